Source: an optimization exercise on an open RTL-to-GDS flow (aim: small area, a short achievable clock period and few clock cycles). Production flows keep margins and buffers that such runs may drop.
Function was checked by simulation only, so behaviour that the tests miss may differ from the original.
Order is by start time. A run may have started before the one above it ended, and the first run may already hold edits.
Not every run is shown, and edits may drop behaviour that the tests do not exercise.
Power and IR drop assume default switching activity. The flow treats the clock pin as an ideal source, which a real chip does not have.

--- flow/design.v ---
`default_nettype none
module instr_mem_ctrl #(
  parameter int XLEN        = 32,
  parameter int DEPTH       = 64,
  parameter int WAIT_STATES = 1,
  parameter int AW          = $clog2(DEPTH)
) (
  input  logic            clk,
  input  logic            reset,
  input  logic            fetch_req,
  input  logic [31:0]     fetch_addr,
  output logic            fetch_ready,
  output logic            instr_valid,
  output logic [XLEN-1:0] instr,
  output logic            fetch_fault,
  input  logic            prog_we,
  input  logic [31:0]     prog_addr,
  input  logic [XLEN-1:0] prog_data,
  input  logic            prog_inj_err,
  output logic            prog_busy,
  output logic            parity_err
);
  localparam logic [31:0]     c_BYTE_LIMIT = 32'(DEPTH * 4);
  localparam logic [3:0]      c_WAIT_LAST  = 4'(WAIT_STATES - 1);
  localparam logic [AW-1:0]   c_CLR_LAST   = AW'(DEPTH - 1);
  localparam logic [XLEN-1:0] c_NOP        = XLEN'(32'h0000_0013);
  typedef enum logic [1:0] {
    S_CLEAR = 2'd0,
    S_IDLE  = 2'd1,
    S_WAIT  = 2'd2,
    S_RESP  = 2'd3
  } state_t;
  state_t          r_state;
  state_t          w_state_nxt;
  logic [AW-1:0]   r_clr_cnt;
  logic [3:0]      r_wait_cnt;
  logic [31:0]     r_addr;
  logic [XLEN-1:0] r_mem [DEPTH];
  logic            w_accept;
  logic            w_enter_resp;
  logic [31:0]     w_rd_addr;
  logic            w_rd_fault;
  logic [AW-1:0]   w_rd_idx;
  logic            w_prog_ok;
  logic [AW-1:0]   w_prog_idx;
  always_ff @(posedge clk) begin
    if (reset) r_state <= S_CLEAR;
    else       r_state <= w_state_nxt;
  end
  always_comb begin
    w_state_nxt = r_state;
    fetch_ready = 1'b0;
    prog_busy   = 1'b0;
    instr_valid = 1'b0;
    case (r_state)
      S_CLEAR: begin
        prog_busy = 1'b1;
        if (r_clr_cnt == c_CLR_LAST) w_state_nxt = S_IDLE;
      end
      S_IDLE: begin
        fetch_ready = 1'b1;
        if (fetch_req) w_state_nxt = (WAIT_STATES > 0) ? S_WAIT : S_RESP;
      end
      S_WAIT: begin
        if (r_wait_cnt == c_WAIT_LAST) w_state_nxt = S_RESP;
      end
      S_RESP: begin
        instr_valid = 1'b1;
        w_state_nxt = S_IDLE;
      end
      default: w_state_nxt = S_CLEAR;
    endcase
  end
  assign w_accept     = fetch_ready & fetch_req;
  assign w_enter_resp = (w_state_nxt == S_RESP) && (r_state != S_RESP);
  assign w_rd_addr  = (r_state == S_IDLE) ? fetch_addr : r_addr;
  assign w_rd_fault = (w_rd_addr[1:0] != 2'b00) || (w_rd_addr >= c_BYTE_LIMIT);
  assign w_rd_idx   = w_rd_addr[AW+1:2];
  assign w_prog_ok  = prog_we && (r_state != S_CLEAR) &&
                      (prog_addr[1:0] == 2'b00) && (prog_addr < c_BYTE_LIMIT);
  assign w_prog_idx = prog_addr[AW+1:2];
  always_ff @(posedge clk) begin
    if (reset) begin
      r_clr_cnt  <= '0;
      r_wait_cnt <= '0;
      r_addr     <= '0;
    end else begin
      if (r_state == S_CLEAR) r_clr_cnt <= r_clr_cnt + AW'(1);
      if (w_accept) begin
        r_addr     <= fetch_addr;
        r_wait_cnt <= '0;
      end else if (r_state == S_WAIT) begin
        r_wait_cnt <= r_wait_cnt + 4'd1;
      end
    end
  end
  always_ff @(posedge clk) begin
    if (!reset) begin
      if (r_state == S_CLEAR) r_mem[r_clr_cnt]  <= '0;
      else if (w_prog_ok)     r_mem[w_prog_idx] <= prog_data;
    end
  end
  always_ff @(posedge clk) begin
    if (reset) begin
      instr       <= '0;
      fetch_fault <= 1'b0;
    end else if (w_enter_resp) begin
      if (w_rd_fault) begin
        instr       <= c_NOP;
        fetch_fault <= 1'b1;
      end else begin
        instr       <= r_mem[w_rd_idx];
        fetch_fault <= 1'b0;
      end
    end
  end
  logic r_par [DEPTH];
  always_ff @(posedge clk) begin
    if (!reset) begin
      if (r_state == S_CLEAR) r_par[r_clr_cnt]  <= 1'b0;
      else if (w_prog_ok)     r_par[w_prog_idx] <= (^prog_data) ^ prog_inj_err;
    end
  end
  always_ff @(posedge clk) begin
    if (reset)             parity_err <= 1'b0;
    else if (w_enter_resp) parity_err <= !w_rd_fault && ((^r_mem[w_rd_idx]) != r_par[w_rd_idx]);
  end
endmodule
`default_nettype wire
--- flow/run.sh ---
#!/bin/bash
# synth_recipe.tcl (not shown) runs the flow's synth.tcl, then flattens the netlist and writes it again
# the make line also repeats each setting of config.mk as NAME=value (left out here)
make -C /OpenROAD-flow-scripts/flow DESIGN_CONFIG=/design/flow/config.mk WORK_HOME=/design/flow/orfs CLKGATE_MAP_FILE= SYNTH_SCRIPT=/design/flow/synth_recipe.tcl finish
--- flow/config.mk ---
export PLATFORM = sky130hd
export DESIGN_NAME = instr_mem_ctrl
export DESIGN_NICKNAME = instr_mem_ctrl
export VERILOG_FILES = /design/flow/design.v
export SDC_FILE = /design/flow/constraint.sdc
export NUM_CORES = 4
export LEC_CHECK = 0
export CAP_MARGIN = 20
export CORE_MARGIN = 2
export CORE_UTILIZATION = 40
export SLEW_MARGIN = 20
--- flow/constraint.sdc ---
create_clock -name core_clock -period 6.0 [get_ports {clk}]
set_input_delay 1.2000 -clock core_clock [delete_from_list [all_inputs] [get_ports {clk}]]
set_output_delay 1.2000 -clock core_clock [all_outputs]
set_load 0.01 [all_outputs]
==> impl_results.md, run 1 <==
- Slew Limit Fails: 0
- Mapped Cells: 4,699
- Largest cells by area after synthesis: edfxtp_1 (74%), mux4_2 (9.5%), nand2_1 (2.6%)
- Sequential area share after synthesis: 0.754
- Row Count: 170
- #FFs+latches synth: about 2,200
- Placed cells: just under 8,000
- Final nets: ~5,400
- Initial core utilization: 0.402
- Clk buf depth: 3
- Via count: roughly 49,000
- Final cell count without fillers: between 8,000 and 9,000
- Lkg Pwr: between 0.03 and 0.04 uW
- Yosys cell types: between 80 and 90
- Drt total wl: 262 mm
- Ports: 138
- Clock Sink Count: 2,190
- Most frequent cell after synthesis: edfxtp_1
- Achievable frequency: roughly 170 MHz
- Global-route wire length before repair: around 360 mm
- TritonCTS Buffers: 208
- Via/cell ratio: 5.89
- Highest-delay cell along the critical path: a211oi_1
- CTS tree: built
- Final period util: 0.960
- Critical path class: in2reg
- CP bufs+invs: 6
- Setup Buffers After CTS: 0
- Total track usage: 0.236
- Die ar.: ~220,000 um2
- Design Area, Final: a little over 100,000 um2
- Hold-fix buffers, CTS: 0
- Comb power frac: 0.022
- Initial DRC Count: roughly 6,700
- Area grow syn2layout: 18.4%
- WL/cell: roughly 31 um
- Yosys top cell area share: 0.736
- Net Sw Frac: 0.203
- Post-synth EDFFs: about 2,100
- Final hold violations: 0
- Hold WC Path Type: reg2reg
- RePlAce Congestion: between 0.8 and 0.9
- CP max stage delay: about 0.69 ns
- Max cap viols: 0
- Mean area per synthesized cell: about 18 um2
- CP dominant cell by count: buf_4
- Worst path cell trace: clkdlybuf4s50_1 -> nand3b_1 -> buf_4 -> o21ai_4 -> buf_4 -> buf_4 -> mux2i_1 -> o22ai_1 -> a222oi_1 -> buf_4 -> a2bb2oi_1 -> a211oi_1 -> xnor3_1 -> xnor2_1 -> xnor3_1 -> buf_4 -> xnor3_1 -> o21ai_1 -> nor2b_4
- Synth warnings: 1
- CTS-repair resized insts: 0
- Slew headroom: 0.180
- HPWL Detailed: between 150 and 200 mm
- Status: timing/DRC/antenna clean
- Final Setup Violations: 0
- Core area: 214,000 um2
- Final global-route overflow total: 0
- Post-synth top cells: edfxtp_1 (2,112), nand2_1 (590), mux4_2 (365)
- Ys flop type: edfxtp_1
- Area of placed instances: approximately 95,000 um2
- Clock latency on the worst-skew pair: roughly 0.88 ns
- Sequential power share: 0.549
- P_sw: between 6000 and 7000 uW
- TritonRoute pass-1 iters: 6
- Crit path max fanout: 19
- Largest net degree at the start of global routing: 65
- Slew @ Worst Pin: between 1 and 1.5 ns
- DRC viols: 0
- Clock Pin Slew Worst Setup and Hold Paths: 0.06 ns
- Netlist Area Pre-Place: 86,200 um2
- IO buf count: roughly 140
- PD cells: between 200 and 300 nW/um2
- Initial antenna violation count: 7
- RSZ-0062 raised after global routing: no
- Worst Reg2Reg Path Length in Cells: 17
- Period minus WS final: a little under 6 ns
- Post-synth ARST share: 0
- Die H: ~470 um
- H-tree levels: 4
- Delay-heaviest family, CP: compound AO/OA/AOI/OAI gates
- CP Capture Type: flip-flop
- Root Buffer: clkbuf_16
- Synth area leader: edfxtp_1
- Vias in the first global route: ~48,000
- Clk pwr share: 0.429
- WP data required: about 7 ns
- VDD IR-drop max: between 0.3 and 0.4 mV
- Die W: ~470 um
- Internal power: between 20,000 and 25,000 uW
- Post-route ant nets: 0
- Share of layout cells above drive strength 1: 0.247
- Net Count, Synth: 4,803
- Hold depth: 2
- Skew final: ~0.025 ns
- Stages on worst setup path: 19
- Startpoint types: primary input
- CP arrival: roughly 6.6 ns
[power groups by stage]
| stage | clock network [uW] | registers [uW] | logic, uW |
|---|---|---|---|
| after global placement | 0 | 16900 | 660 |
| after global routing | 13700 | 16600 | 673 |
| after CTS | 13100 | 16600 | 662 |
| after floorplan | 0 | 16900 | 267 |
| final | 12900 | 16600 | 663 |
| after detailed placement | 0 | 16900 | 658 |
[through the flow]
| step | util | TNS [ns] | hold WS [ns] | setup WS, ns | power [uW] |
|---|---|---|---|---|---|
| after floorplan | - | 0 | 0.436 | 0.855 | 17200 |
| after global placement | 0.445 | -0.492 | 0.443 | -0.492 | 17600 |
| after detailed placement | 0.445 | -0.524 | 0.449 | -0.524 | 17600 |
| after CTS | 0.476 | 0 | 0.457 | 0.408 | 30300 |
| after global routing | 0.476 | 0 | 0.480 | 0.201 | 30900 |
| final | 0.476 | 0 | 0.456 | 0.240 | 30200 |
[kinds of logic after synthesis]
family,after synthesis,synth area share
buffers and inverters,302,0.0235
xor gates and xnor gates,61,0.00756
adders and majority gates,3,0.000435
DFF,2190,0.754
and+or+nand+nor,1055,0.0528
AOI/OAI and AO/OA,529,0.0428
muxes,559,0.119
[flip-flops by register name, indices dropped and copies added, names as in the netlist]
register / flops
r_state: 2
r_addr: 32
r_mem: 2048
instr: 32
fetch_fault: 1
r_par: 64
r_wait_cnt: 4
parity_err: 1
r_clr_cnt: 6
[metal layers]
metal / vias up / track usage / part of all wire
met5: - / 0 / 0
met4: 0 / 0.0990 / 0.044
met3: 461 / 0.0395 / 0.083
met2: 2495 / 0.385 / 0.48
met1: 25900 / 0.315 / 0.39
li1: 20000 / - / -
[layout by cell type (no fill, tap or decap), types with 13 or more instances in the layout]
master / instances
edfxtp_1: 2112
nand2_1: 588
buf_4: 422
mux4_2: 365
clkbuf_16: 210
mux2i_1: 166
a21oi_1: 143
nand3_1: 137
clkdlybuf4s50_1: 136
buf_12: 112
nor2_1: 104
dfxtp_1: 78
nor2_4: 64
clkbuf_1: 53
a22oi_1: 51
xnor2_1: 43
a31oi_1: 42
o211ai_1: 38
clkinv_1: 36
o21ai_0: 34
clkinv_2: 34
and2_2: 33
o22ai_1: 30
nand4_1: 26
a32oi_1: 24
inv_1: 22
nor4_1: 22
a211oi_1: 22
nor3_1: 19
a2111oi_0: 16
clkbuf_8: 16
mux2_2: 15
nand2b_1: 14
a311oi_1: 14
bufinv_16: 13
[final timing paths]
| kind | endpoint | slack, ns | start |
|---|---|---|---|
| setup / recovery | parity_err$_SDFFE_PP0P_ | 0.24 | fetch_addr[2] |
| hold / removal | r_addr[8]$_SDFFE_PP0P_ | 0.46 | r_addr[8]$_SDFFE_PP0P_ |
| setup reg to reg | parity_err$_SDFFE_PP0P_ | 0.30 | r_addr[2]$_SDFFE_PP0P_ |
| hold reg to reg | r_addr[8]$_SDFFE_PP0P_ | 0.46 | r_addr[8]$_SDFFE_PP0P_ |
[final cells by class]
type	count	area, um2
Timing Repair Buffer	671	6800
Antenna cell	4	10.0
Fill cell	17800	112000
Clock inverter	104	1010
Multi-Input combinational cell	2207	20000
Sequential cell	2190	65000
Tap cell	2838	3550
Inverter	23	91.3
Clock buffer	279	5650
[worst register-to-register path: cells and delay by family (launching register included)]
family	cells	cell delay (ns)
XOR/XNOR	4	1.56
flip-flops	1	0.78
multiplexers	1	0.08
buffers and inverters	5	1.06
AO/OA/AOI/OAI	6	2.02
AND/OR/NAND/NOR	1	0.14
Testbench counts, summed over its fixed seeds: cycles 36,000.
==> run 2, diff against run 1 <==
==> flow/design.v (replaced) <==
`default_nettype none
module instr_mem_ctrl #(
  parameter int XLEN        = 32,
  parameter int DEPTH       = 64,
  parameter int WAIT_STATES = 1,
  parameter int AW          = $clog2(DEPTH)
) (
  input  logic            clk,
  input  logic            reset,
  input  logic            fetch_req,
  input  logic [31:0]     fetch_addr,
  output logic            fetch_ready,
  output logic            instr_valid,
  output logic [XLEN-1:0] instr,
  output logic            fetch_fault,
  input  logic            prog_we,
  input  logic [31:0]     prog_addr,
  input  logic [XLEN-1:0] prog_data,
  input  logic            prog_inj_err,
  output logic            prog_busy,
  output logic            parity_err
);
  localparam logic [31:0]     c_BYTE_LIMIT = 32'(DEPTH * 4);
  localparam logic [AW-1:0]   c_CLR_LAST   = AW'(DEPTH - 1);
  localparam logic [XLEN-1:0] c_NOP        = XLEN'(32'h0000_0013);
  localparam int PW = 1;
  localparam int MW = XLEN + PW;
  logic          r_busy;
  logic          r_ready;
  logic [AW-1:0] r_clr_cnt;
  logic          w_clr_done;
  assign w_clr_done = r_busy && (r_clr_cnt == c_CLR_LAST);
  always_ff @(posedge clk) begin
    if (reset) begin
      r_busy    <= 1'b1;
      r_ready   <= 1'b0;
      r_clr_cnt <= '0;
    end else begin
      if (w_clr_done) begin
        r_busy  <= 1'b0;
        r_ready <= 1'b1;
      end
      if (r_busy) r_clr_cnt <= r_clr_cnt + AW'(1);
    end
  end
  assign prog_busy   = r_busy;
  assign fetch_ready = r_ready;
  logic            r1_v;
  logic            r1_fault;
  logic            w_fault;
  logic            w_prog_ok;
  logic [7:0]      r1_sel_hi;
  logic [7:0]      r1_sel_lo;
  logic [7:0]      rw_sel_hi;
  logic [7:0]      rw_sel_lo;
  logic [XLEN-1:0] rw_data;
  logic [PW-1:0]   rw_par;
  assign w_fault   = (fetch_addr[1:0] != 2'b00) || (fetch_addr >= c_BYTE_LIMIT);
  assign w_prog_ok = r_ready && prog_we &&
                     (prog_addr[1:0] == 2'b00) && (prog_addr < c_BYTE_LIMIT);
  always_ff @(posedge clk) begin
    r1_v      <= !reset && r_ready && fetch_req;
    r1_fault  <= w_fault;
    r1_sel_hi <= w_fault ? 8'd0 : (8'd1 << fetch_addr[7:5]);
    r1_sel_lo <= 8'd1 << fetch_addr[4:2];
    if (reset) begin
      rw_sel_hi <= 8'hFF;
      rw_sel_lo <= 8'hFF;
      rw_data   <= '0;
    end else begin
      rw_sel_hi <= w_prog_ok ? (8'd1 << prog_addr[7:5]) : 8'd0;
      rw_sel_lo <= 8'd1 << prog_addr[4:2];
      rw_data   <= prog_data;
    end
  end
  always_ff @(posedge clk) rw_par <= reset ? 1'b0 : (^prog_data) ^ prog_inj_err;
  logic [MW-1:0] r_mem [DEPTH];
  logic [MW-1:0] w_wr_word;
  assign w_wr_word = {rw_par, rw_data};
  always_ff @(posedge clk) begin
    for (int i = 0; i < DEPTH; i++)
      if (rw_sel_hi[i / 8] && rw_sel_lo[i % 8]) r_mem[i] <= w_wr_word;
  end
  logic          r2_v;
  logic          r2_fault;
  logic [MW-1:0] r2_word;
  logic [MW-1:0] w_rd_grp [8];
  logic [MW-1:0] w_rd_word;
  for (genvar g = 0; g < 8; g++) begin : g_rd_grp
    assign w_rd_grp[g] =
      ({MW{r1_sel_lo[0]}} & r_mem[8*g+0]) | ({MW{r1_sel_lo[1]}} & r_mem[8*g+1]) |
      ({MW{r1_sel_lo[2]}} & r_mem[8*g+2]) | ({MW{r1_sel_lo[3]}} & r_mem[8*g+3]) |
      ({MW{r1_sel_lo[4]}} & r_mem[8*g+4]) | ({MW{r1_sel_lo[5]}} & r_mem[8*g+5]) |
      ({MW{r1_sel_lo[6]}} & r_mem[8*g+6]) | ({MW{r1_sel_lo[7]}} & r_mem[8*g+7]);
  end
  assign w_rd_word =
    ({MW{r1_sel_hi[0]}} & w_rd_grp[0]) | ({MW{r1_sel_hi[1]}} & w_rd_grp[1]) |
    ({MW{r1_sel_hi[2]}} & w_rd_grp[2]) | ({MW{r1_sel_hi[3]}} & w_rd_grp[3]) |
    ({MW{r1_sel_hi[4]}} & w_rd_grp[4]) | ({MW{r1_sel_hi[5]}} & w_rd_grp[5]) |
    ({MW{r1_sel_hi[6]}} & w_rd_grp[6]) | ({MW{r1_sel_hi[7]}} & w_rd_grp[7]);
  always_ff @(posedge clk) begin
    r2_v     <= !reset && r1_v;
    r2_fault <= r1_fault;
    r2_word  <= w_rd_word;
  end
  always_ff @(posedge clk) begin
    instr_valid <= !reset && r2_v;
    fetch_fault <= r2_fault;
    instr       <= r2_word[XLEN-1:0] | (r2_fault ? c_NOP : '0);
  end
  always_ff @(posedge clk) parity_err <= ^r2_word;
endmodule
`default_nettype wire
--- a/flow/config.mk
+++ b/flow/config.mk
@@ -9,3 +9,6 @@
 export CORE_MARGIN = 2
-export CORE_UTILIZATION = 40
+export CORE_UTILIZATION = 45
+export CTS_CLUSTER_DIAMETER = 100
+export CTS_CLUSTER_SIZE = 25
+export SETUP_SLACK_MARGIN = 3.5
 export SLEW_MARGIN = 20
==> run 2 against run 1 <==
Setup slack improved by 3.1 ns; total power fell by 4.1%; area after synthesis fell by 7.3%; global-route usage rose by 0.88 points; count of clock-buffer cells in the layout fell by 103; largest power group unchanged.
==> impl_results.md, run 2 <==
- Period minus WS final: 2.61 ns (-3.15 ns)
- Total track usage: 0.245 (+0.00880)
- Initial antenna violation count: 4 (-3)
- VDD IR-drop max: 0.218 mV (-37%)
- WL/cell: 33.6 um (+6.7%)
- Design Area, Final: 87,400 um2 (-14%)
- Share of layout cells above drive strength 1: 0.0933 (-0.154)
- Row Count: 154 (-9.4%)
- Max reg flops: 2,112 (+3.1%)
- RSZ-0062 raised after global routing: no
- #FFs+latches synth: 2,257 (+3.1%)
- Commonest non-fill, non-tap cells in the layout: edfxtp_1 (2,112), a22oi_1 (1,181), nand4_1 (301)
- Critical path class: reg2reg
- CTS tree: built
- TritonCTS Buffers: 100 (-52%)
- Routed wl met3: 21.4 mm (-1.2%)
- HPWL Detailed: 116 mm (-27%)
- Post-synth top cells: edfxtp_1 (2,112), a22oi_1 (1,188), nand4_1 (301)
- Clock Sink Count: 2,257 (+3.1%)
- Via/cell ratio: 6.41 (+8.8%)
- Biggest regs: r_mem x2112, r2_word x33
- H-tree levels: 3 (-1)
- Post-synth EDFFs: 2,112 (unchanged)
- Setup TNS: 0 ns (unchanged)
- Netlist Area Pre-Place: 79,900 um2 (-7.3%)
- Hold WC Path Type: reg2reg
- Largest cells by area after synthesis: edfxtp_1 (79%), a22oi_1 (11%), dfxtp_1 (3.6%)
- DRC viols: 0 (unchanged)
- Final global-route overflow total: 0 (unchanged)
- Global-route wire length before repair: 316 mm (-13%)
- Reg2reg setup slack: 3.39 ns (+3.09 ns)
- Clock latency on the worst-skew pair: 0.77 ns (-0.11 ns)
- Initial core utilization: 0.453 (+0.0511)
- Clock Pin Slew Worst Setup and Hold Paths: 0.10 ns (+0.04 ns)
- CP Capture Type: flip-flop
- Top sig layer: met4
- Max cap viols: 0 (unchanged)
- Final cell count without fillers: 6,791 (-18%)
- Most frequent cell after synthesis: edfxtp_1
- Final Hold Slack: 0.338 ns (-0.118 ns)
- Synth warnings: 3 (+2)
- Synth area leader: edfxtp_1
- Die H: 425 um (-9.2%)
- Clk buf depth: 3 (unchanged)
- Final period util: 0.435 (-0.525)
- Slew headroom: 0.192 (+0.0125)
- TritonRoute pass-1 iters: 6 (unchanged)
- Startpoint types: flip-flop
- Status: timing/DRC/antenna clean
- Area of placed instances: 84,400 um2 (-11%)
- Via count: 43,500 (-11%)
- Achievable frequency: 383 MHz (+120%)
- Fillers: 14,300 (-20%)
- PD cells: 331 nW/um2 (+12%)
- Vias in the first global route: 41,800 (-12%)
- Root Buffer: clkbuf_16
- Net Count, Synth: 4,379 (-8.8%)
- Crit path max fanout: 104 (+85)
- Yosys top cell area share: 0.794 (+0.0580)
- Final hold violations: 0 (unchanged)
- Lkg Pwr: 0.0257 uW (-27%)
- Initial DRC Count: 6,058 (-9.1%)
- Post-route ant nets: 0 (unchanged)
- Most flops, register: r_mem
- Placed cells: 6,601 (-17%)
- Mean area per synthesized cell: 18.7 um2 (+1.8%)
- Drt total wl: 228 mm (-13%)
- Skew final: 0.0439 ns (+0.0191 ns)
- Post-synth ARST share: 0 (unchanged)
- Die W: 425 um (-9.2%)
- Ports: 138 (unchanged)
- Largest net degree at the start of global routing: 120 (+85%)
- RePlAce Congestion: 0.786 (-10%)
- Commonest non-fill, non-tap cell in the layout: edfxtp_1
- Slew @ Worst Pin: 1.21 ns (-0.0187 ns)
- Met1 wire length: 93.4 mm (-9.1%)
- DR WL met2: 107 mm (-15%)
- Ys flop type: edfxtp_1
- Slew Limit Fails: 0 (unchanged)
- IO buf count: 137 (unchanged)
- WP data required: 6.60 ns (-0.22 ns)
- Area grow syn2layout: 9.36%
- Final nets: 4,472 (-17%)
- Final Setup Violations: 0 (unchanged)
- Core area: 176,000 um2 (-18%)
- Mapped Cells: 4,277 (-9.0%)
- Yosys cell types: 31 (-64%)
- Sequential area share after synthesis: 0.830 (+0.0763)
- CP arrival: 3.21 ns (-3.37 ns)
- Die ar.: 181,000 um2 (-17%)
[run 2: cell types whose count changed in the layout (fill, tap and decap cells not counted), moves of 108 or more]
cell	change
a21oi_1	-142
a22oi_1	+1130
buf_4	-318
clkbuf_16	-108
mux2i_1	-165
mux4_2	-365
nand2_1	-565
nand3_1	-132
nand4_1	+275
[run 2: critical path: stages (launching register included)]
cell     delay, ns
dfxtp_4       0.53
buf_12        0.29
a22oi_1       0.36
nand4_1       0.16
a22oi_1       0.64
nand4_1       0.16
[run 2: timing repair]
action                                  in CTS  in global routing
endpoints found under the hold margin        0                  0
hold buffers                                 0                  0
setup buffers                                4                  3
gates resized for setup                    170                 10
endpoints found under the setup margin      64                 13
[run 2: area by class of cell]
type,instances,area (um2),share of cell area
antenna,2,5.00,0.0000573
clock buffer,176,2830,0.0324
clock inverter,5,73.8,0.000845
inverter,5,18.8,0.000215
multi-input combinational,1743,12700,0.145
sequential,2257,66500,0.761
tap,2340,2930,0.0335
timing repair buffer,263,2400,0.0275
[run 2: kinds of logic after synthesis]
| logic type | share of synthesized area |
|---|---|
| and+or+nand+nor | 0.0363 |
| muxes | 0.000313 |
| buffers and inverters | 0.0130 |
| AOI/OAI and AO/OA | 0.113 |
| DFF | 0.830 |
| xor gates and xnor gates | 0.00753 |
| adders and majority gates | 0.000157 |
[run 2: per-stage QoR]
stage	setup WS, ns	util	power, uW
global route	3.50	0.496	29700
finish	3.39	0.496	28900
CTS	3.39	0.495	29000
floorplan	3.54	-	20200
global placement	2.94	0.479	21200
detailed placement	2.96	0.479	21300
[run 2: final timing paths]
check | cells past startpoint | end | from
max | 5 | r2_word[26]$_DFF_P_ | r1_sel_lo[5]$_SDFF_PN0_
min | 0 | r2_fault$_DFF_P_ | r1_fault$_DFF_P_
max reg2reg | 5 | r2_word[26]$_DFF_P_ | r1_sel_lo[5]$_SDFF_PN0_
min reg2reg | 0 | r2_fault$_DFF_P_ | r1_fault$_DFF_P_
[run 2: metal layers]
metal,global-route usage,up-vias
met5,0,-
li1,-,18100
met4,0.0725,0
met2,0.385,2342
met3,0.0371,282
met1,0.356,22800
[run 2: report_power, final]
group          internal [uW]  leakage (uW)  switching, uW
Combinational            500       0.00445           1370
Sequential             18600        0.0199            483
Clock                   3260       0.00138           4700
Testbench counts for the RTL of run 2, summed over its fixed seeds: cycles 12,024.
==> run 3, diff against run 2 <==
==> flow/flow/run.sh (new file) <==
#!/bin/bash
set -euo pipefail
export BUFFER_PORTS_ARGS="-buffer_cell sky130_fd_sc_hd__buf_1"
bash standard.sh finish > layout.log 2>&1
==> flow/standard.sh (new file) <==
#!/bin/bash
# synth_recipe.tcl (not shown) runs the flow's synth.tcl, then flattens the netlist and writes it again
# the make line also repeats each setting of config.mk as NAME=value (left out here)
make -C /OpenROAD-flow-scripts/flow DESIGN_CONFIG=/design/flow/config.mk WORK_HOME=/design/flow/orfs CLKGATE_MAP_FILE= SYNTH_SCRIPT=/design/flow/synth_recipe.tcl "${@:-finish}"
--- a/flow/config.mk
+++ b/flow/config.mk
@@ -11,3 +11,3 @@
 export CTS_CLUSTER_DIAMETER = 100
-export CTS_CLUSTER_SIZE = 25
+export CTS_CLUSTER_SIZE = 30
 export SETUP_SLACK_MARGIN = 3.5
removed: flow/run.sh
==> run 3 against run 2 <==
Still clean; setup slack better by 0.016 ns; critical path depth unchanged; synthesized cell count unchanged; core utilization down 0.60 points; register-to-register slack better by 0.02 ns; count of clock-buffer cells in the layout down 28.
==> impl_results.md, run 3 <==
- Status: timing/DRC/antenna clean
- CP Capture Type: flip-flop
- Post-synth EDFFs: 2,112 (unchanged)
- Slew @ Worst Pin: 0.989 ns (-0.222 ns)
- Synth warnings: 3 (unchanged)
- Area grow syn2layout: 8.05%
- Die ar.: 181,000 um2 (unchanged)
- Fillers: 14,300 (+0.35%)
- Biggest regs: r_mem x2112, r2_word x33
- Critical path class: reg2reg
- Clock latency on the worst-skew pair: 0.75 ns (-0.02 ns)
- Hold endpoint: r2_fault$_DFF_P_
- Most flops, register: r_mem
- Final hold violations: 0 (unchanged)
- Max reg flops: 2,112 (unchanged)
- Hold_sp: r1_fault$_DFF_P_
- HPWL Detailed: 114 mm (-1.5%)
- Delay-heaviest family, CP: compound AO/OA/AOI/OAI gates
- Startpoint types: flip-flop
- Mean area per synthesized cell: 18.7 um2 (unchanged)
- Ports: 138 (unchanged)
- CP arrival: 3.21 ns (about the same)
- Hold WC Path Type: reg2reg
- Total track usage: 0.242 (-0.00295)
- Final global-route overflow total: 0 (unchanged)
- Commonest non-fill, non-tap cell in the layout: edfxtp_1
- Achievable frequency: 385 MHz (+0.63%)
- Net Count, Synth: 4,379 (unchanged)
- Most frequent cell after synthesis: edfxtp_1
- Clock Pin Slew Worst Setup and Hold Paths: 0.11 ns (about the same)
- Mapped Cells: 4,277 (unchanged)
- VDD IR-drop max: 0.245 mV (+13%)
- Slew Limit Fails: 0 (unchanged)
- #FFs+latches synth: 2,257 (unchanged)
- Commonest non-fill, non-tap cells in the layout: edfxtp_1 (2,112), a22oi_1 (1,176), nand4_1 (301)
- WP data required: 6.61 ns (about the same)
- Period minus WS final: 2.60 ns (-0.0164 ns)
- Vias in the first global route: 41,100 (-1.7%)
- WL/cell: 33.2 um (-0.99%)
- Worst R2R End: r2_word[23]$_DFF_P_
- Skew final: 0.0427 ns (-0.00126 ns)
- Post-synth top cells: edfxtp_1 (2,112), a22oi_1 (1,188), nand4_1 (301)
- Yosys cell types: 31 (unchanged)
- Slew headroom: 0.336 (+0.143)
- Net Sw Frac: 0.226 (about the same)
- Post-route ant nets: 0 (unchanged)
- Internal power: 21,900 uW (-1.9%)
- Post-synth ARST share: 0 (unchanged)
- Drt total wl: 225 mm (-1.5%)
- Die H: 425 um (unchanged)
- Area of the multi-input gates: 12,700 um2 (+0.20%)
- P_sw: 6420 uW (-2.0%)
- Root Buffer: clkbuf_16
- TritonCTS Buffers: 86 (-14%)
- Global-route wire length before repair: 314 mm (-0.88%)
- Synth area leader: edfxtp_1
- Comb power frac: 0.063 (-0.002)
- Sequential power share: 0.673 (+0.013)
- Worst path cell trace: buf_16 -> a22oi_1 -> nand4_1 -> a22oi_1 -> nand4_1
- Worst Reg2Reg Path Length in Cells: 5 (unchanged)
- Final period util: 0.433 (-0.00273)
- Share of layout cells above drive strength 1: 0.0799 (-0.0134)
- Final Setup Violations: 0 (unchanged)
- Initial core utilization: 0.453 (unchanged)
- Lkg Pwr: 0.0251 uW (-2.4%)
- PD cells: 329 nW/um2 (-0.70%)
- Reg2reg setup slack: 3.40 ns (+0.02 ns)
- Max cap viols: 0 (unchanged)
- Hold-fix buffers, CTS: 0 (unchanged)
- RSZ-0062 raised after global routing: yes
- Ys flop type: edfxtp_1
- IO buf count: 137 (unchanged)
- CP bufs+invs: 1 (unchanged)
- Netlist Area Pre-Place: 79,900 um2 (unchanged)
- Largest cells by area after synthesis: edfxtp_1 (79%), a22oi_1 (11%), dfxtp_1 (3.6%)
- Via/cell ratio: 6.40 (-0.14%)
- Hold depth: 0 (unchanged)
- Die W: 425 um (unchanged)
- Clk pwr share: 0.263 (-0.012)
- Sequential area share after synthesis: 0.830 (unchanged)
- Highest-delay cell along the critical path: a22oi_1
- CP max stage delay: 0.73 ns (+0.09 ns)
- Clock Sink Count: 2,257 (unchanged)
- Via count: 43,200 (-0.63%)
- Largest net degree at the start of global routing: 129 (+7.5%)
- Final nets: 4,451 (-0.47%)
- Initial DRC Count: 5,943 (-1.9%)
- Crit path max fanout: 114 (+9.6%)
- TritonRoute pass-1 iters: 6 (unchanged)
- Core area: 176,000 um2 (unchanged)
- Storage cell area: 66,500 um2 (about the same)
- Worst flop-to-flop path startpoint: r1_sel_lo[1]$_SDFF_PP0_
- Initial antenna violation count: 3 (-1)
- RePlAce Congestion: 0.798 (+1.5%)
- Yosys top cell area share: 0.794 (unchanged)
- Row Count: 154 (unchanged)
- Setup TNS: 0 ns (unchanged)
- Total power: 28,400 uW (-1.9%)
- Clk buf depth: 3 (unchanged)
- DRC viols: 0 (unchanged)
- H-tree levels: 3 (unchanged)
- CTS tree: built
-- run 3: cell type report --
class                      count  share of cell area
antenna                        1           0.0000290
clock buffer                 148              0.0286
timing repair buffer         256              0.0194
inverter                       5            0.000217
multi-input combinational   1743               0.147
tap                         2340              0.0339
sequential                  2257               0.770
clock inverter                 8             0.00120
-- run 3: how the worst max path moves through the flow --
stage	startpoint	endpoint	slack, ns	depth (start not counted)
floorplan	prog_data[29]	rw_par$_SDFF_PP0_	3.54	5
global placement	reset	rw_par$_SDFF_PP0_	3.09	4
detailed placement	reset	rw_par$_SDFF_PP0_	3.05	4
CTS	r_busy$_SDFFE_PP1P_	prog_busy	3.38	1
global route	r1_sel_lo[1]$_SDFF_PP0_	r2_word[23]$_DFF_P_	3.41	5
finish	r1_sel_lo[1]$_SDFF_PP0_	r2_word[23]$_DFF_P_	3.40	5
-- run 3: repair_timing --
item | in CTS | in global routing
setup endpoints to repair | 32 | 24
endpoints found under the hold margin | 0 | 0
setup buffers | 2 | 3
gates resized for setup | 8 | 17
pin swaps | 0 | 0
-- run 3: power groups by stage --
| stage | Clock [uW] | Combinational (uW) | Sequential, uW |
|---|---|---|---|
| floorplan | 0 | 899 | 19300 |
| detailed placement | 0 | 1780 | 19500 |
| global placement | 0 | 1760 | 19400 |
| CTS | 7560 | 1790 | 19100 |
| global route | 8080 | 1910 | 19200 |
| finish | 7470 | 1800 | 19100 |
-- run 3: cells by family after synthesis --
family / count (synthesis) / share of synthesized area
flip-flops: 2257 / 0.830
AO/OA/AOI/OAI: 1199 / 0.113
AND/OR/NAND/NOR: 477 / 0.0363
buffers and inverters: 277 / 0.0130
XOR/XNOR: 64 / 0.00753
multiplexers: 2 / 0.000313
adder cells (fa/ha/maj): 1 / 0.000157
-- run 3: metrics by stage --
step	std cells	area, um2	hold slack (ns)	setup slack (ns)	util
4_1_cts	6754	86200	0.341	3.38	0.489
6_report	6758	86300	0.340	3.40	0.490
3_3_place_gp	6596	83500	0.312	3.09	0.474
5_1_grt	6757	86300	0.350	3.41	0.490
3_5_place_dp	6596	83500	0.315	3.05	0.474
2_1_floorplan	4277	79900	0.310	3.54	-
-- run 3: layer usage --
metal / wire length (um) / global-route usage / vias up
li1: - / - / 18000
met1: 91700 / 0.353 / 22700
met2: 106000 / 0.380 / 2308
met3: 20900 / 0.0375 / 230
met4: 6140 / 0.0667 / 6
met5: 40 / 0 / -
==> run 4, diff against run 3 <==
--- a/flow/design.v
+++ b/flow/design.v
@@ -23,4 +23,3 @@
   localparam logic [31:0]     c_BYTE_LIMIT = 32'(DEPTH * 4);
-  localparam logic [AW-1:0]   c_CLR_LAST   = AW'(DEPTH - 1);
-  localparam logic [XLEN-1:0] c_NOP        = XLEN'(32'h0000_0013);
+    localparam logic [XLEN-1:0] c_NOP        = XLEN'(32'h0000_0013);
   localparam int PW = 1;
@@ -29,5 +28,7 @@
   logic          r_ready;
-  logic [AW-1:0] r_clr_cnt;
-  logic          w_clr_done;
-  assign w_clr_done = r_busy && (r_clr_cnt == c_CLR_LAST);
+  logic [AW:0]   r_clr_cnt;
+  logic          w_run;
+  logic          w_clr_last;
+  assign w_run      = r_clr_cnt[AW];
+  assign w_clr_last = (r_clr_cnt == (AW+1)'(DEPTH - 1));
   always_ff @(posedge clk) begin
@@ -38,3 +39,3 @@
     end else begin
-      if (w_clr_done) begin
+      if (w_clr_last) begin
         r_busy  <= 1'b0;
@@ -42,3 +43,3 @@
       end
-      if (r_busy) r_clr_cnt <= r_clr_cnt + AW'(1);
+      if (!w_run) r_clr_cnt <= r_clr_cnt + (AW+1)'(1);
     end
@@ -58,6 +59,6 @@
   assign w_fault   = (fetch_addr[1:0] != 2'b00) || (fetch_addr >= c_BYTE_LIMIT);
-  assign w_prog_ok = r_ready && prog_we &&
+  assign w_prog_ok = w_run && prog_we &&
                      (prog_addr[1:0] == 2'b00) && (prog_addr < c_BYTE_LIMIT);
   always_ff @(posedge clk) begin
-    r1_v      <= !reset && r_ready && fetch_req;
+    r1_v      <= !reset && w_run && fetch_req;
     r1_fault  <= w_fault;
--- a/flow/config.mk
+++ b/flow/config.mk
@@ -12,3 +12,3 @@
 export CTS_CLUSTER_SIZE = 30
-export SETUP_SLACK_MARGIN = 3.5
+export SETUP_SLACK_MARGIN = 3.7
 export SLEW_MARGIN = 20
==> run 4 against run 3 <==
Critical endpoint is now instr[10]; still clean; setup slack improved by 0.089 ns; design area rose by 0.10%; sequential share of layout area barely moved; flip-flop and latch count is 1 higher.
==> impl_results.md, run 4 <==
- Die ar.: 181,000 um2 (about the same)
- Hold_sp: r2_word[24]$_DFF_P_
- Final worst setup slack: 3.49 ns (+0.0893 ns)
- Period minus WS final: 2.51 ns (-0.0893 ns)
- Crit path launch: instr[10]$_DFF_P_
- Total track usage: 0.261 (+0.0192)
- PD cells: 328 nW/um2 (-0.20%)
- Global-route wire length before repair: 332 mm (+5.8%)
- CP Capture Type: output port
- Slew headroom: 0.258 (-0.0777)
- Ports: 138 (unchanged)
- Clock Pin Slew Worst Setup and Hold Paths: 0.11 ns (about the same)
- Commonest non-fill, non-tap cells in the layout: edfxtp_1 (2,112), a22oi_1 (1,178), nand4_1 (299)
- Die H: 425 um (about the same)
- Final global-route overflow total: 0 (unchanged)
- Synth warnings: 3 (unchanged)
- Clock latency on the worst-skew pair: 0.75 ns (about the same)
- Yosys top cell area share: 0.793 (about the same)
- Ys flop type: edfxtp_1
- Achievable frequency: 399 MHz (+3.6%)
- CTS tree: built
- Largest cells by area after synthesis: edfxtp_1 (79%), a22oi_1 (11%), dfxtp_1 (3.7%)
- Via/cell ratio: 6.59 (+3.0%)
- Net Count, Synth: 4,384 (+0.11%)
- Die W: 425 um (about the same)
- Lkg Pwr: 0.0252 uW (+0.29%)
- TritonRoute pass-1 iters: 6 (unchanged)
- Share of layout cells above drive strength 1: 0.0845 (+0.00459)
- TritonCTS Buffers: 85 (-1.2%)
- Most frequent cell after synthesis: edfxtp_1
- Post-route ant nets: 0 (unchanged)
- CP bufs+invs: 1 (unchanged)
- Sequential area share after synthesis: 0.830 (about the same)
- Post-synth ARST share: 0 (unchanged)
- Max reg flops: 2,112 (unchanged)
- Core Util, Final: 0.490 (+0.000511)
- DRC viols: 0 (unchanged)
- Row Count: 154 (unchanged)
- CP max stage delay: 0.45 ns (-0.28 ns)
- Dpl ws: 2.82 ns (-0.223 ns)
- Mapped Cells: 4,282 (+0.12%)
- Slew @ Worst Pin: 1.11 ns (+0.124 ns)
- Area grow syn2layout: 8.11% (about the same)
- Yosys cell types: 34 (+9.7%)
- IO buf count: 137 (unchanged)
- Highest-delay cell along the critical path: dfxtp_4
- Worst path cell trace: buf_6
- Final hold violations: 0 (unchanged)
- Critical path class: reg2out
- RSZ-0062 raised after global routing: yes
- Initial DRC Count: 7,367 (+24%)
- Root Buffer: clkbuf_16
- WP data required: 4.80 ns (-1.81 ns)
- Initial antenna violation count: 5 (+2)
- Final nets: 4,430 (-0.47%)
- Largest net degree at the start of global routing: 126 (-2.3%)
- Final Setup Violations: 0 (unchanged)
- Vias in the first global route: 41,500 (+0.89%)
- Most flops, register: r_mem
- Post-synth EDFFs: 2,112 (unchanged)
- Crit path max fanout: 1 (-99%)
- Clock Sink Count: 2,258 (+0.044%)
- Worst flop-to-flop path startpoint: r1_sel_lo[4]$_SDFF_PN0_
- Mean area per synthesized cell: 18.7 um2 (about the same)
- Netlist Area Pre-Place: 79,900 um2 (about the same)
- Slew Limit Fails: 0 (unchanged)
- Drt total wl: 244 mm (+8.6%)
- Setup TNS: 0 ns (unchanged)
- Final cell count without fillers: 6,734 (-0.36%)
- Via count: 44,400 (+2.6%)
- Core area: 176,000 um2 (unchanged)
- #FFs+latches synth: 2,258 (+0.044%)
- Hold WC Path Type: reg2reg
- Biggest regs: r_mem x2112, r2_word x33
- Initial core utilization: 0.453 (about the same)
- Placed cells: 6,570 (-0.39%)
- Synth area leader: edfxtp_1
- Status: timing/DRC/antenna clean
- HPWL Detailed: 117 mm (+2.5%)
- Post-synth top cells: edfxtp_1 (2,112), a22oi_1 (1,188), nand4_1 (299)
- WL/cell: 36.2 um (+9.0%)
- RePlAce Congestion: 0.804 (+0.79%)
- Max cap viols: 0 (unchanged)
- Final period util: 0.418 (-0.0149)
- Commonest non-fill, non-tap cell in the layout: edfxtp_1
- VDD IR-drop max: 0.223 mV (-9.2%)
- Startpoint types: flip-flop
- Skew final: 0.0342 ns (-0.00851 ns)
- Delay-heaviest family, CP: flip-flops
- H-tree levels: 3 (unchanged)
- CP arrival: 1.31 ns (-1.90 ns)
- Clk buf depth: 3 (unchanged)
[run 4: per-stage QoR]
| step | instance area, um2 | total power [uW] | hold WS (ns) |
|---|---|---|---|
| floorplan | 80000 | 20200 | 0.310 |
| finish | 86400 | 28300 | 0.370 |
| global placement | 83400 | 21200 | 0.358 |
| global route | 86400 | 29100 | 0.384 |
| detailed placement | 83400 | 21300 | 0.361 |
| CTS | 86200 | 28300 | 0.370 |
[run 4: cell families (layout without fill, tap and decap cells)]
| family | after synthesis | count (layout) | share of synthesized area |
|---|---|---|---|
| buffers and inverters | 277 | 385 | 0.0130 |
| AO/OA/AOI/OAI | 1199 | 1199 | 0.113 |
| adder cells (fa/ha/maj) | 1 | 1 | 0.000156 |
| multiplexers | 2 | 2 | 0.000313 |
| flip-flops | 2258 | 2258 | 0.830 |
| XOR/XNOR | 64 | 64 | 0.00753 |
| other | 0 | 4 | 0 |
| AND/OR/NAND/NOR | 481 | 481 | 0.0365 |
[run 4: area by class of cell]
class / instances / area, um2
timing repair buffer: 231 / 1770
sequential: 2258 / 66500
tap: 2340 / 2930
multi-input combinational: 1747 / 12700
fill: 14400 / 89900
antenna: 4 / 10.0
inverter: 5 / 20.0
clock inverter: 3 / 33.8
clock buffer: 146 / 2400
[run 4: final timing paths]
path | cells after the start | slack [ns] | endpoint
setup reg to reg | 5 | 3.60 | r2_word[31]$_DFF_P_
hold reg to reg | 0 | 0.37 | instr[24]$_DFF_P_
hold / removal | 0 | 0.37 | instr[24]$_DFF_P_
setup / recovery | 1 | 3.49 | instr[10]
[run 4: repair_timing]
action / CTS / global route
pin swaps: 0 / 1
gates cloned: 1 / 2
setup endpoints to repair: 72 / 54
hold buffers: 0 / 0
gates resized for setup: 70 / 24
setup buffers: 5 / 2
[run 4: where the power goes]
part / switching, uW / total (uW) / internal [uW]
logic: 1320 / 1770 / 455
clock network: 4570 / 7360 / 2790
registers: 593 / 19200 / 18600
total: 6480 / 28300 / 21900
[run 4: routing by layer]
| metal | part of all wire | global-route usage | vias up |
|---|---|---|---|
| li1 | - | - | 18000 |
| met1 | 0.39 | 0.380 | 23300 |
| met2 | 0.47 | 0.410 | 2791 |
| met3 | 0.11 | 0.0394 | 277 |
| met4 | 0.026 | 0.0771 | 0 |
| met5 | 0 | 0 | - |
Testbench counts for the RTL of run 4, summed over its fixed seeds: cycles 12,024.
==> run 5, diff against run 4 <==
==> flow/run.sh (new file) <==
#!/bin/bash
# synth_recipe.tcl (not shown) runs the flow's synth.tcl, then flattens the netlist and writes it again
# the make line also repeats each setting of config.mk as NAME=value (left out here)
make -C /OpenROAD-flow-scripts/flow DESIGN_CONFIG=/design/flow/config.mk WORK_HOME=/design/flow/orfs CLKGATE_MAP_FILE= SYNTH_SCRIPT=/design/flow/synth_recipe.tcl finish
removed: flow/flow/run.sh
removed: flow/standard.sh
==> run 5 against run 4 <==
Combinational power grew 6%; sequential power is essentially flat; critical path depth is the same; via count grew 0.22%; die area is the same; largest power group unchanged.
==> impl_results.md, run 5 <==
- Status: timing/DRC/antenna clean
- Mapped Cells: 4,282 (unchanged)
- TritonRoute pass-1 iters: 5 (-1)
- Largest net degree at the start of global routing: 128 (+1.6%)
- Yosys cell types: 34 (unchanged)
- Biggest regs: r_mem x2112, r2_word x33
- Total track usage: 0.263 (+0.00156)
- Clk buf depth: 3 (unchanged)
- Highest-delay cell along the critical path: dfxtp_4
- Slew @ Worst Pin: 1.09 ns (-0.0190 ns)
- Initial core utilization: 0.453 (unchanged)
- Max cap viols: 0 (unchanged)
- H-tree levels: 3 (unchanged)
- Lkg Pwr: 0.0255 uW (+1.5%)
- Core area: 176,000 um2 (unchanged)
- PD cells: 327 nW/um2 (-0.41%)
- Post-route ant nets: 0 (unchanged)
- HPWL Detailed: 113 mm (-3.6%)
- Clock Sink Count: 2,258 (unchanged)
- Mean area per synthesized cell: 18.7 um2 (unchanged)
- Commonest non-fill, non-tap cells in the layout: edfxtp_1 (2,112), a22oi_1 (1,177), nand4_1 (299)
- CTS tree: built
- WP data required: 4.80 ns (about the same)
- Crit path max fanout: 1 (unchanged)
- Most frequent cell after synthesis: edfxtp_1
- Critical path class: reg2out
- Root Buffer: clkbuf_16
- Largest cells by area after synthesis: edfxtp_1 (79%), a22oi_1 (11%), dfxtp_1 (3.7%)
- Global-route wire length before repair: 334 mm (+0.48%)
- Initial antenna violation count: 4 (-1)
- Slew Limit Fails: 0 (unchanged)
- Die H: 425 um (unchanged)
- #FFs+latches synth: 2,258 (unchanged)
- Final period util: 0.418 (+0.000540)
- Sequential area share after synthesis: 0.830 (unchanged)
- Clock Pin Slew Worst Setup and Hold Paths: 0.11 ns (about the same)
- DRC viols: 0 (unchanged)
- Ports: 138 (unchanged)
- Vias in the first global route: 41,600 (+0.45%)
- VDD IR-drop max: 0.271 mV (+22%)
- Synth area leader: edfxtp_1
- WL/cell: 36.2 um (about the same)
- Delay-heaviest family, CP: flip-flops
- Die W: 425 um (unchanged)
- Area grow syn2layout: 9.07%
- Period minus WS final: 2.51 ns (+0.00324 ns)
- Drt total wl: 244 mm (about the same)
- Fillers: 14,300 (-0.82%)
- Most flops, register: r_mem
- Final nets: 4,422 (-0.18%)
- Ys flop type: edfxtp_1
- CP bufs+invs: 1 (unchanged)
- Slew headroom: 0.271 (+0.0126)
- Yosys top cell area share: 0.793 (unchanged)
- RSZ-0062 raised after global routing: yes
- RePlAce Congestion: 0.792 (-1.5%)
- Max reg flops: 2,112 (unchanged)
- Hold-fix buffers, CTS: 0 (unchanged)
- Die ar.: 181,000 um2 (unchanged)
- Clock latency on the worst-skew pair: 0.74 ns (about the same)
- Via count: 44,500 (+0.22%)
- CP arrival: 1.31 ns (about the same)
- Netlist Area Pre-Place: 79,900 um2 (unchanged)
- Row Count: 154 (unchanged)
- Worst path cell trace: buf_6
- Post-synth ARST share: 0 (unchanged)
- Final global-route overflow total: 0 (unchanged)
- Final hold violations: 0 (unchanged)
- IO buf count: 137 (unchanged)
- Design Area, Final: 87,200 um2 (+0.88%)
- Startpoint types: flip-flop
- Post-synth top cells: edfxtp_1 (2,112), a22oi_1 (1,188), nand4_1 (299)
- Post-synth EDFFs: 2,112 (unchanged)
- TritonCTS Buffers: 85 (unchanged)
- Synth warnings: 3 (unchanged)
- CP Capture Type: output port
- Initial DRC Count: 7,334 (-0.45%)
- Via/cell ratio: 6.61 (+0.27%)
- Net Count, Synth: 4,384 (unchanged)
- Setup TNS: 0 ns (unchanged)
- Skew final: 0.0275 ns (-0.00663 ns)
- Final Setup Violations: 0 (unchanged)
- Hold WC Path Type: reg2reg
- Area of placed instances: 84,200 um2 (+0.92%)
- CP max stage delay: 0.44 ns (about the same)
- Commonest non-fill, non-tap cell in the layout: edfxtp_1
- Achievable frequency: 398 MHz (-0.13%)
- Share of layout cells above drive strength 1: 0.0852 (+0.000703)
## run 5: final cells by class
class | count | area (um2) | share of cell area
antenna | 2 | 5.00 | 0.0000574
clock buffer | 155 | 2480 | 0.0285
clock inverter | 1 | 20.0 | 0.000230
inverter | 5 | 22.5 | 0.000258
multi-input combinational | 1747 | 12800 | 0.147
sequential | 2258 | 66500 | 0.763
tap | 2340 | 2930 | 0.0336
timing repair buffer | 223 | 2410 | 0.0276
## run 5: through the flow
stage	power, uW	std cells	hold WS (ns)	worst slack, ns	util
6_report	28500	6731	0.374	3.49	0.495
3_5_place_dp	21300	6562	0.359	2.90	0.478
5_1_grt	29200	6729	0.379	3.48	0.494
2_1_floorplan	20200	4282	0.310	3.55	-
3_3_place_gp	21300	6562	0.359	2.89	0.477
4_1_cts	28500	6724	0.374	3.43	0.493
## run 5: kinds of logic after synthesis
family          share of synthesized area
compound gates                      0.113
xor+xnor                          0.00753
fa+ha+maj                        0.000156
buf+inv                            0.0130
flops                               0.830
mux                              0.000313
simple gates                       0.0365
## run 5: final timing paths
check                                from             endpoint  slack [ns]  cells past startpoint
setup / recovery        instr[10]$_DFF_P_            instr[10]        3.49                      1
hold / removal        r2_word[20]$_DFF_P_    instr[20]$_DFF_P_        0.37                      0
setup reg to reg  r1_sel_lo[7]$_SDFF_PN0_  r2_word[18]$_DFF_P_        3.61                      5
hold reg to reg       r2_word[20]$_DFF_P_    instr[20]$_DFF_P_        0.37                      0
## run 5: per-layer routing
layer / share of wire / wire (um) / GRT usage / up-vias
met3: 0.11 / 25700 / 0.0427 / 283
met4: 0.027 / 6700 / 0.0717 / 0
met5: 0 / 0 / 0 / -
met1: 0.40 / 96800 / 0.378 / 23400
li1: - / - / - / 18000
met2: 0.47 / 115000 / 0.417 / 2805
## run 5: what timing repair did
action	4_1_cts	5_1_grt
setup buffers	3	2
resized for setup	192	45
endpoints found under the hold margin	0	0
pin swaps	0	11
endpoints found under the setup margin	71	84
cloned	3	1
## run 5: where the power goes
| group | internal, uW | switching, uW |
|---|---|---|
| clock | 2870 | 4570 |
| combinational | 500 | 1370 |
| sequential | 18600 | 547 |
## run 5: worst register-to-register path, cell delays in order, from the launching register on
cell and delay [ns]:
dfxtp_4 0.52, buf_16 0.32, a22oi_1 0.64, nand4_1 0.31
a22oi_1 0.35, nand4_1 0.13
==> run 6, diff against run 5 <==
==> flow/flow/run.sh (new file) <==
#!/bin/bash
set -euo pipefail
export BUFFER_PORTS_ARGS="-buffer_cell sky130_fd_sc_hd__buf_1"
bash standard.sh place > layout_place.log 2>&1
PLACE_ODB="$PWD/orfs/results/$FLOW_PLATFORM/instr_mem_ctrl/base/3_place.odb" \
  openroad -no_init -exit flow/move_out_flops.tcl > move_out_flops.log 2>&1
bash standard.sh finish > layout_finish.log 2>&1
==> flow/flow/move_out_flops.tcl (new file) <==
# Moves each flip-flop that drives an output port's buffer next to that
# buffer, makes that buffer a buf_4, then legalizes the placement. Reads and rewrites the placed design
# given by $::env(PLACE_ODB).
read_db $::env(PLACE_ODB)
set block [ord::get_db_block]
set out_buf sky130_fd_sc_hd__buf_4
set moved 0
foreach bterm [$block getBTerms] {
  if {[$bterm getIoType] != "OUTPUT"} { continue }
  set net [$bterm getNet]
  set buf ""
  foreach it [$net getITerms] { if {[$it isOutputSignal]} { set buf [$it getInst] } }
  if {$buf == ""} { continue }
  set in_net ""
  foreach it [$buf getITerms] { if {[$it isInputSignal]} { set in_net [$it getNet] } }
  if {$in_net == ""} { continue }
  set ff ""
  foreach it [$in_net getITerms] {
    if {[$it isOutputSignal] && [string match "*df*" [[[$it getInst] getMaster] getName]]} { set ff [$it getInst] }
  }
  if {$ff == ""} { continue }
  # only when the flop drives nothing but this buffer
  if {[llength [$in_net getITerms]] != 2} { continue }
  set loc [$buf getLocation]
  puts "move [$ff getName] from [$ff getLocation] to $loc"
  $ff setLocation [lindex $loc 0] [lindex $loc 1]
  incr moved
  # a stronger output buffer than the buffer_ports default
  if {[[$buf getMaster] getName] != $out_buf} {
    $buf swapMaster [[ord::get_db] findMaster $out_buf]
  }
}
puts "moved $moved flip-flops"
detailed_placement
check_placement -verbose
write_db $::env(PLACE_ODB)
==> flow/standard.sh (new file) <==
#!/bin/bash
# synth_recipe.tcl (not shown) runs the flow's synth.tcl, then flattens the netlist and writes it again
# the make line also repeats each setting of config.mk as NAME=value (left out here)
make -C /OpenROAD-flow-scripts/flow DESIGN_CONFIG=/design/flow/config.mk WORK_HOME=/design/flow/orfs CLKGATE_MAP_FILE= SYNTH_SCRIPT=/design/flow/synth_recipe.tcl "${@:-finish}"
removed: flow/run.sh
==> run 6 against run 5 <==
Largest power group unchanged; fmax is 3.7% higher; design area is 0.66% lower; flip-flop and latch count unchanged; first-iteration DRC count decreased by 1.0%; core utilization down 0.33 points; count of clock-buffer cells in the layout down 6; register-to-register slack barely moved; die area did not move; combinational power fell by 5%; cell count grew 0.13%; routed wire length is essentially flat; critical path type unchanged.
==> impl_results.md, run 6 <==
- PD cells: 328 nW/um2 (+0.36%)
- Initial antenna violation count: 7 (+3)
- Net Sw Frac: 0.229 (+0.00121)
- Mapped Cells: 4,282 (unchanged)
- Via/cell ratio: 6.59 (-0.24%)
- TritonCTS Buffers: 85 (unchanged)
- Post-synth ARST share: 0 (unchanged)
- Post-synthesis simple-gate area fraction: 0.0365 (unchanged)
- Clock Sink Count: 2,258 (unchanged)
- Final hold violations: 0 (unchanged)
- Die H: 425 um (unchanged)
- IO buf count: 137 (unchanged)
- Final global-route overflow total: 0 (unchanged)
- Clk buf depth: 3 (unchanged)
- Status: timing/DRC/antenna clean
- Global-route wire length before repair: 333 mm (-0.24%)
- Mean area per synthesized cell: 18.7 um2 (unchanged)
- Initial core utilization: 0.453 (unchanged)
- Max reg flops: 2,112 (unchanged)
- WP data required: 4.80 ns (about the same)
- Post-synthesis xor/xnor area fraction: 0.00753 (unchanged)
- VDD IR-drop max: 0.196 mV (-27%)
- Internal power: 21,900 uW (-0.46%)
- Period minus WS final: 2.42 ns (-0.0890 ns)
- Yosys top cell area share: 0.793 (unchanged)
- Commonest non-fill, non-tap cells in the layout: edfxtp_1 (2,112), a22oi_1 (1,178), nand4_1 (299)
- RePlAce Congestion: 0.804 (+1.5%)
- Final Setup Violations: 0 (unchanged)
- #FFs+latches synth: 2,258 (unchanged)
- Synth area leader: edfxtp_1
- Worst path cell trace: buf_6
- Most crowded layer after global routing: met2
- RSZ-0062 raised after global routing: yes
- Final nets: 4,430 (+0.18%)
- CP Capture Type: output port
- Comb power frac: 0.062 (-0.004)
- Area of placed instances: 83,400 um2 (-0.91%)
- Sequential area share after synthesis: 0.830 (unchanged)
- CTS tree: built
- Drt total wl: 244 mm (about the same)
- Slew Limit Fails: 0 (unchanged)
- Ys flop type: edfxtp_1
- Post-route ant nets: 0 (unchanged)
- Core area: 176,000 um2 (unchanged)
- Die ar.: 181,000 um2 (unchanged)
- Highest-delay cell along the critical path: dfxtp_2
- Yosys cell types: 34 (unchanged)
- DRC viols: 0 (unchanged)
- CP max stage delay: 0.35 ns (-0.09 ns)
- Skew final: 0.0444 ns (+0.0169 ns)
- Final cell count without fillers: 6,740 (+0.13%)
- Delay-heaviest family, CP: flip-flops
- H-tree levels: 3 (unchanged)
- Post-synth EDFFs: 2,112 (unchanged)
- Routing usage on met3: 0.0445 (+0.00182)
- Clock latency on the worst-skew pair: 0.77 ns (+0.03 ns)
- Total track usage: 0.262 (-0.000842)
- Setup TNS: 0 ns (unchanged)
- Initial DRC Count: 7,261 (-1.0%)
- Most flops, register: r_mem
- Design Area, Final: 86,600 um2 (-0.66%)
- Share of layout cells above drive strength 1: 0.0905 (+0.00528)
- Most frequent cell after synthesis: edfxtp_1
- WL/cell: 36.2 um (about the same)
- Root Buffer: clkbuf_16
- Critical path class: reg2out
- TritonRoute pass-1 iters: 5 (unchanged)
- Ports: 138 (unchanged)
- Slew @ Worst Pin: 1.10 ns (+0.00133 ns)
- Clk pwr share: 0.261 (about the same)
- Via count: 44,400 (-0.11%)
- Hold WC Path Type: reg2reg
- Largest net degree at the start of global routing: 126 (-1.6%)
- Vias in the first global route: 41,600 (-0.11%)
- Die W: 425 um (unchanged)
- Max cap viols: 0 (unchanged)
- CP bufs+invs: 1 (unchanged)
- Commonest non-fill, non-tap cell in the layout: edfxtp_1
- Met1 Use GR: 0.378 (-0.000637)
- Largest family of logic cells by synthesized area: compound AO/OA/AOI/OAI gates
- Slew headroom: 0.270 (-0.000888)
- Largest cells by area after synthesis: edfxtp_1 (79%), a22oi_1 (11%), dfxtp_1 (3.7%)
- Clock Pin Slew Worst Setup and Hold Paths: 0.11 ns (about the same)
- Compound-cell area share of the yosys netlist: 0.113 (unchanged)
- Lkg Pwr: 0.0252 uW (-1.3%)
- Row Count: 154 (unchanged)
- Post-synth top cells: edfxtp_1 (2,112), a22oi_1 (1,188), nand4_1 (299)
- Achievable frequency: 413 MHz (+3.7%)
- Crit path max fanout: 2 (+1)
- P_sw: 6510 uW (+0.23%)
- HPWL Detailed: 117 mm (+3.7%)
- Sequential power share: 0.677 (+0.004)
- Synth warnings: 3 (unchanged)
- Adder-Cell Fraction of Synth Area: 0.000157 (unchanged)
- Met2 Use GR: 0.409 (-0.00771)
- Placed cells: 6,570 (+0.12%)
- Multiplexer area fraction after synthesis: 0.000313 (unchanged)
- Final period util: 0.403 (-0.0148)
- Netlist Area Pre-Place: 79,900 um2 (unchanged)
- CP arrival: 1.22 ns (-0.09 ns)
- Area grow syn2layout: 8.35%
- Net Count, Synth: 4,384 (unchanged)
- Startpoint types: flip-flop
- Biggest regs: r_mem x2112, r2_word x33
run 6: cell count changes in the layout (fill, tap and decap cells not counted), moves of 17 or more:
cell	delta
buf_1	+99
buf_2	-17
buf_6	+17
clkdlybuf4s50_1	-89
dfxtp_1	-18
dfxtp_2	+24
run 6: logic make-up after synthesis:
logic type | Yosys count
flops | 2258
compound gates | 1199
simple gates | 481
buf+inv | 277
xor+xnor | 64
mux | 2
fa+ha+maj | 1
run 6: timing repair:
action / in CTS / in global routing
setup buffers: 5 / 3
resized for setup: 85 / 11
setup endpoints to repair: 72 / 69
cloned: 1 / 1
pin swaps: 0 / 2
hold buffers: 0 / 0
run 6: layout make-up:
class	instances	area (um2)
multi-input cells	1747	12700
well taps	2340	2930
inverters	5	20.0
diodes	2	5.00
fillers	14400	89700
repair buffers	231	1900
clock inverters	8	70.1
clock buffers	149	2410
flip-flops and latches	2258	66500
run 6: path summary, 6_finish.rpt:
check | slack (ns) | to | start | cells past startpoint
worst min-delay path | 0.39 | instr[8]$_DFF_P_ | r2_word[8]$_DFF_P_ | 0
worst max-delay path | 3.58 | prog_busy | r_busy$_SDFFE_PP1N_ | 1
worst min register to register | 0.39 | instr[8]$_DFF_P_ | r2_word[8]$_DFF_P_ | 0
worst max register to register | 3.60 | r2_word[31]$_DFF_P_ | r1_sel_lo[6]$_SDFF_PN0_ | 5
run 6: power groups by stage:
| stage | clock network [uW] | logic [uW] | registers (uW) |
|---|---|---|---|
| 2_1_floorplan | 0 | 900 | 19300 |
| 3_3_place_gp | 0 | 1690 | 19500 |
| 3_5_place_dp | 0 | 1710 | 19600 |
| 4_1_cts | 7450 | 1740 | 19200 |
| 5_1_grt | 7980 | 1840 | 19300 |
| 6_report | 7410 | 1770 | 19200 |
run 6: metrics by stage:
stage | worst slack (ns) | total power [uW] | util | hold WS [ns]
after CTS | 3.54 | 28400 | 0.490 | 0.388
after global routing | 3.55 | 29100 | 0.491 | 0.391
after floorplan | 3.55 | 20200 | - | 0.310
after global placement | 2.82 | 21200 | 0.473 | 0.358
final | 3.58 | 28400 | 0.491 | 0.389
after detailed placement | 2.82 | 21300 | 0.473 | 0.361
run 6: metal layers:
layer  vias to the layer above  part of all wire
met2                      2685              0.47
met4                         0             0.031
met1                     23500              0.40
met5                         -                 0
met3                       298              0.10
li1                      18000                 -
==> run 7, diff against run 6 <==
--- a/flow/config.mk
+++ b/flow/config.mk
@@ -12,3 +12,3 @@
 export CTS_CLUSTER_SIZE = 30
-export SETUP_SLACK_MARGIN = 3.7
+export SETUP_SLACK_MARGIN = 3.85
 export SLEW_MARGIN = 20
==> run 7 against run 6 <==
Sequential share of layout area shrank 0.61 points; clock power about the same; setup slack worse by 0.0086 ns; clock skew is 0.019 ns lower; design area grew 0.82%; critical endpoint unchanged.
==> impl_results.md, run 7 <==
- Most frequent cell after synthesis: edfxtp_1
- Startpoint types: flip-flop
- H-tree levels: 3 (unchanged)
- Final period util: 0.405 (+0.00143)
- HPWL Detailed: 120 mm (+2.5%)
- Fillers: 14,300 (-0.58%)
- Netlist Area Pre-Place: 79,900 um2 (unchanged)
- TritonCTS Buffers: 85 (unchanged)
- Largest net degree at the start of global routing: 103 (-18%)
- Initial antenna violation count: 5 (-2)
- Slew Limit Fails: 0 (unchanged)
- Max cap viols: 0 (unchanged)
- Die W: 425 um (unchanged)
- DRC viols: 0 (unchanged)
- Synth warnings: 3 (unchanged)
- Ys flop type: edfxtp_1
- Net Count, Synth: 4,384 (unchanged)
- CP Capture Type: output port
- Final hold violations: 0 (unchanged)
- Core area: 176,000 um2 (unchanged)
- Mapped Cells: 4,282 (unchanged)
- Commonest non-fill, non-tap cell in the layout: edfxtp_1
- RePlAce Congestion: 0.810 (+0.70%)
- Skew final: 0.0255 ns (-0.0189 ns)
- Mean area per synthesized cell: 18.7 um2 (unchanged)
- Area of the multi-input gates: 12,800 um2 (+0.79%)
- Total track usage: 0.267 (+0.00531)
- Lkg Pwr: 0.0255 uW (+1.1%)
- Share of layout cells above drive strength 1: 0.101 (+0.0104)
- RSZ-0062 raised after global routing: yes
- Biggest regs: r_mem x2112, r2_word x33
- Period minus WS final: 2.43 ns (+0.00860 ns)
- Most flops, register: r_mem
- Root Buffer: clkbuf_16
- Reg2reg setup slack: 3.73 ns (+0.13 ns)
- Hold-fix buffers, CTS: 0 (unchanged)
- Design Area, Final: 87,300 um2 (+0.82%)
- Die H: 425 um (unchanged)
- Yosys cell types: 34 (unchanged)
- CTS tree: built
- Hold WC Path Type: reg2reg
- Highest-delay cell along the critical path: dfxtp_2
- IO buf count: 137 (unchanged)
- Hold endpoint: instr[21]$_DFF_P_
- Crit path max fanout: 2 (unchanged)
- Worst flop-to-flop path startpoint: r1_sel_lo[4]$_SDFF_PN0_
- CP bufs+invs: 1 (unchanged)
- Vias in the first global route: 42,300 (+1.7%)
- Clock latency on the worst-skew pair: 0.75 ns (-0.02 ns)
- Final Setup Violations: 0 (unchanged)
- Slew @ Worst Pin: 1.13 ns (+0.0395 ns)
- Total power: 28,500 uW (+0.29%)
- Worst R2R End: r2_word[22]$_DFF_P_
- Clock Sink Count: 2,258 (unchanged)
- Setup TNS: 0 ns (unchanged)
- Max reg flops: 2,112 (unchanged)
- Delay-heaviest family, CP: flip-flops
- TritonRoute pass-1 iters: 5 (unchanged)
- Ports: 138 (unchanged)
- Hold depth: 0 (unchanged)
- Area grow syn2layout: 9.23%
- Initial DRC Count: 7,944 (+9.4%)
- Via count: 45,200 (+1.7%)
- Slew headroom: 0.243 (-0.0264)
- Largest cells by area after synthesis: edfxtp_1 (79%), a22oi_1 (11%), dfxtp_1 (3.7%)
- WL/cell: 36.9 um (+1.9%)
- Critical path class: reg2out
- Post-synth EDFFs: 2,112 (unchanged)
- Via/cell ratio: 6.66 (+1.0%)
- Initial core utilization: 0.453 (unchanged)
- Yosys top cell area share: 0.793 (unchanged)
- Synth area leader: edfxtp_1
- CP arrival: 1.23 ns (about the same)
- Clock Pin Slew Worst Setup and Hold Paths: 0.11 ns (about the same)
- Area of placed instances: 83,500 um2 (+0.11%)
- Storage cell area: 66,500 um2 (about the same)
- PD cells: 326 nW/um2 (-0.52%)
- Drt total wl: 250 mm (+2.6%)
- Global-route wire length before repair: 339 mm (+2.0%)
- Worst Reg2Reg Path Length in Cells: 5 (unchanged)
- Post-synth ARST share: 0 (unchanged)
- WP data required: 4.80 ns (about the same)
- CP max stage delay: 0.37 ns (+0.02 ns)
- Status: timing/DRC/antenna clean
- Post-route ant nets: 0 (unchanged)
- #FFs+latches synth: 2,258 (unchanged)
- Post-synth top cells: edfxtp_1 (2,112), a22oi_1 (1,188), nand4_1 (299)
- Clk buf depth: 3 (unchanged)
- VDD IR-drop max: 0.188 mV (-4.3%)
- Row Count: 154 (unchanged)
- Sequential area share after synthesis: 0.830 (unchanged)
- Worst path cell trace: buf_6
- Final global-route overflow total: 0 (unchanged)
- Hold_sp: r2_word[21]$_DFF_P_
- Final nets: 4,461 (+0.70%)
- Die ar.: 181,000 um2 (unchanged)
- Commonest non-fill, non-tap cells in the layout: edfxtp_1 (2,112), a22oi_1 (1,166), nand4_1 (299)
- Achievable frequency: 412 MHz (-0.35%)
-- run 7: cell families (layout without fill, tap and decap cells) --
group | after synthesis | count (layout) | share of synthesized area
buffers and inverters | 277 | 424 | 0.0130
muxes | 2 | 2 | 0.000313
AOI/OAI and AO/OA | 1199 | 1199 | 0.113
xor gates and xnor gates | 64 | 64 | 0.00753
other | 0 | 13 | 0
DFF | 2258 | 2258 | 0.830
and+or+nand+nor | 481 | 481 | 0.0365
adders and majority gates | 1 | 1 | 0.000156
-- run 7: area by class of cell --
class,instances,share of cell area
diodes,13,0.000373
clock buffers,150,0.0276
clock inverters,7,0.000817
inverters,5,0.000229
multi-input cells,1747,0.147
flip-flops and latches,2258,0.762
well taps,2340,0.0335
repair buffers,262,0.0282
-- run 7: what timing repair did --
item | 4_1_cts | 5_1_grt
cloned | 4 | 5
resized for setup | 121 | 31
setup endpoints to repair | 282 | 174
pin swaps | 2 | 5
setup buffers | 9 | 8
-- run 7: power by group --
| part | switching, uW | internal [uW] | total (uW) |
|---|---|---|---|
| Clock | 4610 | 2810 | 7420 |
| Sequential | 606 | 18600 | 19200 |
| Combinational | 1350 | 484 | 1830 |
| Total | 6560 | 21900 | 28500 |
-- run 7: how the worst max path moves through the flow --
stage,slack [ns],from,cells after the start,to
detailed placement,2.77,reset,4,rw_par$_SDFF_PP0_
floorplan,3.55,prog_data[10],5,rw_par$_SDFF_PP0_
CTS,3.53,r_busy$_SDFFE_PP1N_,1,prog_busy
global route,3.55,r_busy$_SDFFE_PP1N_,1,prog_busy
global placement,2.85,reset,4,rw_par$_SDFF_PP0_
finish,3.57,r_busy$_SDFFE_PP1N_,1,prog_busy
-- run 7: metal layers --
metal	global-route usage	up-vias	wire [um]	share of wire
met5	0	-	0	0
met4	0.0742	0	6960	0.028
met3	0.0408	300	25300	0.10
met2	0.428	2909	119000	0.48
met1	0.383	23900	98800	0.39
li1	-	18100	-	-
-- run 7: stage by stage --
stage	instances	util	hold WS [ns]	setup slack (ns)
after floorplan	4282	-	0.310	3.55
after global placement	6585	0.474	0.385	2.85
after detailed placement	6585	0.474	0.386	2.77
after CTS	6755	0.493	0.401	3.53
after global routing	6779	0.495	0.400	3.55
final	6782	0.495	0.394	3.57
-- run 7: worst reg2reg max path: stages (launching register included) --
cell and delay (ns):
dfxtp_4 0.52, buf_16 0.30, a22oi_1 0.50, nand4_1 0.13, a22oi_1 0.53, nand4_1 0.17
==> run 8, diff against run 7 <==
--- a/flow/flow/run.sh
+++ b/flow/flow/run.sh
@@ -3,2 +3,3 @@
 export BUFFER_PORTS_ARGS="-buffer_cell sky130_fd_sc_hd__buf_1"
+export CTS_ARGS="-sink_clustering_enable -repair_clock_nets -sink_clustering_size 30 -sink_clustering_max_diameter 100 -dont_use_dummy_load"
 bash standard.sh place > layout_place.log 2>&1
==> run 8 against run 7 <==
Die area unchanged; total power down 1.5%; still clean; cell count down 1.1%; hold slack better by 0.0015 ns; critical path type unchanged; sequential share of layout area up 0.35 points; synthesized cell count unchanged; clock skew up 0.018 ns; largest cell class unchanged; first-iteration DRC count down 1.8%; non-clock buffer count down 2; clock power down 5.7%.
==> impl_results.md, run 8 <==
- Drt total wl: 250 mm (-0.25%)
- Final hold violations: 0 (unchanged)
- Clock Pin Slew Worst Setup and Hold Paths: 0.11 ns (about the same)
- CP bufs+invs: 1 (unchanged)
- Most flops, register: r_mem
- Worst Reg2Reg Path Length in Cells: 5 (unchanged)
- Ports: 138 (unchanged)
- Slew headroom: 0.247 (+0.00387)
- Slew Limit Fails: 0 (unchanged)
- Root Buffer: clkbuf_16
- Yosys top cell area share: 0.793 (unchanged)
- Netlist Area Pre-Place: 79,900 um2 (unchanged)
- Lkg Pwr: 0.0253 uW (-0.59%)
- Max reg flops: 2,112 (unchanged)
- Most frequent cell after synthesis: edfxtp_1
- Synth area leader: edfxtp_1
- Clock Sink Count: 2,258 (unchanged)
- H-tree levels: 3 (unchanged)
- RePlAce Congestion: 0.810 (unchanged)
- Core area: 176,000 um2 (unchanged)
- DRC viols: 0 (unchanged)
- Hold-fix buffers, CTS: 0 (unchanged)
- Die ar.: 181,000 um2 (unchanged)
- Worst R2R End: r2_word[22]$_DFF_P_
- Mean area per synthesized cell: 18.7 um2 (unchanged)
- Share of layout cells above drive strength 1: 0.0999 (-0.00104)
- Critical path class: reg2out
- CP Capture Type: output port
- Vias in the first global route: 42,200 (-0.21%)
- Highest-delay cell along the critical path: dfxtp_2
- Hold WC Path Type: reg2reg
- Biggest regs: r_mem x2112, r2_word x33
- #FFs+latches synth: 2,258 (unchanged)
- Startpoint types: flip-flop
- Core Util, Final: 0.493 (-0.00224)
- Mapped Cells: 4,282 (unchanged)
- Delay-heaviest family, CP: flip-flops
- Final nets: 4,459 (-0.045%)
- TritonRoute pass-1 iters: 6 (+1)
- Largest net degree at the start of global routing: 103 (unchanged)
- Max cap viols: 0 (unchanged)
- Fillers: 14,300 (-0.014%)
- HPWL Detailed: 120 mm (unchanged)
- Clk buf depth: 3 (unchanged)
- IO buf count: 137 (unchanged)
- Area grow syn2layout: 8.74%
- Die H: 425 um (unchanged)
- Sequential area share after synthesis: 0.830 (unchanged)
- Commonest non-fill, non-tap cells in the layout: edfxtp_1 (2,112), a22oi_1 (1,167), nand4_1 (299)
- TritonCTS Buffers: 85 (unchanged)
- Clock latency on the worst-skew pair: 0.74 ns (about the same)
- Initial antenna violation count: 4 (-1)
- Via count: 44,900 (-0.56%)
- Reg2reg setup slack: 3.72 ns (about the same)
- Final Setup Violations: 0 (unchanged)
- Hold_sp: r2_word[20]$_DFF_P_
- Worst flop-to-flop path startpoint: r1_sel_lo[4]$_SDFF_PN0_
- CP arrival: 1.22 ns (about the same)
- VDD IR-drop max: 0.184 mV (-2.3%)
- Global-route wire length before repair: 339 mm (-0.19%)
- Commonest non-fill, non-tap cell in the layout: edfxtp_1
- Post-synth ARST share: 0 (unchanged)
- Post-synth EDFFs: 2,112 (unchanged)
- Hold depth: 0 (unchanged)
- Largest cells by area after synthesis: edfxtp_1 (79%), a22oi_1 (11%), dfxtp_1 (3.7%)
- Hold endpoint: instr[20]$_DFF_P_
- PD cells: 323 nW/um2 (-1.0%)
- Row Count: 154 (unchanged)
- Synth warnings: 3 (unchanged)
- Post-route ant nets: 0 (unchanged)
- Skew final: 0.0431 ns (+0.0176 ns)
- CTS tree: built
- Total track usage: 0.267 (-0.000522)
- Ys flop type: edfxtp_1
- Post-synth top cells: edfxtp_1 (2,112), a22oi_1 (1,188), nand4_1 (299)
- Net Count, Synth: 4,384 (unchanged)
- Initial core utilization: 0.453 (unchanged)
- Setup TNS: 0 ns (unchanged)
- WL/cell: 37.2 um (+0.88%)
- Worst path cell trace: buf_6
- Initial DRC Count: 7,799 (-1.8%)
- CP max stage delay: 0.37 ns (about the same)
- Status: timing/DRC/antenna clean
- Slew @ Worst Pin: 1.13 ns (-0.00580 ns)
- Die W: 425 um (unchanged)
- Crit path max fanout: 2 (unchanged)
- WP data required: 4.80 ns (about the same)
- Via/cell ratio: 6.70 (+0.56%)
- RSZ-0062 raised after global routing: yes
- Final global-route overflow total: 0 (unchanged)
- Period minus WS final: 2.42 ns (-0.0134 ns)
- Achievable frequency: 414 MHz (+0.55%)
- Yosys cell types: 34 (unchanged)
- Final period util: 0.403 (-0.00223)
run 8: cell counts after synthesis:
No cell type changed its count.
run 8: metal layers:
| metal | routed length, um | vias up | track usage |
|---|---|---|---|
| met5 | 0 | - | 0 |
| met4 | 6550 | 0 | 0.0759 |
| met3 | 25600 | 285 | 0.0398 |
| met2 | 120000 | 3028 | 0.426 |
| met1 | 97800 | 23600 | 0.383 |
| li1 | - | 18000 | - |
run 8: report_power, final:
part	leakage, uW	switching [uW]	internal [uW]	total, uW
registers	0.0199	609	18600	19200
clock network	0.00105	4430	2570	7000
logic	0.00441	1340	482	1820
total	0.0253	6380	21700	28000
run 8: through the flow:
step | cell area, um2 | hold WS, ns | setup slack (ns) | instances | power (uW)
CTS | 86500 | 0.401 | 3.54 | 6683 | 28000
finish | 86900 | 0.396 | 3.58 | 6706 | 28000
global placement | 83500 | 0.385 | 2.85 | 6585 | 21200
floorplan | 80000 | 0.310 | 3.55 | 4282 | 20200
detailed placement | 83500 | 0.386 | 2.77 | 6585 | 21300
global route | 86900 | 0.400 | 3.56 | 6704 | 28700
run 8: how the worst max path moves through the flow:
| stage | startpoint | cells after the start | end | slack (ns) |
|---|---|---|---|---|
| 6_report | r_busy$_SDFFE_PP1N_ | 1 | prog_busy | 3.58 |
| 5_1_grt | r_busy$_SDFFE_PP1N_ | 1 | prog_busy | 3.56 |
| 4_1_cts | r_busy$_SDFFE_PP1N_ | 1 | prog_busy | 3.54 |
| 3_5_place_dp | reset | 4 | rw_par$_SDFF_PP0_ | 2.77 |
| 3_3_place_gp | reset | 4 | rw_par$_SDFF_PP0_ | 2.85 |
| 2_1_floorplan | prog_data[10] | 5 | rw_par$_SDFF_PP0_ | 3.55 |
run 8: layout make-up:
cell class                      instances  area [um2]  share of cell area
Sequential cell                      2258       66500               0.766
Multi-Input combinational cell       1747       12800               0.148
Tap cell                             2340        2930              0.0337
Timing Repair Buffer                  260        2440              0.0280
Clock buffer                           85        2130              0.0245
Antenna cell                           11        27.5            0.000317
Inverter                                5        20.0            0.000230
run 8: repair_timing:
action / 4_1_cts / 5_1_grt
endpoints found under the hold margin: 0 / 0
pin swaps: 1 / 3
endpoints found under the setup margin: 284 / 136
setup buffers: 9 / 7
cloned: 4 / 5
resized for setup: 124 / 22
run 8: logic make-up after synthesis:
logic type / Yosys count / synth area share
DFF: 2258 / 0.830
AOI/OAI and AO/OA: 1199 / 0.113
and+or+nand+nor: 481 / 0.0365
buffers and inverters: 277 / 0.0130
xor gates and xnor gates: 64 / 0.00753
muxes: 2 / 0.000313
adders and majority gates: 1 / 0.000156
==> run 9, diff against run 8 <==
--- a/flow/config.mk
+++ b/flow/config.mk
@@ -12,3 +12,3 @@
 export CTS_CLUSTER_SIZE = 30
-export SETUP_SLACK_MARGIN = 3.85
+export SETUP_SLACK_MARGIN = 4.0
 export SLEW_MARGIN = 20
==> run 9 against run 8 <==
Design area grew 2.3%; clock skew is 0.028 ns higher; flip-flop and latch count unchanged; clock power grew 0.6%; via count up 1.4%; fmax up 0.89%; hold slack worse by 0.055 ns; setup slack better by 0.021 ns; count of clock-buffer cells in the layout is the same; critical path type unchanged; still clean; register-to-register slack better by 0.14 ns; first-iteration DRC count up 0.56%; total power increased by 0.73%.
==> impl_results.md, run 9 <==
- Row Count: 154 (unchanged)
- Mean area per synthesized cell: 18.7 um2 (unchanged)
- Setup TNS: 0 ns (unchanged)
- Hold-fix buffers, CTS: 0 (unchanged)
- Final worst setup slack: 3.61 ns (+0.0213 ns)
- Worst flop-to-flop path startpoint: r1_sel_lo[1]$_SDFF_PP0_
- Clk buf depth: 3 (unchanged)
- Slew @ Worst Pin: 1.08 ns (-0.0441 ns)
- Met1 wire length: 99.5 mm (+1.8%)
- PD cells: 318 nW/um2 (-1.6%)
- Slew headroom: 0.277 (+0.0294)
- Hold WC Path Type: reg2reg
- Total power: 28,200 uW (+0.73%)
- Largest net degree at the start of global routing: 119 (+16%)
- Post-route ant nets: 0 (unchanged)
- Stages on worst setup path: 1 (unchanged)
- CP max stage delay: 0.35 ns (-0.02 ns)
- Initial antenna violation count: 11 (+7)
- Drt total wl: 257 mm (+2.8%)
- Worst R2R End: r2_word[22]$_DFF_P_
- WP data required: 4.80 ns (about the same)
- Post-synth ARST share: 0 (unchanged)
- HPWL Detailed: 117 mm (-2.4%)
- CP arrival: 1.19 ns (-0.03 ns)
- Yosys cell types: 34 (unchanged)
- Post-synth top cells: edfxtp_1 (2,112), a22oi_1 (1,188), nand4_1 (299)
- Global-route wire length before repair: 336 mm (-0.83%)
- WL/cell: 37.9 um (+1.8%)
- TritonCTS Buffers: 85 (unchanged)
- CTS tree: built
- H-tree levels: 3 (unchanged)
- Final period util: 0.399 (-0.00355)
- #FFs+latches synth: 2,258 (unchanged)
- Root Buffer: clkbuf_16
- Via count: 45,500 (+1.4%)
- Ys flop type: edfxtp_1
- Ports: 138 (unchanged)
- Initial DRC Count: 7,843 (+0.56%)
- Worst Reg2Reg Path Length in Cells: 6 (+1)
- Most flops, register: r_mem
- DRC viols: 0 (unchanged)
- Dpl ws: 2.82 ns (+0.0437 ns)
- RSZ-0062 raised after global routing: yes
- Crit path launch: r_busy$_SDFFE_PP1N_
- Slew Limit Fails: 0 (unchanged)
- Final Setup Violations: 0 (unchanged)
- Commonest non-fill, non-tap cell in the layout: edfxtp_1
- Commonest non-fill, non-tap cells in the layout: edfxtp_1 (2,112), a22oi_1 (1,063), nand4_1 (299)
- TritonRoute pass-1 iters: 6 (unchanged)
- Routed wl met3: 28.3 mm (+11%)
- Reg2reg setup slack: 3.86 ns (+0.14 ns)
- DR WL met2: 123 mm (+2.3%)
- Final global-route overflow total: 0 (unchanged)
- Vias in the first global route: 42,200 (-0.13%)
- Lkg Pwr: 0.0261 uW (+3.1%)
- IO buf count: 137 (unchanged)
- Die H: 425 um (unchanged)
- Final hold violations: 0 (unchanged)
- Worst path cell trace: buf_6
- Die W: 425 um (unchanged)
- Final cell count without fillers: 6,777 (+1.1%)
- Synth warnings: 3 (unchanged)
- Final nets: 4,539 (+1.8%)
- Total track usage: 0.264 (-0.00292)
- Netlist Area Pre-Place: 79,900 um2 (unchanged)
- Post-synth EDFFs: 2,112 (unchanged)
- VDD IR-drop max: 0.209 mV (+14%)
- Crit path max fanout: 2 (unchanged)
- Max cap viols: 0 (unchanged)
- RePlAce Congestion: 0.810 (about the same)
- Mapped Cells: 4,282 (unchanged)
- Area grow syn2layout: 11.3%
- Highest-delay cell along the critical path: dfxtp_2
- Top sig layer: met5
- Status: timing/DRC/antenna clean
- Initial core utilization: 0.453 (unchanged)
- Skew final: 0.0715 ns (+0.0284 ns)
- Clock Sink Count: 2,258 (unchanged)
- CP Capture Type: output port
- Die ar.: 181,000 um2 (unchanged)
- Sequential area share after synthesis: 0.830 (unchanged)
- Share of layout cells above drive strength 1: 0.147 (+0.0469)
- Period minus WS final: 2.39 ns (-0.0213 ns)
- Startpoint types: flip-flop
- Critical path class: reg2out
- CP endpoint: prog_busy
- CP bufs+invs: 1 (unchanged)
- Achievable frequency: 418 MHz (+0.89%)
- Net Count, Synth: 4,384 (unchanged)
- Core area: 176,000 um2 (unchanged)
- Largest cells by area after synthesis: edfxtp_1 (79%), a22oi_1 (11%), dfxtp_1 (3.7%)
- Most frequent cell after synthesis: edfxtp_1
- Delay-heaviest family, CP: flip-flops
- Clock Pin Slew Worst Setup and Hold Paths: 0.11 ns (about the same)
- Clock latency on the worst-skew pair: 0.74 ns (about the same)
- Yosys top cell area share: 0.793 (unchanged)
- Via/cell ratio: 6.72 (+0.33%)
- Core Util, Final: 0.505 (+0.0115)
- Max reg flops: 2,112 (unchanged)
- Placed cells: 6,573 (-0.18%)
- Synth area leader: edfxtp_1
- Biggest regs: r_mem x2112, r2_word x33
[run 9: routing by layer]
| metal | vias to the layer above | global-route usage |
|---|---|---|
| li1 | 18100 | - |
| met1 | 24000 | 0.376 |
| met2 | 3093 | 0.427 |
| met3 | 281 | 0.0397 |
| met4 | 2 | 0.0675 |
| met5 | - | 0.000794 |
[run 9: metrics by stage]
step	instance area (um2)	hold slack, ns
2_1_floorplan	80100	0.310
3_3_place_gp	83500	0.314
3_5_place_dp	83500	0.313
4_1_cts	87200	0.340
5_1_grt	89000	0.349
6_report	89000	0.340
[run 9: cells by family (layout without fill, tap and decap cells)]
group                    after synthesis  count (layout)  synth area share
AND/OR/NAND/NOR                      481             482            0.0365
multiplexers                           2               2          0.000313
other                                  0               2                 0
adder cells (fa/ha/maj)                1               1          0.000156
XOR/XNOR                              64              64           0.00753
buffers and inverters                277             429            0.0130
flip-flops                          2258            2258             0.830
AO/OA/AOI/OAI                       1199            1199             0.113
[run 9: how the worst min path moves through the flow]
stage / end / slack [ns] / from / cells after the start
finish: r2_fault$_DFF_P_ / 0.34 / r1_fault$_DFF_P_ / 0
CTS: r2_fault$_DFF_P_ / 0.34 / r1_fault$_DFF_P_ / 0
detailed placement: r2_fault$_DFF_P_ / 0.31 / r1_fault$_DFF_P_ / 0
floorplan: r2_fault$_DFF_P_ / 0.31 / r1_fault$_DFF_P_ / 0
global route: r2_fault$_DFF_P_ / 0.35 / r1_fault$_DFF_P_ / 0
global placement: r2_fault$_DFF_P_ / 0.31 / r1_fault$_DFF_P_ / 0
[run 9: timing repair]
action	CTS	global route
pin swaps	14	92
endpoints found under the setup margin	462	546
setup buffers	34	43
gates cloned	12	27
resized for setup	169	169
[run 9: area by class of cell]
type,instances,area (um2)
timing repair buffer,339,3760
sequential,2258,66600
antenna,2,5.00
clock buffer,85,2130
fill,14100,87300
inverter,5,22.5
multi-input combinational,1748,13500
tap,2340,2930
[run 9: where the power goes]
part,switching (uW),leakage [uW],total [uW],internal (uW)
Combinational,1450,0.00518,2010,563
Clock,4470,0.00105,7040,2570
Sequential,589,0.0199,19200,18600
==> run 10, diff against run 9 <==
--- a/flow/config.mk
+++ b/flow/config.mk
@@ -9,3 +9,3 @@
 export CORE_MARGIN = 2
-export CORE_UTILIZATION = 45
+export CORE_UTILIZATION = 50
 export CTS_CLUSTER_DIAMETER = 100
==> run 10 against run 9 <==
Core utilization grew 4.4 points; flip-flop and latch count did not move; sequential power about the same; critical path type unchanged; design area fell by 2.2%; cell count fell by 4.9%; area after synthesis is the same; setup slack lost 0.022 ns.
==> impl_results.md, run 10 <==
- Clk buf depth: 3 (unchanged)
- Initial core utilization: 0.504 (+0.0507)
- Hold-fix buffers, CTS: 0 (unchanged)
- Most flops, register: r_mem
- Share of layout cells above drive strength 1: 0.109 (-0.0375)
- Post-synth ARST share: 0 (unchanged)
- Via/cell ratio: 7.10 (+5.7%)
- CP max stage delay: 0.37 ns (+0.02 ns)
- Drt total wl: 256 mm (-0.29%)
- Ports: 138 (unchanged)
- CTS tree: built
- Delay-heaviest family, CP: flip-flops
- CP endpoint: prog_busy
- HPWL Detailed: 115 mm (-1.8%)
- RePlAce Congestion: 0.797 (-1.6%)
- Commonest non-fill, non-tap cell in the layout: edfxtp_1
- Total track usage: 0.308 (+0.0441)
- H-tree levels: 3 (unchanged)
- Achievable frequency: 414 MHz (-0.90%)
- Die W: 404 um (-5.1%)
- Clock Sink Count: 2,258 (unchanged)
- Yosys cell types: 34 (unchanged)
- Slew @ Worst Pin: 1.16 ns (+0.0750 ns)
- Worst path cell trace: buf_6
- Initial antenna violation count: 13 (+2)
- Status: timing/DRC/antenna clean
- Synth warnings: 3 (unchanged)
- Crit path launch: r_busy$_SDFFE_PP1N_
- Core area: 159,000 um2 (-10%)
- Post-synth EDFFs: 2,112 (unchanged)
- IO buf count: 137 (unchanged)
- Clock Pin Slew Worst Setup and Hold Paths: 0.10 ns (about the same)
- Netlist Area Pre-Place: 79,900 um2 (unchanged)
- #FFs+latches synth: 2,258 (unchanged)
- Die ar.: 163,000 um2 (-9.9%)
- Initial DRC Count: 8,435 (+7.5%)
- RSZ-0062 raised after global routing: yes
- Largest net degree at the start of global routing: 86 (-28%)
- Stages on worst setup path: 1 (unchanged)
- Mean area per synthesized cell: 18.7 um2 (unchanged)
- Worst flop-to-flop path startpoint: r1_sel_lo[1]$_SDFF_PP0_
- Root Buffer: clkbuf_16
- Commonest non-fill, non-tap cells in the layout: edfxtp_1 (2,112), a22oi_1 (1,168), nand4_1 (299)
- Mapped Cells: 4,282 (unchanged)
- Reg2reg setup slack: 3.95 ns (+0.09 ns)
- DRC viols: 0 (unchanged)
- Max reg flops: 2,112 (unchanged)
- Period minus WS final: 2.42 ns (+0.0218 ns)
- Yosys top cell area share: 0.793 (unchanged)
- CP Capture Type: output port
- Hold WC Path Type: reg2reg
- Setup TNS: 0 ns (unchanged)
- CP bufs+invs: 1 (unchanged)
- Synth area leader: edfxtp_1
- Sequential area share after synthesis: 0.830 (unchanged)
- Post-synth top cells: edfxtp_1 (2,112), a22oi_1 (1,188), nand4_1 (299)
- Area grow syn2layout: 8.84%
- Final nets: 4,476 (-1.4%)
- TritonCTS Buffers: 85 (unchanged)
- Crit path max fanout: 2 (unchanged)
- Slew Limit Fails: 0 (unchanged)
- Max cap viols: 0 (unchanged)
- Highest-delay cell along the critical path: dfxtp_4
- Clock latency on the worst-skew pair: 0.76 ns (+0.02 ns)
- Final Setup Violations: 0 (unchanged)
- Final hold violations: 0 (unchanged)
- Vias in the first global route: 42,800 (+1.4%)
- Biggest regs: r_mem x2112, r2_word x33
- TritonRoute pass-1 iters: 8 (+2)
- WL/cell: 39.7 um (+4.8%)
- Worst R2R End: r2_word[15]$_DFF_P_
- Critical path class: reg2out
- VDD IR-drop max: 0.274 mV (+31%)
- Row Count: 146 (-5.2%)
- Worst Reg2Reg Path Length in Cells: 5 (-1)
- Via count: 45,800 (+0.47%)
- Die H: 404 um (-5.1%)
- Largest cells by area after synthesis: edfxtp_1 (79%), a22oi_1 (11%), dfxtp_1 (3.7%)
- Slew headroom: 0.227 (-0.0500)
- Hold depth: 0 (unchanged)
- Ys flop type: edfxtp_1
- Net Count, Synth: 4,384 (unchanged)
- Startpoint types: flip-flop
- Most frequent cell after synthesis: edfxtp_1
- Final global-route overflow total: 0 (unchanged)
- CP arrival: 1.22 ns (+0.03 ns)
- Skew final: 0.0581 ns (-0.0134 ns)
- Post-route ant nets: 0 (unchanged)
- Final period util: 0.403 (+0.00364)
- Core Util, Final: 0.549 (+0.0442)
- Global-route wire length before repair: 347 mm (+3.3%)
- WP data required: 4.80 ns (about the same)
- Lkg Pwr: 0.0255 uW (-2.2%)
- PD cells: 324 nW/um2 (+2.0%)
run 10: routing by layer:
| metal | share of wire | vias up | GRT usage |
|---|---|---|---|
| met5 | 0.00014 | - | 0 |
| met4 | 0.025 | 6 | 0.0719 |
| met3 | 0.12 | 337 | 0.0536 |
| met2 | 0.45 | 3207 | 0.467 |
| met1 | 0.40 | 24200 | 0.469 |
| li1 | - | 18000 | - |
run 10: where the power goes:
| part | internal [uW] | switching [uW] | total (uW) |
|---|---|---|---|
| registers | 18600 | 597 | 19200 |
| clock network | 2570 | 4500 | 7070 |
| logic | 500 | 1390 | 1890 |
run 10: how the worst min path moves through the flow:
stage                        endpoint                 from
floorplan            r2_fault$_DFF_P_     r1_fault$_DFF_P_
global placement    instr[14]$_DFF_P_  r2_word[14]$_DFF_P_
detailed placement  instr[14]$_DFF_P_  r2_word[14]$_DFF_P_
CTS                 instr[14]$_DFF_P_  r2_word[14]$_DFF_P_
global route        instr[14]$_DFF_P_  r2_word[14]$_DFF_P_
finish              instr[14]$_DFF_P_  r2_word[14]$_DFF_P_
run 10: kinds of logic (layout without fill, tap and decap cells):
family	count (synthesis)	count (layout)	synth area share
DFF	2258	2258	0.830
AOI/OAI and AO/OA	1199	1199	0.113
and+or+nand+nor	481	481	0.0365
buffers and inverters	277	367	0.0130
xor gates and xnor gates	64	64	0.00753
muxes	2	2	0.000313
adders and majority gates	1	1	0.000156
other	0	1	0
run 10: worst reg2reg max path, cell delays in order (launching register included):
cell and delay [ns]:
dfxtp_4 0.52, buf_16 0.30, a22oi_1 0.47, nand4_1 0.14, a22oi_1 0.37, nand4_1 0.15
run 10: through the flow:
| stage | hold WS, ns | instances | area (um2) | worst slack, ns | power, uW |
|---|---|---|---|---|---|
| CTS | 0.384 | 6428 | 86600 | 3.56 | 28100 |
| detailed placement | 0.372 | 6317 | 83300 | 2.82 | 21300 |
| global placement | 0.363 | 6315 | 83200 | 2.80 | 21200 |
| finish | 0.381 | 6445 | 87000 | 3.58 | 28200 |
| global route | 0.388 | 6444 | 87000 | 3.54 | 28800 |
| floorplan | 0.310 | 4282 | 80100 | 3.55 | 20200 |
run 10: area by class of cell:
type / instances / area (um2)
diodes: 1 / 2.50
clock buffers: 85 / 2130
fillers: 12100 / 71600
inverters: 5 / 20.0
multi-input cells: 1747 / 13000
flip-flops and latches: 2258 / 66600
well taps: 2072 / 2590
repair buffers: 277 / 2690
run 10: what timing repair did:
action | in CTS | in global routing
gates cloned | 10 | 1
setup endpoints to repair | 403 | 122
pin swaps | 3 | 3
setup buffers | 16 | 14
gates resized for setup | 151 | 34

## what the ideal ports hide
No port has a modelled driver above. Below, the same layouts with a new extraction and two added sets of constraints.
Step 1: set_driving_cell puts a clkbuf_16 on clk and a buf_2 on each other input, an assumption about the parent block.
Step 2 times the ports against the registers' clock, not the clock port: input delays grow and output delays shrink by t, the midpoint of the rising clock arrivals with the driver on.
Three values: ideal, step 1, step 2; two values: the first two.
run	t, ns	setup WS [ns]	worst register clock-pin slew, ns
run 1	0.962	0.240 / 0.301 / -0.656	0.07 / 0.07
run 2	0.839	3.388 / 3.388 / 2.921	0.11 / 0.11
run 3	0.822	3.404 / 3.404 / 3.056	0.12 / 0.12
run 4	0.818	3.494 / 3.406 / 3.140	0.12 / 0.12
run 5	0.820	3.490 / 3.399 / 2.975	0.12 / 0.12
run 6	0.817	3.579 / 3.507 / 3.126	0.12 / 0.12
run 7	0.826	3.571 / 3.485 / 3.214	0.12 / 0.12
run 8	0.806	3.584 / 3.500 / 3.229	0.12 / 0.12
run 9	0.792	3.605 / 3.523 / 3.305	0.12 / 0.12
run 10	0.812	3.584 / 3.502 / 3.285	0.12 / 0.12
Met with ideal ports but missed after step 2: setup timing in run 1. For run 1, which loses most, drivers alone change the setup slack by +0.061 ns; drivers and shift together by -0.896 ns.
